What follows belongs to an exercise in optimizing a design on an open flow for small area; a production flow would make more cautious choices. RTL that was checked went through simulation tests only; none was proved equivalent to the original. Order is by start time. A run may have started before the one above it ended, and the first run may already hold edits. Not every run is shown, and edits may drop behaviour that the tests do not exercise. Function not checked in runs 12, 13, 15 and 16: the RTL went through the layout flow alone. The clock port is modelled as an ideal driver; clocking choices that lean on that would not hold on a real chip.

===== config.mk =====
export PLATFORM = sky130hd
export DESIGN_NAME = sha256_msg_padder
export DESIGN_NICKNAME = sha256_msg_padder
export VERILOG_FILES = /design/flow/design.v
export SDC_FILE = /design/flow/constraint.sdc
export NUM_CORES = 4
export LEC_CHECK = 0
export CAP_MARGIN = 20
export CORE_MARGIN = 2
export CORE_UTILIZATION = 40
export SLEW_MARGIN = 20

===== constraint.sdc =====
create_clock -name core_clock -period 6.5 [get_ports {clk}]
set_input_delay 1.3000 -clock core_clock [delete_from_list [all_inputs] [get_ports {clk}]]
set_output_delay 1.3000 -clock core_clock [all_outputs]
set_load 0.01 [all_outputs]

===== design.v =====
module sha256_msg_padder #(
  parameter int MAX_NIB = 128,
  parameter int CNT_W   = 8
) (
  input  logic         clk,
  input  logic         rst_n,
  input  logic         in_valid,
  output logic         in_ready,
  input  logic [3:0]   in_nibble,
  input  logic         in_last,
  output logic         blk_valid,
  input  logic         blk_ready,
  output logic [511:0] blk_data,
  output logic         blk_last,
  output logic [63:0]  msg_bits,
  output logic         ovf,
  output logic [1:0]   dbg_state
);
  localparam int LEN_W = CNT_W + 2;
  localparam int SINGLE_MAX = (4 * MAX_NIB - 65) / 4;
  typedef enum logic [1:0] {
    COLLECT = 2'd0,
    EMIT0   = 2'd1,
    EMIT1   = 2'd2
  } state_t;
  state_t             state, state_nxt;
  logic [511:0]       blk_buf, buf_nxt;
  logic [CNT_W-1:0]   count, count_nxt;
  logic [CNT_W-1:0]   n_cnt;
  logic [LEN_W-1:0]   len_q, len_nxt;
  logic               two_q, two_nxt;
  logic               ovf_q, ovf_nxt;
  logic               nib_xfer;
  logic               blk_xfer;
  logic               full_msg;
  assign in_ready  = (state == COLLECT);
  assign blk_valid = (state == EMIT0) || (state == EMIT1);
  assign nib_xfer  = in_valid && in_ready;
  assign blk_xfer  = blk_valid && blk_ready;
  assign n_cnt     = count + CNT_W'(1);
  assign full_msg  = (len_q == LEN_W'(4 * MAX_NIB));
  assign dbg_state = state;
  assign ovf       = ovf_q;
  assign blk_last = ((state == EMIT0) && !two_q) || (state == EMIT1);
  assign msg_bits = blk_valid ? 64'(len_q) : 64'd0;
  always_comb begin
    blk_data = '0;
    if (state == EMIT0) begin
      blk_data = blk_buf;
    end else if (state == EMIT1) begin
      blk_data = {full_msg, 447'd0, 64'(len_q)};
    end
  end
  always_comb begin
    state_nxt = state;
    buf_nxt   = blk_buf;
    count_nxt = count;
    len_nxt   = len_q;
    two_nxt   = two_q;
    ovf_nxt   = 1'b0;
    case (state)
      COLLECT: begin
        if (nib_xfer) begin
          buf_nxt[511 - 4 * int'(count) -: 4] = in_nibble;
          count_nxt = n_cnt;
          if (in_last || (count == CNT_W'(MAX_NIB - 1))) begin
            state_nxt = EMIT0;
            len_nxt   = {n_cnt, 2'b00};
            two_nxt   = (int'(n_cnt) > SINGLE_MAX);
            ovf_nxt   = !in_last;
            if (int'(n_cnt) < MAX_NIB) begin
              buf_nxt[511 - 4 * int'(n_cnt) -: 4] = 4'h8;
            end
            if (int'(n_cnt) <= SINGLE_MAX) begin
              buf_nxt[63:0] = 64'({n_cnt, 2'b00});
            end
          end
        end
      end
      EMIT0: begin
        if (blk_xfer) begin
          if (two_q) begin
            state_nxt = EMIT1;
          end else begin
            state_nxt = COLLECT;
            buf_nxt   = '0;
            count_nxt = '0;
          end
        end
      end
      EMIT1: begin
        if (blk_xfer) begin
          state_nxt = COLLECT;
          buf_nxt   = '0;
          count_nxt = '0;
        end
      end
      default: begin
        state_nxt = COLLECT;
        buf_nxt   = '0;
        count_nxt = '0;
      end
    endcase
  end
  always_ff @(posedge clk or negedge rst_n) begin
    if (!rst_n) begin
      state   <= COLLECT;
      blk_buf <= '0;
      count   <= '0;
      len_q   <= '0;
      two_q   <= 1'b0;
      ovf_q   <= 1'b0;
    end else begin
      state   <= state_nxt;
      blk_buf <= buf_nxt;
      count   <= count_nxt;
      len_q   <= len_nxt;
      two_q   <= two_nxt;
      ovf_q   <= ovf_nxt;
    end
  end
endmodule

===== run.sh =====
#!/bin/bash
# synth_recipe.tcl (not shown) runs the flow's synth.tcl, then flattens the netlist and writes it again
# the make line also repeats each setting of config.mk as NAME=value (left out here)
make -C /OpenROAD-flow-scripts/flow DESIGN_CONFIG=/design/flow/config.mk WORK_HOME=/design/flow/orfs CLKGATE_MAP_FILE= SYNTH_SCRIPT=/design/flow/synth_recipe.tcl finish

==> results of run 1 <==
-- flip-flops by register name, summed over array words and instances, names as in the netlist --
register,cells
blk_buf,512
count,8
len_q,8
state,2
ovf_q,1
two_q,1
-- cells in the mapped netlist, types with 27 or more instances --
library cell,number
nand3_1,54
o31ai_1,27
o221ai_1,49
nand2_1,382
o21ai_1,47
nor2_1,97
a31oi_1,35
a21oi_1,102
nor3_1,48
a22o_1,60
o21ai_0,617
buf_4,58
dfrtp_1,532
a21boi_0,27
nor4_1,44
and2_1,517
clkbuf_1,234
o2bb2ai_1,35
-- worst max-delay path, delay by kind of cell, from the launching register on --
family	cells	cell delay, ps
fa+ha+maj	2	880
simple gates	7	2950
flops	1	530
compound gates	5	960
buf+inv	3	520
-- final timing paths --
kind                                       endpoint  cells after the start
max                         blk_buf[28]$_DFFE_PN0P_                     17
min                        blk_buf[257]$_DFFE_PN0P_                      2
max reg2reg                 blk_buf[28]$_DFFE_PN0P_                     17
min reg2reg                blk_buf[257]$_DFFE_PN0P_                      2
max in group asynchronous  blk_buf[411]$_DFFE_PN0P_                      2
min in group asynchronous   blk_buf[26]$_DFFE_PN0P_                      1
-- layer usage --
metal	up-vias	part of all wire, %
met4	2	5.7
met5	-	0.010
li1	12700	-
met3	400	10
met1	14500	40
met2	1777	44
-- stage by stage --
stage	instance area, um^2	cells	setup WS [ps]	hold WS [ps]
after CTS	37400	4796	739	477
after detailed placement	35600	4694	740	463
after global routing	37400	4796	212	496
final	37400	4796	545	473
after global placement	35600	4694	857	454
after floorplan	29400	3407	1350	431
-- logic make-up after synthesis --
group,after synthesis
AOI/OAI and AO/OA,1166
adders and majority gates,21
buffers and inverters,358
and+or+nand+nor,1251
other,1
muxes,11
DFF,532
xor gates and xnor gates,12
-- final cells by class --
class | instances | area, um^2 | area share [%]
Timing Repair Buffer | 660 | 6380 | 17.0
Sequential cell | 532 | 13300 | 35.6
Clock inverter | 22 | 215 | 0.575
Tap cell | 959 | 1200 | 3.21
Inverter | 26 | 97.6 | 0.261
Multi-Input combinational cell | 2517 | 14600 | 39.0
Clock buffer | 80 | 1610 | 4.31
==> run notes, run 1 <==
met3 GRT Util=9.09%; synth warn=1; via count of the routed design=29300; cell at the root of the clock tree=clkbuf_16; status=complete, no violations; vias per cell=6.11; Synth cell types=91; mux cell area share after synthesis=0.377%; Worst Setup SP=count[5]$_DFFE_PN0P_; drt total wl=135000 um; CTS clk-pin slew, worst paths=60 ps; crit-path cells=nand2_1, or3_1, ha_1, nor2_1, buf_4, o21ai_0, inv_1, ha_1, or4b_2, o22ai_1, o21ai_1, or4_1, buf_4, nor4_1, o31ai_1, nand2_1, o21ai_0; HP Class=reg -> reg; kind of critical path=reg -> reg; drt first-iter violations=3840; core area=72600 um^2; I/O Buffers=534; setup TNS=0 ps; Reg2Reg Setup Slack=540 ps; met2 usage=52.9%; final core utilization=51.6%; final worst-path cycle share=91.6%; total I/O pin count=591; ranking of synthesized cells by area=dfrtp_1 46%, and2_1 11%, o21ai_0 11%; endpoints failing setup=0; cts hold-fix bufs=0; CP Capture Type=flip-flop; FMAX=168 MHz; WP data required=7010 ps; worst-margin pin slew=1190 ps; Placer Congestion=0.976; largest family of logic cells by synthesized area=compound AO/OA/AOI/OAI gates; Antenna Cells=0; adder and majority gate portion of the synthesized area=0.900%; Period minus WS final=5960 ps; Setup Skew=39.3 ps; XOR/XNOR Fraction of Synth Area=0.386%; RSZ-0062 raised after global routing=false; most frequent cells in the layout=616 x o21ai_0, 532 x dfrtp_1, 532 x clkdlybuf4s50_1; total grt overflow=0; H-tree levels=2; TritonCTS Sinks=532; Mapped Area=29200 um^2; largest net degree at the start of global routing=174; total CTS buffers=57; Antenna Violating Nets Remaining=0; final net count=3824; fill count=7062; worst-path maximum fanout=12; met1 Usage GRT=46.2%; top-area cell type share of the netlist area=45.6%; asr flop ratio synth=100%; Initial Util=40.2%; Clock Path Buffers=3; CP Data Arrival Time=6460 ps; CP max-delay cell=or4_1; Final Max Slew Viols=0; CP max stage delay=740 ps; Avg WL per Cell=28.1 um; Max transition margin=19.7%; most common cell after layout, fill and taps aside=o21ai_0; total setup buffers inserted after CTS=0; most used flip-flop cell after synthesis=dfrtp_1; leading area contributor after synthesis=dfrtp_1; Avg Cell Area, Syn=8.71 um^2; Critical Path Start Type=flip-flop; grt peak-use layer=met2; total track usage=34.9%; number of synthesized flops with an enable pin=0; Final HPWL DP=95700 um; DRC Markers=0; final hold vios=0; share of post-route cells with drive strength above 1=6.93%; HP Start=blk_buf[257]$_DFFE_PN0P_; register area share after synthesis=45.6%; num rows=99; Cells after Synth=3352; TritonCTS clock tree=done; Max Cap Viol=0; die width=274 um; #FFs+latches synth=532; Clock Latency Late Sink=660 ps; die area=75200 um^2; area delta synth->final=28.1%; first-pass GRT wire length=195000 um; area fraction in compound gates after synthesis=24.5%; Die H=274 um; FF-to-FF Start=count[5]$_DFFE_PN0P_; Post-CTS Resized=0; antenna violations before repair=2; post-synthesis simple-gate area fraction=22.7%; First-pass DRT Iterations=9; vias in the first global route=28400
Power of run 1 is not shown: the default activity estimate is doubtful for this run.
==> run 2, diff against run 1 <==
==> design.v (replaced) <==
module sha256_msg_padder #(
  parameter int MAX_NIB = 128,
  parameter int CNT_W   = 8
) (
  input  logic         clk,
  input  logic         rst_n,
  input  logic         in_valid,
  output logic         in_ready,
  input  logic [3:0]   in_nibble,
  input  logic         in_last,
  output logic         blk_valid,
  input  logic         blk_ready,
  output logic [511:0] blk_data,
  output logic         blk_last,
  output logic [63:0]  msg_bits,
  output logic         ovf,
  output logic [1:0]   dbg_state
);
  typedef enum logic [1:0] {
    COLLECT = 2'd0,
    MARK    = 2'd1,
    PAD     = 2'd2,
    OFFER   = 2'd3
  } phase_t;
  phase_t       phase;
  logic         sec;        
  logic [6:0]   cnt;        
  logic [7:0]   len;        
  logic         ovf_q;
  logic [511:0] sr;
  logic [7:0]   cnt_inc;
  logic         two;        
  logic         fin;        
  logic         nib_xfer;
  logic         shift;
  logic [3:0]   pad_nib;
  logic [3:0]   sh_in;
  logic         end_msg;
  assign cnt_inc  = {1'b0, cnt} + 8'd1;
  assign two      = len[7] | (&len[6:4]);
  assign fin      = sec | ~two;
  assign in_ready = (phase == COLLECT);
  assign nib_xfer = in_ready & in_valid;
  assign shift    = nib_xfer | (phase == MARK) | (phase == PAD);
  assign end_msg  = in_last | (&cnt);
  always_comb begin
    pad_nib = 4'h0;
    if (phase == MARK) begin
      pad_nib = 4'h8;
    end else if (fin) begin
      case (cnt[1:0])
        2'd1: pad_nib = {2'b00, len[7:6]};
        2'd2: pad_nib = len[5:2];
        2'd3: pad_nib = {len[1:0], 2'b00};
        default: pad_nib = 4'h0;
      endcase
      if (cnt[6:2] != 5'h1f) pad_nib = 4'h0;
    end
  end
  assign sh_in = (phase == COLLECT) ? in_nibble : pad_nib;
  always_ff @(posedge clk) begin
    if (shift) sr <= {sr[507:0], sh_in};
  end
  always_ff @(posedge clk) begin
    if (nib_xfer && end_msg) len <= cnt_inc;
  end
  always_ff @(posedge clk or negedge rst_n) begin
    if (!rst_n) begin
      phase <= COLLECT;
      sec   <= 1'b0;
      cnt   <= '0;
      ovf_q <= 1'b0;
    end else begin
      ovf_q <= nib_xfer & (&cnt) & ~in_last;
      if (shift) cnt <= cnt_inc[6:0];
      case (phase)
        COLLECT: begin
          if (nib_xfer && end_msg) phase <= (&cnt) ? OFFER : MARK;
        end
        MARK, PAD: begin
          phase <= (&cnt) ? OFFER : PAD;
        end
        default: begin
          if (blk_ready) begin
            if (fin) begin
              phase <= COLLECT;
              sec   <= 1'b0;
            end else begin
              phase <= len[7] ? MARK : PAD;
              sec   <= 1'b1;
            end
          end
        end
      endcase
    end
  end
  assign blk_valid = (phase == OFFER);
  assign blk_data  = sr;
  assign blk_last  = fin;
  assign msg_bits  = {54'd0, len, 2'b00};
  assign ovf       = ovf_q;
  assign dbg_state = blk_valid ? {sec, ~sec} : 2'b00;
endmodule
==> run 2 against run 1 <==
Compared with the run above:
- routed wire length is 69% lower
- sequential cell count down 1
- final area fell by 35%
- cell count fell by 61%
- register-to-register slack improved by 2800 ps
- clock skew decreased by 19 ps
- highest routed layer is now met4
==> run notes, run 2 <==
cts hold-fix bufs=0; share of post-route cells with drive strength above 1=6.95%; die width=210 um; Antenna Violating Nets Remaining=0; vias in the first global route=8465; CP Data Arrival Time=2310 ps; max reg flops=512; delay-heaviest family, CP=buffers and inverters; most used flip-flop cell after synthesis=edfxtp_1; HP Class=reg -> reg; Setup Skew=20.4 ps; total I/O pin count=591; total grt overflow=0; DP Area=22800 um^2; CP Capture Type=primary output; placed insts=1749; die area=43900 um^2; total setup buffers inserted after CTS=0; cell with the most instances after synthesis=edfxtp_1; status=complete, no violations; drt total wl=42500 um; Avg Cell Area, Syn=25.1 um^2; kind of critical path=reg -> out; drt first-iter violations=829; TritonCTS clock tree=done; Placer Congestion=0.887; leading area contributor after synthesis=edfxtp_1; crit-path cells=inv_1, ha_1, clkdlybuf4s50_1; I/O Buffers=534; TritonCTS Sinks=531; cell count of the worst hold path=0; R2R cell count=6; worst-path maximum fanout=11; Regs by FF count=sr: 512 flops, len: 8 flops, cnt: 7 flops; antenna violations before repair=0; FF-to-FF Start=phase[0]$_DFFE_PN0P_; ranking of synthesized cells by area=edfxtp_1 92%, buf_4 2.6%, dfrtp_1 1.6%; WP data required=5200 ps; most frequent cells in the layout=534 x clkdlybuf4s50_1, 520 x edfxtp_1, 57 x clkbuf_16; Period minus WS final=3610 ps; Final Max Slew Viols=0; top-area cell type share of the netlist area=92.4%; Cells after Synth=674; synth warn=1; Die H=210 um; Synth cell types=31; Final HPWL DP=30400 um; RSZ-0062 raised after global routing=false; RR Endpoint=sr[349]$_DFFE_PP_; worst hold slack=442 ps; H-tree levels=2; Initial Util=40.4%; core area=41900 um^2; FMAX=277 MHz; HP Start=sr[408]$_DFFE_PP_; vias per cell=4.64; final net count=1284; Buffers & Inverters on Critical Path=2; Clock Latency Late Sink=590 ps; asr flop ratio synth=2.07%; total CTS buffers=54; endpoints failing setup=0; Antenna Cells=0; Max transition margin=41.4%; CP max-delay cell=clkdlybuf4s50_1; number of synthesized flops with an enable pin=520; register area share after synthesis=94.0%; Mapped Area=16900 um^2; final worst-path cycle share=55.5%; cell at the root of the clock tree=clkbuf_16; Clock Path Buffers=3; setup TNS=0 ps; #FFs+latches synth=531; most common cell after layout, fill and taps aside=clkdlybuf4s50_1; First-pass DRT Iterations=5; Max Cap Viol=0; Post-Layout Cell Count=1849; CTS clk-pin slew, worst paths=60 ps; synth cell count leaders=520 x edfxtp_1, 58 x buf_4, 11 x dfrtp_1; Worst Setup SP=phase[0]$_DFFE_PN0P_; final hold vios=0; worst-margin pin slew=877 ps; final instance area=24500 um^2; total track usage=18.6%; Post-CTS Resized=0; CP max stage delay=680 ps; area delta synth->final=44.9%; Critical Path Start Type=flip-flop; Avg WL per Cell=23.0 um; largest net degree at the start of global routing=135; via count of the routed design=8586; Reg2Reg Setup Slack=3390 ps; worst hold endpoint=sr[412]$_DFFE_PP_; first-pass GRT wire length=59200 um; largest reg by FF count=sr; DRC Markers=0; num rows=75
-- run 2: final cells by class --
type | instances | area (um^2)
fill | 3119 | 17400
sequential | 531 | 15900
timing repair buffer | 542 | 5440
clock buffer | 75 | 1520
multi-input combinational | 131 | 763
tap | 539 | 674
clock inverter | 25 | 171
inverter | 6 | 26.3
-- run 2: per-stage QoR --
| step | utilization (%) | worst slack (ps) |
|---|---|---|
| 3_3_place_gp | 54.5 | 2530 |
| 4_1_cts | 58.5 | 2840 |
| 6_report | 58.5 | 2890 |
| 2_1_floorplan | - | -3210 |
| 5_1_grt | 58.5 | 2750 |
| 3_5_place_dp | 54.5 | 2490 |
-- run 2: per-layer routing --
layer	share of wire (%)	up-vias	global-route usage, %
li1	-	3725	-
met1	39	4328	23.7
met2	45	473	27.8
met3	14	60	10.5
met4	1.8	0	4.52
met5	0	-	0
-- run 2: logic make-up after synthesis --
| logic type | share of synthesized area, % |
|---|---|
| compound gates | 0.659 |
| buf+inv | 2.79 |
| other cells | 0.0222 |
| xor+xnor | 0.570 |
| flops | 94.0 |
| fa+ha+maj | 0.666 |
| mux | 0.259 |
| simple gates | 1.01 |
-- run 2: worst max-delay path by stage --
| stage | cells after the start | slack [ps] | endpoint |
|---|---|---|---|
| 2_1_floorplan | 4 | -3210 | sr[0]$_DFFE_PP_ |
| 3_3_place_gp | 5 | 2530 | sr[285]$_DFFE_PP_ |
| 3_5_place_dp | 5 | 2490 | sr[353]$_DFFE_PP_ |
| 4_1_cts | 3 | 2840 | in_ready |
| 5_1_grt | 3 | 2750 | in_ready |
| 6_report | 3 | 2890 | in_ready |
Power of run 2 is not shown: the default activity estimate is doubtful for this run.
==> run 3, diff against run 2 <==
==> flow/run.sh (new file) <==
#!/bin/bash
# Standard layout, with the port buffers taken as the smallest buffer cell.
set -euo pipefail
export BUFFER_PORTS_ARGS="-buffer_cell sky130_fd_sc_hd__buf_1"
bash standard.sh finish > standard.log 2>&1
==> standard.sh (new file) <==
#!/bin/bash
# synth_recipe.tcl (not shown) runs the flow's synth.tcl, then flattens the netlist and writes it again
# the make line also repeats each setting of config.mk as NAME=value (left out here)
make -C /OpenROAD-flow-scripts/flow DESIGN_CONFIG=/design/flow/config.mk WORK_HOME=/design/flow/orfs CLKGATE_MAP_FILE= SYNTH_SCRIPT=/design/flow/synth_recipe.tcl "${@:-finish}"
removed: run.sh
==> run 3 against run 2 <==
Compared with the run above:
- synthesized cell count is the same
- register-to-register slack got worse by 310 ps
- area after synthesis did not move
==> run notes, run 3 <==
synth warn=1; CP Capture Type=flip-flop; TritonCTS clock tree=done; fill count=3454; Post-CTS Resized=0; Max Cap Viol=0; number of synthesized flops with an enable pin=520; kind of critical path=reg -> reg; Critical Path Start Type=flip-flop; drt total wl=38400 um; RSZ-0062 raised after global routing=false; Final HPWL DP=26600 um; antenna violations before repair=0; CP Data Arrival Time=3620 ps; ranking of synthesized cells by area=edfxtp_1 92%, buf_4 2.6%, dfrtp_1 1.6%; register area share after synthesis=94.0%; HP Class=reg -> reg; crit-path cells=inv_1, ha_1, nand2_8, and2_4, clkinvlp_4, buf_12, buf_4; CP max-delay cell=buf_4; endpoints failing setup=0; die width=210 um; Setup Skew=10.4 ps; via count of the routed design=8511; Avg WL per Cell=20.9 um; worst-path maximum fanout=188; TritonCTS Sinks=531; total setup buffers inserted after CTS=0; CTS clk-pin slew, worst paths=70 ps; num rows=75; Initial Util=40.4%; worst-margin pin slew=980 ps; most frequent cells in the layout=534 x buf_1, 520 x edfxtp_1, 56 x conb_1; total track usage=16.5%; final hold vios=0; Synth cell types=31; Clock Latency Late Sink=570 ps; CP max stage delay=790 ps; leading area contributor after synthesis=edfxtp_1; Final Max Slew Viols=0; final worst-path cycle share=52.7%; largest net degree at the start of global routing=212; largest reg by FF count=sr; total I/O pin count=591; WP data required=6690 ps; final net count=1279; I/O Buffers=534; Cells after Synth=674; Clock Path Buffers=3; most used flip-flop cell after synthesis=edfxtp_1; total grt overflow=0; cts hold-fix bufs=0; vias in the first global route=8039; #FFs+latches synth=531; final core utilization=50.5%; die area=43900 um^2; First-pass DRT Iterations=4; Antenna Violating Nets Remaining=0; vias per cell=4.63; top-area cell type share of the netlist area=92.4%; area delta synth->final=25.0%; DRC Markers=0; first-pass GRT wire length=53700 um; status=complete, no violations; max reg flops=512; Period minus WS final=3420 ps; H-tree levels=2; core area=41900 um^2; cell with the most instances after synthesis=edfxtp_1; total CTS buffers=52; FMAX=292 MHz; share of post-route cells with drive strength above 1=6.54%; synth cell count leaders=520 x edfxtp_1, 58 x buf_4, 11 x dfrtp_1; Die H=210 um; Avg Cell Area, Syn=25.1 um^2; Max transition margin=34.7%; drt first-iter violations=890; Placer Congestion=0.823; asr flop ratio synth=2.07%; Mapped Area=16900 um^2; Regs by FF count=sr: 512 flops, len: 8 flops, cnt: 7 flops; most common cell after layout, fill and taps aside=buf_1; cell at the root of the clock tree=clkbuf_16
[run 3: changes by cell type in the layout (fill, tap and decap cells not counted), moves of 2 or more]
cell             before  now
buf_4                 5    2
clkinv_1             10   12
buf_1                 0  534
clkinv_2             10    8
bufinv_16             2    6
clkdlybuf4s50_1     534    0
clkbuf_1             15    9
clkbuf_16            57   53
[run 3: final timing paths]
| kind | slack (ps) | cells past startpoint | endpoint | from |
|---|---|---|---|---|
| setup / recovery | 3080 | 7 | sr[426]$_DFFE_PP_ | phase[0]$_DFFE_PN0P_ |
| hold / removal | 430 | 0 | sr[243]$_DFFE_PP_ | sr[239]$_DFFE_PP_ |
| setup reg to reg | 3080 | 7 | sr[426]$_DFFE_PP_ | phase[0]$_DFFE_PN0P_ |
| hold reg to reg | 430 | 0 | sr[243]$_DFFE_PP_ | sr[239]$_DFFE_PP_ |
| max in group asynchronous | 5240 | 1 | phase[1]$_DFFE_PN0P_ | rst_n |
| min in group asynchronous | 780 | 1 | ovf_q$_DFF_PN0_ | rst_n |
[run 3: final cells by class]
class | count | area (um^2) | share of cell area, %
multi-input combinational | 131 | 763 | 3.61
inverter | 6 | 26.3 | 0.124
clock buffer | 64 | 1390 | 6.57
clock inverter | 29 | 292 | 1.38
antenna | 1 | 2.50 | 0.0118
sequential | 531 | 15900 | 75.2
tap | 539 | 674 | 3.19
timing repair buffer | 539 | 2090 | 9.88
[run 3: per-stage QoR]
stage               instance area (um^2)  cells  hold WS (ps)  setup TNS, ps  setup slack, ps
floorplan                          17100    729           474       -1650640            -3210
global placement                   19400   1745           427              0             2650
detailed placement                 19400   1745           429              0             2570
CTS                                21100   1838           429              0             3130
global route                       21100   1839           442              0             2850
finish                             21100   1840           433              0             3080
[run 3: critical path, delay by kind of cell, from the launching register on]
family / cells / cell delay [ps]
AND/OR/NAND/NOR: 2 / 290
flip-flops: 1 / 430
buffers and inverters: 4 / 1660
adder cells (fa/ha/maj): 1 / 500
[run 3: layer usage]
| metal | share of wire [%] | track usage [%] |
|---|---|---|
| met4 | 1.3 | 3.91 |
| met3 | 12 | 7.74 |
| met1 | 41 | 21.9 |
| met2 | 46 | 24.7 |
| met5 | 0 | 0 |
[run 3: cell families after synthesis]
group	after synthesis	synth area share (%)
multiplexers	4	0.259
buffers and inverters	67	2.79
XOR/XNOR	11	0.570
other	1	0.0222
AND/OR/NAND/NOR	34	1.01
flip-flops	531	94.0
adder cells (fa/ha/maj)	9	0.666
AO/OA/AOI/OAI	17	0.659
Power of run 3 is not shown: the default activity estimate is doubtful for this run.
==> run 4, diff against run 3 <==
==> run.sh (new file) <==
#!/bin/bash
# synth_recipe.tcl (not shown) runs the flow's synth.tcl, then flattens the netlist and writes it again
# the make line also repeats each setting of config.mk as NAME=value (left out here)
make -C /OpenROAD-flow-scripts/flow DESIGN_CONFIG=/design/flow/config.mk WORK_HOME=/design/flow/orfs CLKGATE_MAP_FILE= SYNTH_SCRIPT=/design/flow/synth_recipe.tcl finish
--- a/config.mk
+++ b/config.mk
@@ -7,5 +7,6 @@
 export LEC_CHECK = 0
 export CAP_MARGIN = 20
 export CORE_MARGIN = 2
-export CORE_UTILIZATION = 40
+export CORE_UTILIZATION = 70
+export CTS_CLUSTER_SIZE = 30
 export SLEW_MARGIN = 20
removed: flow/run.sh
removed: standard.sh
==> run 4 against run 3 <==
Compared with the run above:
- the flow now stops in I/O pin placement
- synthesized cell count stayed put
- area after synthesis unchanged
==> run notes, run 4 <==
tool error=[ERROR PPL-0024] Number of IO pins (591) exceeds maximum number of available positions (568). Increase the die perimeter from 637.52um to 803.76um.; status=aborted with a tool error; number of synthesized flops with an enable pin=520; Die H=159 um; synth cell count leaders=520 x edfxtp_1, 58 x buf_4, 11 x dfrtp_1; Avg Cell Area, Syn=25.1 um^2; Last stage=I/O pin placement; ranking of synthesized cells by area=edfxtp_1 92%, buf_4 2.6%, dfrtp_1 1.6%; Synth cell types=31; die width=159 um; register area share after synthesis=94.0%; num rows=56; top-area cell type share of the netlist area=92.4%; most used flip-flop cell after synthesis=edfxtp_1; Cells after Synth=674; Mapped Area=16900 um^2; #FFs+latches synth=531; synth warn=1; leading area contributor after synthesis=edfxtp_1; asr flop ratio synth=2.07%; cell with the most instances after synthesis=edfxtp_1; Initial Util=71.6%
[run 4: cell counts after synthesis]
No cell type changed its count.
[run 4: cell families after synthesis]
family                   synth area share, %
buffers and inverters                   2.79
flip-flops                              94.0
XOR/XNOR                               0.570
AND/OR/NAND/NOR                         1.01
AO/OA/AOI/OAI                          0.659
other                                 0.0222
adder cells (fa/ha/maj)                0.666
multiplexers                           0.259
==> run 5, diff against run 4 <==
==> flow/run.sh (new file) <==
#!/bin/bash
# Standard layout, with the port buffers taken as the smallest buffer cell and
# a clock tree of larger sink clusters without dummy loads.
set -euo pipefail
export BUFFER_PORTS_ARGS="-buffer_cell sky130_fd_sc_hd__buf_1"
export CTS_ARGS="-sink_clustering_enable -repair_clock_nets -dont_use_dummy_load -sink_clustering_size 40 -sink_clustering_max_diameter 150 -buf_list sky130_fd_sc_hd__clkbuf_16"
bash standard.sh finish > standard.log 2>&1
==> standard.sh (new file) <==
#!/bin/bash
# synth_recipe.tcl (not shown) runs the flow's synth.tcl, then flattens the netlist and writes it again
# the make line also repeats each setting of config.mk as NAME=value (left out here)
make -C /OpenROAD-flow-scripts/flow DESIGN_CONFIG=/design/flow/config.mk WORK_HOME=/design/flow/orfs CLKGATE_MAP_FILE= SYNTH_SCRIPT=/design/flow/synth_recipe.tcl "${@:-finish}"
--- a/config.mk
+++ b/config.mk
@@ -6,7 +6,6 @@
 export NUM_CORES = 4
 export LEC_CHECK = 0
 export CAP_MARGIN = 20
-export CORE_MARGIN = 2
-export CORE_UTILIZATION = 70
-export CTS_CLUSTER_SIZE = 30
+export CORE_AREA = 2 2 128 203
+export DIE_AREA = 0 0 130 205
 export SLEW_MARGIN = 20
removed: run.sh
==> run 5 against run 4 <==
Compared with the run above:
- the flow again stops in I/O pin placement
- area after synthesis unchanged
- synthesized cell count unchanged
==> run notes, run 5 <==
most used flip-flop cell after synthesis=edfxtp_1; top-area cell type share of the netlist area=92.4%; ranking of synthesized cells by area=edfxtp_1 92%, buf_4 2.6%, dfrtp_1 1.6%; die width=130 um; cell with the most instances after synthesis=edfxtp_1; synth warn=1; synth cell count leaders=520 x edfxtp_1, 58 x buf_4, 11 x dfrtp_1; Last stage=I/O pin placement; Die H=205 um; asr flop ratio synth=2.07%; status=aborted with a tool error; #FFs+latches synth=531; Synth cell types=31; tool error=[ERROR PPL-0024] Number of IO pins (591) exceeds maximum number of available positions (572). Increase the die perimeter from 670.00um to 803.76um.; Avg Cell Area, Syn=25.1 um^2; Mapped Area=16900 um^2; num rows=73; register area share after synthesis=94.0%; Cells after Synth=674; leading area contributor after synthesis=edfxtp_1; number of synthesized flops with an enable pin=520; Initial Util=67.8%
-- run 5: cell counts after synthesis --
No cell type changed its count.
-- run 5: logic make-up after synthesis --
logic type                 count (synthesis)  synth area share (%)
adders and majority gates                  9                 0.666
and+or+nand+nor                           34                  1.01
xor gates and xnor gates                  11                 0.570
AOI/OAI and AO/OA                         17                 0.659
other                                      1                0.0222
buffers and inverters                     67                  2.79
muxes                                      4                 0.259
DFF                                      531                  94.0
==> run 6, diff against run 5 <==
==> flow/run.sh (replaced) <==
#!/bin/bash
# Standard layout, with the port buffers taken as the smallest buffer cell and
# a clock tree of larger sink clusters without dummy loads.
set -euo pipefail
export BUFFER_PORTS_ARGS="-buffer_cell sky130_fd_sc_hd__buf_1"
export CTS_ARGS="-sink_clustering_enable -repair_clock_nets -dont_use_dummy_load -sink_clustering_size 30 -sink_clustering_max_diameter 80 -buf_list sky130_fd_sc_hd__clkbuf_16"
bash standard.sh finish > standard.log 2>&1
--- a/config.mk
+++ b/config.mk
@@ -6,6 +6,6 @@
 export NUM_CORES = 4
 export LEC_CHECK = 0
 export CAP_MARGIN = 20
-export CORE_AREA = 2 2 128 203
-export DIE_AREA = 0 0 130 205
+export CORE_AREA = 2 2 170 170
+export DIE_AREA = 0 0 172 172
 export SLEW_MARGIN = 20
==> run 6 against run 5 <==
Compared with the run above:
- the run now finishes clean
- area after synthesis did not move
- synthesized cell count did not move
==> run notes, run 6 <==
R2R cell count=6; kind of critical path=reg -> out; delay-heaviest family, CP=adder cells; final instance area=19800 um^2; asr flop ratio synth=2.07%; TritonCTS clock tree=done; total grt overflow=0; Avg Cell Area, Syn=25.1 um^2; CP Capture Type=primary output; Buffers & Inverters on Critical Path=2; CTS clk-pin slew, worst paths=110 ps; Die H=172 um; H-tree levels=1; Final HPWL DP=28000 um; most frequent cells in the layout=534 x buf_1, 520 x edfxtp_1, 56 x conb_1; Clock Latency Late Sink=550 ps; drt first-iter violations=964; largest reg by FF count=sr; Clock Path Buffers=3; final worst-path cycle share=47.5%; antenna violations before repair=0; ranking of synthesized cells by area=edfxtp_1 92%, buf_4 2.6%, dfrtp_1 1.6%; max reg flops=512; setup TNS=0 ps; Synth cell types=31; CP max-delay cell=ha_1; cell count of the worst hold path=0; Initial Util=60.8%; Placer Congestion=0.854; Final Max Slew Viols=0; register area share after synthesis=94.0%; largest net degree at the start of global routing=216; worst-path maximum fanout=11; top-area cell type share of the netlist area=92.4%; Period minus WS final=3080 ps; First-pass DRT Iterations=5; CP max stage delay=480 ps; FMAX=324 MHz; total track usage=23.8%; most used flip-flop cell after synthesis=edfxtp_1; crit-path cells=inv_1, ha_1, buf_1; Levels on crit path=3; total setup buffers inserted after CTS=0; HP Class=reg -> reg; synth cell count leaders=520 x edfxtp_1, 58 x buf_4, 11 x dfrtp_1; Mapped Area=16900 um^2; Max transition margin=26.2%; core area=27800 um^2; drt total wl=38200 um; die area=29600 um^2; leading area contributor after synthesis=edfxtp_1; Critical Path Start Type=flip-flop; cell at the root of the clock tree=clkbuf_16; final core utilization=71.2%; Post-CTS Resized=0; Setup Skew=55.9 ps; status=complete, no violations; final net count=1247; RSZ-0062 raised after global routing=false; DRC Markers=0; DP Area=19200 um^2; #FFs+latches synth=531; Cells after Synth=674; most common cell after layout, fill and taps aside=buf_1; num rows=61; cell with the most instances after synthesis=edfxtp_1; I/O Buffers=534; final hold vios=0; CP Data Arrival Time=1780 ps; Max Cap Viol=0; vias in the first global route=7225; first-pass GRT wire length=49900 um; worst-margin pin slew=1110 ps; TritonCTS Sinks=531; total I/O pin count=591; share of post-route cells with drive strength above 1=2.69%; number of synthesized flops with an enable pin=520; cts hold-fix bufs=0; vias per cell=5.13; synth warn=1; total CTS buffers=22; endpoints failing setup=0; Regs by FF count=sr: 512 flops, len: 8 flops, cnt: 7 flops; Antenna Violating Nets Remaining=0; Avg WL per Cell=23.8 um; via count of the routed design=8233; Antenna Cells=0; die width=172 um; area delta synth->final=17.0%; WP data required=5200 ps
run 6: worst paths after layout:
path,startpoint,end,slack (ps)
worst max-delay path,phase[0]$_DFFE_PN0P_,in_ready,3420
worst min-delay path,sr[51]$_DFFE_PP_,sr[55]$_DFFE_PP_,390
worst max register to register,phase[0]$_DFFE_PN0P_,sr[477]$_DFFE_PP_,3750
worst min register to register,sr[51]$_DFFE_PP_,sr[55]$_DFFE_PP_,390
max in group asynchronous,rst_n,cnt[2]$_DFFE_PN0P_,5270
min in group asynchronous,rst_n,cnt[0]$_DFFE_PN0P_,770
run 6: layer usage:
| metal | vias up | part of all wire [%] | global-route usage, % |
|---|---|---|---|
| li1 | 3604 | - | - |
| met1 | 4178 | 37 | 30.4 |
| met2 | 405 | 51 | 39.7 |
| met3 | 46 | 10 | 7.97 |
| met4 | 0 | 2.7 | 6.39 |
| met5 | - | 0 | 0 |
run 6: final cells by class:
class / instances / area [um^2]
multi-input cells: 131 / 763
clock buffers: 22 / 551
well taps: 378 / 473
inverters: 6 / 26.3
flip-flops and latches: 531 / 15900
repair buffers: 537 / 2060
fillers: 1845 / 8010
run 6: cell families after synthesis:
| group | Yosys count | share of synthesized area [%] |
|---|---|---|
| flops | 531 | 94.0 |
| buf+inv | 67 | 2.79 |
| simple gates | 34 | 1.01 |
| compound gates | 17 | 0.659 |
| xor+xnor | 11 | 0.570 |
| fa+ha+maj | 9 | 0.666 |
| mux | 4 | 0.259 |
| other cells | 1 | 0.0222 |
run 6: through the flow:
step | hold WS [ps] | std cells | setup slack, ps
2_1_floorplan | 474 | 729 | -3210
3_3_place_gp | 430 | 1583 | 3300
3_5_place_dp | 430 | 1583 | 3290
4_1_cts | 396 | 1605 | 3380
5_1_grt | 407 | 1605 | 3320
6_report | 394 | 1605 | 3420
run 6: worst reg2reg max path: cells and delay by family (launching register included):
kind	cells	cell delay [ps]
flops	1	440
simple gates	2	290
fa+ha+maj	1	480
buf+inv	3	980
Power of run 6 is not shown: the default activity estimate is doubtful for this run.
==> run 7, diff against run 6 <==
==> flow/run.sh (replaced) <==
#!/bin/bash
# Standard layout, with the port buffers taken as the smallest buffer cell and
# a clock tree of larger sink clusters without dummy loads.
set -euo pipefail
export BUFFER_PORTS_ARGS="-buffer_cell sky130_fd_sc_hd__buf_1"
export CTS_ARGS="-sink_clustering_enable -repair_clock_nets -dont_use_dummy_load -sink_clustering_size 24 -sink_clustering_max_diameter 100 -buf_list sky130_fd_sc_hd__clkbuf_16"
bash standard.sh finish > standard.log 2>&1
--- a/config.mk
+++ b/config.mk
@@ -6,6 +6,6 @@
 export NUM_CORES = 4
 export LEC_CHECK = 0
 export CAP_MARGIN = 20
-export CORE_AREA = 2 2 170 170
-export DIE_AREA = 0 0 172 172
+export CORE_AREA = 2 2 203 128
+export DIE_AREA = 0 0 205 130
 export SLEW_MARGIN = 20
==> run 7 against run 6 <==
Compared with the run above:
- still clean
- clock skew about the same
- cell count shrank 2.2%
- global-route usage is 2.9 points higher
==> run notes, run 7 <==
largest net degree at the start of global routing=152; Final HPWL DP=27900 um; H-tree levels=1; core area=25100 um^2; total I/O pin count=591; FMAX=321 MHz; number of synthesized flops with an enable pin=520; Clock Latency Late Sink=550 ps; drt total wl=37900 um; CP Data Arrival Time=1820 ps; max reg flops=512; share of post-route cells with drive strength above 1=3.16%; Critical Path Start Type=flip-flop; cell count of the worst hold path=0; crit-path cells=inv_1, ha_1, buf_1; cell with the most instances after synthesis=edfxtp_1; most frequent cells in the layout=534 x buf_1, 520 x edfxtp_1, 56 x conb_1; Levels on crit path=3; CP max-delay cell=ha_1; most used flip-flop cell after synthesis=edfxtp_1; setup TNS=0 ps; HP Class=reg -> reg; Placer Congestion=0.886; total CTS buffers=26; most common cell after layout, fill and taps aside=buf_1; total track usage=26.7%; register area=15900 um^2; final hold vios=0; CP max stage delay=500 ps; Avg Cell Area, Syn=25.1 um^2; leading area contributor after synthesis=edfxtp_1; final net count=1253; Period minus WS final=3120 ps; kind of critical path=reg -> out; ranking of synthesized cells by area=edfxtp_1 92%, buf_4 2.6%, dfrtp_1 1.6%; via count of the routed design=8303; top-area cell type share of the netlist area=92.4%; cts hold-fix bufs=0; Max Cap Viol=0; Final Max Slew Viols=0; status=complete, no violations; RR Endpoint=sr[256]$_DFFE_PP_; Critical Path End=in_ready; First-pass DRT Iterations=5; register area share after synthesis=94.0%; Avg WL per Cell=24.1 um; Worst Setup SP=phase[0]$_DFFE_PN0P_; final worst-path cycle share=47.9%; synth cell count leaders=520 x edfxtp_1, 58 x buf_4, 11 x dfrtp_1; antenna violations before repair=0; cell at the root of the clock tree=clkbuf_16; Reg2Reg Setup Slack=3590 ps; Post-CTS Resized=0; asr flop ratio synth=2.07%; Mapped Area=16900 um^2; #FFs+latches synth=531; Antenna Violating Nets Remaining=0; Die H=130 um; I/O Buffers=534; total setup buffers inserted after CTS=0; area delta synth->final=17.3%; DRC Markers=0; Initial Util=67.3%; RSZ-0062 raised after global routing=false; R2R cell count=6; num rows=46; synth warn=1; WP data required=5200 ps; die area=26700 um^2; Clock Path Buffers=3; vias per cell=5.29; FF-to-FF Start=phase[0]$_DFFE_PN0P_; drt first-iter violations=918; endpoints failing setup=0; Synth cell types=31; total grt overflow=0; worst-path maximum fanout=11; largest reg by FF count=sr; delay-heaviest family, CP=adder cells; CTS clk-pin slew, worst paths=100 ps; Multi-input gate area=763 um^2; first-pass GRT wire length=50600 um; worst-margin pin slew=808 ps; Regs by FF count=sr: 512 flops, len: 8 flops, cnt: 7 flops; vias in the first global route=7501; Max transition margin=46.1%; TritonCTS clock tree=done; Setup Skew=55.9 ps; TritonCTS Sinks=531; die width=205 um; Cells after Synth=674; fill count=1400; Buffers & Inverters on Critical Path=2; Antenna Cells=0; final core utilization=79.0%; CP Capture Type=primary output
[run 7: changes by cell type in the layout (fill, tap and decap cells not counted)]
cell | previous run | this run
buf_4 | 0 | 2
clkbuf_16 | 22 | 26
[run 7: kinds of logic (layout without fill, tap and decap cells)]
group,count (synthesis),count (layout),share of synthesized area (%)
AOI/OAI and AO/OA,17,17,0.659
xor gates and xnor gates,11,11,0.570
adders and majority gates,9,9,0.666
buffers and inverters,67,571,2.79
DFF,531,531,94.0
muxes,4,4,0.259
other,1,56,0.0222
and+or+nand+nor,34,34,1.01
[run 7: area by class of cell]
type	instances	share of cell area, %
tap	336	2.12
inverter	6	0.133
sequential	531	80.1
multi-input combinational	131	3.85
timing repair buffer	539	10.5
clock buffer	26	3.28
[run 7: layer usage]
metal	wire, um	up-vias	track usage [%]
li1	-	3608	-
met1	14500	4193	37.2
met2	18900	456	43.3
met3	3670	46	7.57
met4	803	0	6.52
met5	0	-	0
[run 7: how the worst min path moves through the flow]
stage	start	end
6_report	sr[42]$_DFFE_PP_	sr[46]$_DFFE_PP_
3_5_place_dp	sr[248]$_DFFE_PP_	sr[252]$_DFFE_PP_
4_1_cts	sr[42]$_DFFE_PP_	sr[46]$_DFFE_PP_
5_1_grt	sr[42]$_DFFE_PP_	sr[46]$_DFFE_PP_
2_1_floorplan	cnt[6]$_DFFE_PN0P_	cnt[6]$_DFFE_PN0P_
3_3_place_gp	sr[319]$_DFFE_PP_	sr[323]$_DFFE_PP_
[run 7: per-stage QoR]
step / hold WS, ps / setup WS (ps) / std cells / instance area, um^2
2_1_floorplan: 474 / -3210 / 729 / 17100
3_3_place_gp: 429 / 3180 / 1543 / 19200
5_1_grt: 420 / 3280 / 1569 / 19800
6_report: 397 / 3380 / 1569 / 19800
3_5_place_dp: 429 / 3130 / 1543 / 19200
4_1_cts: 401 / 3400 / 1569 / 19800
Power of run 7 is not shown: the default activity estimate is doubtful for this run.
==> run 8, diff against run 7 <==
==> design.v (replaced) <==
module sha256_msg_padder #(
  parameter int MAX_NIB = 128,
  parameter int CNT_W   = 8
) (
  input  logic         clk,
  input  logic         rst_n,
  input  logic         in_valid,
  output logic         in_ready,
  input  logic [3:0]   in_nibble,
  input  logic         in_last,
  output logic         blk_valid,
  input  logic         blk_ready,
  output logic [511:0] blk_data,
  output logic         blk_last,
  output logic [63:0]  msg_bits,
  output logic         ovf,
  output logic [1:0]   dbg_state
);
  logic         col_q;      
  logic         pad_q;      
  logic         off_q;      
  logic         mark_q;     
  logic         sec;        
  logic [6:0]   cnt;        
  logic [7:0]   len;        
  logic         ovf_q;
  logic [511:0] sr;
  logic [7:0]   cnt_inc;
  logic         two;        
  logic         fin;        
  logic         nib_xfer;
  logic         sh, hd;
  logic [3:0]   pad_nib;
  logic [3:0]   sh_in;
  logic         end_msg;
  logic         full;
  assign cnt_inc  = {1'b0, cnt} + 8'd1;
  assign full     = &cnt;
  assign two      = len[7] | (&len[6:4]);
  assign fin      = sec | ~two;
  assign in_ready = col_q;
  assign nib_xfer = col_q & in_valid;
  assign sh       = nib_xfer | pad_q;
  assign hd       = off_q | (col_q & ~in_valid);
  assign end_msg  = in_last | full;
  always_comb begin
    pad_nib = 4'h0;
    if (mark_q) begin
      pad_nib = 4'h8;
    end else if (fin && (cnt[6:2] == 5'h1f)) begin
      case (cnt[1:0])
        2'd1:    pad_nib = {2'b00, len[7:6]};
        2'd2:    pad_nib = len[5:2];
        2'd3:    pad_nib = {len[1:0], 2'b00};
        default: pad_nib = 4'h0;
      endcase
    end
  end
  assign sh_in = col_q ? in_nibble : pad_nib;
  always_ff @(posedge clk) begin
    sr <= ({512{sh}} & {sr[507:0], sh_in}) | ({512{hd}} & sr);
  end
  always_ff @(posedge clk) begin
    if (nib_xfer && end_msg) len <= cnt_inc;
  end
  always_ff @(posedge clk or negedge rst_n) begin
    if (!rst_n) begin
      col_q  <= 1'b1;
      pad_q  <= 1'b0;
      off_q  <= 1'b0;
      mark_q <= 1'b0;
      sec    <= 1'b0;
      cnt    <= '0;
      ovf_q  <= 1'b0;
    end else begin
      ovf_q <= nib_xfer & full & ~in_last;
      if (sh) cnt <= cnt_inc[6:0];
      if (nib_xfer && end_msg) begin
        col_q  <= 1'b0;
        pad_q  <= ~full;
        off_q  <= full;
        mark_q <= ~full;
      end
      if (pad_q) begin
        mark_q <= 1'b0;
        if (full) begin
          pad_q <= 1'b0;
          off_q <= 1'b1;
        end
      end
      if (off_q && blk_ready) begin
        off_q <= 1'b0;
        if (fin) begin
          col_q <= 1'b1;
          sec   <= 1'b0;
        end else begin
          pad_q  <= 1'b1;
          mark_q <= len[7];
          sec    <= 1'b1;
        end
      end
    end
  end
  assign blk_valid = off_q;
  assign blk_data  = sr;
  assign blk_last  = fin;
  assign msg_bits  = {54'd0, len, 2'b00};
  assign ovf       = ovf_q;
  assign dbg_state = {off_q & sec, off_q & ~sec};
endmodule
==> flow/run.sh (replaced) <==
#!/bin/bash
# Standard layout, with the port buffers taken as the smallest buffer cell and
# a clock tree of larger sink clusters without dummy loads.
set -euo pipefail
export BUFFER_PORTS_ARGS="-buffer_cell sky130_fd_sc_hd__buf_1"
export CTS_ARGS="-sink_clustering_enable -repair_clock_nets -dont_use_dummy_load -sink_clustering_size 30 -sink_clustering_max_diameter 80 -buf_list sky130_fd_sc_hd__clkbuf_16"
bash standard.sh finish > standard.log 2>&1
--- a/config.mk
+++ b/config.mk
@@ -6,6 +6,6 @@
 export NUM_CORES = 4
 export LEC_CHECK = 0
 export CAP_MARGIN = 20
-export CORE_AREA = 2 2 203 128
-export DIE_AREA = 0 0 205 130
+export CORE_AREA = 2 2 170 170
+export DIE_AREA = 0 0 172 172
 export SLEW_MARGIN = 20
==> run 8 against run 7 <==
Compared with the run above:
- still clean
- setup slack better by 150 ps
- routed wire length up 19%
- cell count up 35%
- clock skew down 43 ps
==> run notes, run 8 <==
mux cell area share after synthesis=0.194%; H-tree levels=1; share of post-route cells with drive strength above 1=2.13%; worst-margin pin slew=1160 ps; register area=10800 um^2; First-pass DRT Iterations=5; vias per cell=5.73; Multi-input gate area=5190 um^2; antenna violations before repair=1; cell at the root of the clock tree=clkbuf_16; Clock Latency Late Sink=540 ps; synth cell count leaders=512 x dfxtp_1, 508 x a22o_1, 98 x buf_6; synth warn=1; WP data required=6970 ps; final net count=1754; fill count=2250; asr flop ratio synth=2.44%; Clock Path Buffers=3; post-synthesis simple-gate area fraction=0.947%; endpoints failing setup=0; Avg Cell Area, Syn=13.5 um^2; final hold vios=0; area delta synth->final=9.58%; Final Max Slew Viols=0; cell with the most instances after synthesis=dfxtp_1; HP Class=reg -> reg; #FFs+latches synth=533; total track usage=27.7%; drt first-iter violations=1189; I/O Buffers=534; CP Capture Type=flip-flop; RSZ-0062 raised after global routing=false; largest net degree at the start of global routing=257; routed wl met3=4400 um; Regs by FF count=sr: 512 flops, len: 8 flops, cnt: 7 flops; Critical Path Start Type=input pin; Max transition margin=22.4%; Setup Skew=13.2 ps; max reg flops=512; setup TNS=0 ps; total I/O pin count=591; top-area cell type share of the netlist area=58.8%; most used flip-flop cell after synthesis=dfxtp_1; adder and majority gate portion of the synthesized area=0.287%; via count of the routed design=12100; Die H=172 um; Mapped Area=17400 um^2; ranking of synthesized cells by area=dfxtp_1 59%, a22o_1 26%, buf_6 6.3%; Cells after Synth=1295; FMAX=337 MHz; register area share after synthesis=62.0%; Avg WL per Cell=21.3 um; worst-path maximum fanout=91; total CTS buffers=21; wl on met1=17500 um; die width=172 um; largest family of logic cells by synthesized area=compound AO/OA/AOI/OAI gates; TritonCTS clock tree=done; total grt overflow=0; CTS clk-pin slew, worst paths=110 ps; drt total wl=45000 um; Antenna Violating Nets Remaining=0; number of synthesized flops with an enable pin=8; Placer Congestion=0.849; most frequent cells in the layout=534 x buf_1, 512 x dfxtp_1, 508 x a22o_1; Antenna Cells=0; Period minus WS final=2960 ps; leading area contributor after synthesis=dfxtp_1; first-pass GRT wire length=63700 um; num rows=61; area fraction in compound gates after synthesis=26.5%; cts hold-fix bufs=0; total setup buffers inserted after CTS=0; most common cell after layout, fill and taps aside=buf_1; top layer in use=met5; TritonCTS Sinks=533; largest reg by FF count=sr; metal2 WL=21300 um; Post-CTS Resized=0; status=complete, no violations; kind of critical path=in -> reg; Max Cap Viol=0; die area=29600 um^2; DRC Markers=0; Initial Util=62.8%; CP Data Arrival Time=3440 ps; Final HPWL DP=31900 um; vias in the first global route=10600; XOR/XNOR Fraction of Synth Area=0.552%; final worst-path cycle share=45.6%; Synth cell types=42; core area=27800 um^2
-- run 8: through the flow --
stage                     cells  instance area (um^2)  hold WS, ps  setup WS (ps)  utilization [%]
final                      2117                 19100          497           3540             68.8
after global routing       2117                 19100          518           3380             68.8
after CTS                  2117                 19100          492           3610             68.8
after detailed placement   2096                 18600          466           3040             66.9
after global placement     2096                 18600          459           3090             66.9
after floorplan            1350                 17700          479           4280                -
-- run 8: cells by family (layout without fill, tap and decap cells) --
| kind of cell | Yosys count | count (layout) |
|---|---|---|
| compound gates | 532 | 532 |
| xor+xnor | 11 | 11 |
| fa+ha+maj | 4 | 4 |
| buf+inv | 178 | 567 |
| flops | 533 | 533 |
| mux | 3 | 3 |
| other cells | 1 | 56 |
| simple gates | 33 | 33 |
-- run 8: final cells by class --
type / instances / area share [%]
Clock buffer: 21 / 2.75
Timing Repair Buffer: 541 / 11.0
Inverter: 5 / 0.0982
Sequential cell: 533 / 56.6
Tap cell: 378 / 2.47
Multi-Input combinational cell: 639 / 27.1
-- run 8: layer usage --
layer | up-vias | global-route usage, %
met2 | 425 | 44.7
met5 | - | 0
met4 | 2 | 11.3
met3 | 82 | 10.1
met1 | 5960 | 33.6
li1 | 5669 | -
-- run 8: worst max-delay path, stage by stage --
cell      delay (ps)
buf_1            230
nand2_1          210
nand2b_4         570
buf_4            820
a22o_1           230
-- run 8: final timing paths --
check	startpoint	to	cells past startpoint	slack (ps)
max	in_valid	sr[252]$_DFF_P_	5	3540
min	sr[425]$_DFF_P_	sr[429]$_DFF_P_	1	500
max reg2reg	col_q$_DFF_PN1_	sr[252]$_DFF_P_	4	3900
min reg2reg	sr[425]$_DFF_P_	sr[429]$_DFF_P_	1	500
max in group asynchronous	rst_n	cnt[3]$_DFFE_PN0N_	1	5200
min in group asynchronous	rst_n	ovf_q$_DFF_PN0_	1	800
Power of run 8 is not shown: the default activity estimate is doubtful for this run.
==> run 9, diff against run 8 <==
--- a/config.mk
+++ b/config.mk
@@ -6,6 +6,6 @@
 export NUM_CORES = 4
 export LEC_CHECK = 0
 export CAP_MARGIN = 20
-export CORE_AREA = 2 2 170 170
-export DIE_AREA = 0 0 172 172
+export CORE_AREA = 2 2 203 113
+export DIE_AREA = 0 0 205 115
 export SLEW_MARGIN = 20
==> run 9 against run 8 <==
Compared with the run above:
- still clean
- hold slack worse by 0.54 ps
- via count up 6.0%
- maximum frequency down 0.29%
- global-route usage up 9.5 points
- critical path type is now reg -> out
- critical endpoint is now blk_last
- highest routed layer is now met4
==> run notes, run 9 <==
core area=21800 um^2; vias in the first global route=11400; ranking of synthesized cells by area=dfxtp_1 59%, a22o_1 26%, buf_6 6.3%; TritonCTS Sinks=533; antenna violations before repair=0; CP Capture Type=primary output; worst-path maximum fanout=6; Clock Path Buffers=3; #FFs+latches synth=533; total CTS buffers=21; Max transition margin=44.0%; CTS clk-pin slew, worst paths=110 ps; HP Class=reg -> reg; final hold vios=0; via count of the routed design=12900; TritonCTS clock tree=done; Max Cap Viol=0; cell at the root of the clock tree=clkbuf_16; most frequent cells in the layout=534 x buf_1, 512 x dfxtp_1, 508 x a22o_1; Cells after Synth=1295; final net count=1754; Post-CTS Resized=0; Avg Cell Area, Syn=13.5 um^2; Critical Path Start Type=flip-flop; Synth cell types=42; Die H=115 um; cell count of the worst hold path=1; fill count=1135; asr flop ratio synth=2.44%; Mapped Area=17400 um^2; Antenna Cells=0; first-pass GRT wire length=68600 um; Antenna Violating Nets Remaining=0; Regs by FF count=sr: 512 flops, len: 8 flops, cnt: 7 flops; Setup Skew=19.0 ps; Period minus WS final=2970 ps; die width=205 um; RSZ-0062 raised after global routing=false; Final Max Slew Viols=0; drt total wl=47100 um; final core utilization=87.2%; most used flip-flop cell after synthesis=dfxtp_1; total setup buffers inserted after CTS=0; H-tree levels=1; Final HPWL DP=31600 um; largest net degree at the start of global routing=181; register area share after synthesis=62.0%; setup TNS=0 ps; DRC Markers=0; Initial Util=79.9%; Placer Congestion=0.930; kind of critical path=reg -> out; total grt overflow=0; top-area cell type share of the netlist area=58.8%; number of synthesized flops with an enable pin=8; worst-margin pin slew=840 ps; CP Data Arrival Time=1670 ps; leading area contributor after synthesis=dfxtp_1; R2R cell count=5; total I/O pin count=591; Clock Latency Late Sink=530 ps; cell with the most instances after synthesis=dfxtp_1; FMAX=336 MHz; WP data required=5200 ps; max reg flops=512; largest reg by FF count=sr; num rows=40; synth cell count leaders=512 x dfxtp_1, 508 x a22o_1, 98 x buf_6; vias per cell=6.33; area delta synth->final=9.07%; final worst-path cycle share=45.7%; share of post-route cells with drive strength above 1=2.13%; die area=23600 um^2; most common cell after layout, fill and taps aside=buf_1; status=complete, no violations; endpoints failing setup=0; I/O Buffers=534; Avg WL per Cell=23.2 um; First-pass DRT Iterations=7; drt first-iter violations=1606; synth warn=1; cts hold-fix bufs=0; total track usage=37.2%
==> run 9: stage by stage <==
stage	std cells	setup WS (ps)	hold WS [ps]	area (um^2)
final	2033	3530	496	19000
after global placement	2012	3160	460	18500
after floorplan	1350	4280	479	17700
after detailed placement	2012	3040	465	18500
after global routing	2033	3410	512	19000
after CTS	2033	3570	493	19000
==> run 9: area by class of cell <==
cell class	instances	area (um^2)	share of cell area [%]
Clock buffer	21	526	2.76
Inverter	5	18.8	0.0986
Multi-Input combinational cell	639	5190	27.3
Sequential cell	533	10800	56.8
Tap cell	294	368	1.93
Timing Repair Buffer	541	2110	11.1
==> run 9: cells by family after synthesis <==
kind of cell | after synthesis | share of synthesized area (%)
flip-flops | 533 | 62.0
AO/OA/AOI/OAI | 532 | 26.5
buffers and inverters | 178 | 9.53
AND/OR/NAND/NOR | 33 | 0.947
XOR/XNOR | 11 | 0.552
adder cells (fa/ha/maj) | 4 | 0.287
multiplexers | 3 | 0.194
other | 1 | 0.0215
==> run 9: path summary, 6_finish.rpt <==
check	from	endpoint	slack [ps]
min reg2reg	sr[510]$_DFF_P_	sr[510]$_DFF_P_	500
max reg2reg	col_q$_DFF_PN1_	cnt[3]$_DFFE_PN0N_	3900
max in group asynchronous	rst_n	cnt[1]$_DFFE_PN0N_	5230
min	sr[510]$_DFF_P_	sr[510]$_DFF_P_	500
min in group asynchronous	rst_n	mark_q$_DFF_PN0_	800
max	len[6]$_DFFE_PN_	blk_last	3530
==> run 9: critical path: stages (launching register included) <==
cell and delay [ps]:
edfxtp_1 480, a31oi_1 190, or2_2 220, buf_1 250
==> run 9: metal layers <==
metal,vias to the layer above,wire length [um],GRT usage (%)
li1,5677,-,-
met1,6342,18000,48.5
met2,688,22600,60.6
met3,159,4180,8.16
met4,0,2330,16.8
met5,-,0,0
Power of run 9 is not shown: the default activity estimate is doubtful for this run.
==> run 10, diff against run 9 <==
==> flow/run.sh (replaced) <==
#!/bin/bash
# Standard layout, with the port buffers taken as the smallest buffer cell and
# a clock tree of larger sink clusters without dummy loads.
set -euo pipefail
export BUFFER_PORTS_ARGS="-buffer_cell sky130_fd_sc_hd__buf_1"
export CTS_ARGS="-sink_clustering_enable -repair_clock_nets -dont_use_dummy_load -sink_clustering_size 40 -sink_clustering_max_diameter 50 -buf_list sky130_fd_sc_hd__clkbuf_16"
bash standard.sh finish > standard.log 2>&1
--- a/config.mk
+++ b/config.mk
@@ -6,6 +6,6 @@
 export NUM_CORES = 4
 export LEC_CHECK = 0
 export CAP_MARGIN = 20
-export CORE_AREA = 2 2 203 113
-export DIE_AREA = 0 0 205 115
+export CORE_AREA = 2 2 170 170
+export DIE_AREA = 0 0 172 172
 export SLEW_MARGIN = 20
==> run 10 against run 9 <==
Compared with the run above:
- still clean on timing, DRC and antenna
- maximum frequency is 1.2% lower
- synthesized cell count did not move
- first-iteration DRC count is 30% lower
- critical endpoint is now sr[195]$_DFF_P_
- largest cell class unchanged
==> run notes, run 10 <==
WP data required=6930 ps; setup TNS=0 ps; Antenna Cells=0; RSZ-0062 raised after global routing=false; Post-CTS Resized=0; total I/O pin count=591; Critical Path Start Type=input pin; Synth cell types=42; fill count=2195; via count of the routed design=12200; Post-Layout Cell Count=2133; grt peak-use layer=met2; CP Data Arrival Time=3440 ps; Avg Cell Area, Syn=13.5 um^2; vias per cell=5.73; kind of critical path=in -> reg; ranking of synthesized cells by area=dfxtp_1 59%, a22o_1 26%, buf_6 6.3%; largest reg by FF count=sr; Clock Path Buffers=3; final worst-path cycle share=46.3%; final core utilization=70.2%; I/O Buffers=534; die area=29600 um^2; total CTS buffers=37; antenna violations before repair=1; most frequent cells in the layout=534 x buf_1, 512 x dfxtp_1, 508 x a22o_1; DRC Markers=0; synth cell count leaders=512 x dfxtp_1, 508 x a22o_1, 98 x buf_6; H-tree levels=2; final net count=1770; core area=27800 um^2; status=complete, no violations; Multi-input gate area=5190 um^2; first-pass GRT wire length=64000 um; most used flip-flop cell after synthesis=dfxtp_1; num rows=61; Regs by FF count=sr: 512 flops, len: 8 flops, cnt: 7 flops; Max transition margin=25.7%; Initial Util=62.8%; final hold vios=0; synth warn=1; Final HPWL DP=31900 um; delay-heaviest family, CP=buffers and inverters; CP Capture Type=flip-flop; worst-path maximum fanout=91; Avg WL per Cell=21.2 um; Period minus WS final=3010 ps; Setup Skew=27.7 ps; TritonCTS Sinks=533; top-area cell type share of the netlist area=58.8%; placed insts=2096; asr flop ratio synth=2.44%; Die H=172 um; cell with the most instances after synthesis=dfxtp_1; most common cell after layout, fill and taps aside=buf_1; Max Cap Viol=0; total setup buffers inserted after CTS=0; HP Class=reg -> reg; met3 GRT Util=10.7%; drt total wl=45200 um; total track usage=27.9%; cell at the root of the clock tree=clkbuf_16; Cells after Synth=1295; Placer Congestion=0.849; CTS clk-pin slew, worst paths=80 ps; cts hold-fix bufs=0; First-pass DRT Iterations=5; share of post-route cells with drive strength above 1=3.02%; total grt overflow=0; CP max-delay cell=buf_4; register area share after synthesis=62.0%; drt first-iter violations=1126; Final Max Slew Viols=0; FMAX=332 MHz; TritonCTS clock tree=done; area delta synth->final=11.9%; max reg flops=512; register area=10800 um^2; crit-path cells=buf_1, nand2_1, nand2b_4, buf_4, a22o_1; number of synthesized flops with an enable pin=8; Mapped Area=17400 um^2; Clock Latency Late Sink=510 ps; endpoints failing setup=0; Antenna Violating Nets Remaining=0; worst-margin pin slew=1120 ps; die width=172 um; largest net degree at the start of global routing=257; met1 Usage GRT=33.1%; Buffers & Inverters on Critical Path=2; met2 usage=45.0%; vias in the first global route=10800; CP max stage delay=810 ps; leading area contributor after synthesis=dfxtp_1; #FFs+latches synth=533
[run 10: cell count changes in the layout (fill, tap and decap cells not counted)]
cell	change
buf_12	-1
buf_6	-1
buf_4	+2
clkbuf_16	+16
[run 10: area by class of cell]
cell class | instances | area share, %
inverters | 5 | 0.0962
flip-flops and latches | 533 | 55.4
repair buffers | 541 | 10.7
well taps | 378 | 2.42
multi-input cells | 639 | 26.6
clock buffers | 37 | 4.74
[run 10: path summary, 6_finish.rpt]
check / start / to / slack [ps] / cells after the start
hold reg to reg: sr[210]$_DFF_P_ / sr[214]$_DFF_P_ / 470 / 1
setup / recovery: in_valid / sr[195]$_DFF_P_ / 3490 / 5
setup reg to reg: col_q$_DFF_PN1_ / sr[195]$_DFF_P_ / 3910 / 4
hold / removal: sr[210]$_DFF_P_ / sr[214]$_DFF_P_ / 470 / 1
max in group asynchronous: rst_n / cnt[3]$_DFFE_PN0N_ / 5150 / 1
min in group asynchronous: rst_n / mark_q$_DFF_PN0_ / 830 / 1
[run 10: metal layers]
layer | part of all wire (%) | up-vias
li1 | - | 5716
met1 | 38 | 5969
met2 | 47 | 449
met3 | 10 | 92
met4 | 4.4 | 2
met5 | 0.024 | -
[run 10: cell families (layout without fill, tap and decap cells)]
group	count (synthesis)	count (layout)	synth area share [%]
AOI/OAI and AO/OA	532	532	26.5
xor gates and xnor gates	11	11	0.552
adders and majority gates	4	4	0.287
buffers and inverters	178	583	9.53
DFF	533	533	62.0
muxes	3	3	0.194
other	1	56	0.0215
and+or+nand+nor	33	33	0.947
[run 10: metrics by stage]
stage               cell area (um^2)  hold WS [ps]  worst slack (ps)
detailed placement             18600           466              3040
global route                   19500           481              3320
finish                         19500           467              3490
floorplan                      17700           479              4280
CTS                            19500           464              3570
global placement               18600           459              3090
Power of run 10 is not shown: the default activity estimate is doubtful for this run.
==> run 11, diff against run 10 <==
==> flow/run.sh (replaced) <==
#!/bin/bash
# Standard layout, with the port buffers taken as the smallest buffer cell and
# a clock tree of larger sink clusters without dummy loads.
set -euo pipefail
export BUFFER_PORTS_ARGS="-buffer_cell sky130_fd_sc_hd__buf_1"
export CTS_ARGS="-sink_clustering_enable -repair_clock_nets -dont_use_dummy_load -sink_clustering_size 35 -sink_clustering_max_diameter 60 -buf_list sky130_fd_sc_hd__clkbuf_16"
bash standard.sh finish > standard.log 2>&1
==> run 11 against run 10 <==
Compared with the run above:
- global-route usage up 0.12 points
- count of clock-buffer cells in the layout unchanged
- sequential share of layout area unchanged
- cell count unchanged
- sequential cell count unchanged
- synthesized cell count unchanged
- non-clock buffer count unchanged
- core utilization unchanged
- critical path depth unchanged
- die area unchanged
- still clean on timing, DRC and antenna
==> run notes, run 11 <==
wl on met1=17600 um; final hold vios=0; total I/O pin count=591; largest net degree at the start of global routing=257; antenna violations before repair=1; most frequent cells in the layout=534 x buf_1, 512 x dfxtp_1, 508 x a22o_1; First-pass DRT Iterations=4; FMAX=333 MHz; share of post-route cells with drive strength above 1=3.02%; register area share after synthesis=62.0%; Avg Cell Area, Syn=13.5 um^2; TritonCTS clock tree=done; drt total wl=45500 um; Post-Layout Cell Count=2133; endpoints failing setup=0; Critical Path Start Type=input pin; vias in the first global route=10800; Synth cell types=42; max reg flops=512; CP max-delay cell=buf_4; metal2 WL=21400 um; total CTS buffers=37; cell with the most instances after synthesis=dfxtp_1; CP max stage delay=810 ps; total grt overflow=0; CP Data Arrival Time=3450 ps; Regs by FF count=sr: 512 flops, len: 8 flops, cnt: 7 flops; core area=27800 um^2; die width=172 um; delay-heaviest family, CP=buffers and inverters; most common cell after layout, fill and taps aside=buf_1; worst-path maximum fanout=91; top-area cell type share of the netlist area=58.8%; placed insts=2096; synth cell count leaders=512 x dfxtp_1, 508 x a22o_1, 98 x buf_6; WP data required=6950 ps; worst-margin pin slew=1160 ps; CP Capture Type=flip-flop; TritonCTS Sinks=533; ranking of synthesized cells by area=dfxtp_1 59%, a22o_1 26%, buf_6 6.3%; H-tree levels=2; routed wl met3=4530 um; CTS clk-pin slew, worst paths=90 ps; status=complete, no violations; Clock Path Buffers=3; crit-path cells=buf_1, nand2_1, nand2b_4, buf_4, a22o_1; Avg WL per Cell=21.3 um; number of synthesized flops with an enable pin=8; Setup Skew=49.9 ps; final core utilization=70.2%; cts hold-fix bufs=0; Mapped Area=17400 um^2; cell at the root of the clock tree=clkbuf_16; I/O Buffers=534; final worst-path cycle share=46.2%; num rows=61; most used flip-flop cell after synthesis=dfxtp_1; Die H=172 um; Antenna Cells=0; Period minus WS final=3000 ps; total setup buffers inserted after CTS=0; HP Class=reg -> reg; RSZ-0062 raised after global routing=false; kind of critical path=in -> reg; synth warn=1; via count of the routed design=12200; Placer Congestion=0.849; vias per cell=5.72; Initial Util=62.8%; Buffers & Inverters on Critical Path=2; asr flop ratio synth=2.44%; DRC Markers=0; #FFs+latches synth=533; Clock Latency Late Sink=520 ps; leading area contributor after synthesis=dfxtp_1; die area=29600 um^2; Post-CTS Resized=0; total track usage=28.0%; Final HPWL DP=31900 um; Cells after Synth=1295; setup TNS=0 ps; final net count=1770; first-pass GRT wire length=64200 um; Max transition margin=22.9%; Antenna Violating Nets Remaining=0; drt first-iter violations=1027; top layer in use=met5; area delta synth->final=11.9%; Final Max Slew Viols=0; Max Cap Viol=0; largest reg by FF count=sr
run 11: logic make-up (layout without fill, tap and decap cells):
group                    count (synthesis)  in the layout  synth area share, %
flip-flops                             533            533                 62.0
adder cells (fa/ha/maj)                  4              4                0.287
buffers and inverters                  178            583                 9.53
AO/OA/AOI/OAI                          532            532                 26.5
other                                    1             56               0.0215
multiplexers                             3              3                0.194
XOR/XNOR                                11             11                0.552
AND/OR/NAND/NOR                         33             33                0.947
run 11: worst register-to-register path: cells and delay by family, from the launching register on:
| kind | cells | cell delay (ps) |
|---|---|---|
| flip-flops | 1 | 650 |
| AO/OA/AOI/OAI | 1 | 290 |
| AND/OR/NAND/NOR | 2 | 760 |
| buffers and inverters | 1 | 830 |
run 11: path summary, 6_finish.rpt:
path,from,slack [ps],depth (start not counted),endpoint
worst max-delay path,in_valid,3500,5,sr[195]$_DFF_P_
worst min-delay path,sr[107]$_DFF_P_,450,1,sr[111]$_DFF_P_
worst max register to register,col_q$_DFF_PN1_,3910,4,sr[195]$_DFF_P_
worst min register to register,sr[107]$_DFF_P_,450,1,sr[111]$_DFF_P_
max in group asynchronous,rst_n,5160,1,sec$_DFFE_PN0P_
min in group asynchronous,rst_n,830,1,cnt[6]$_DFFE_PN0N_
run 11: metrics by stage:
stage / area (um^2) / setup WS [ps] / hold WS, ps
global route: 19500 / 3340 / 466
detailed placement: 18600 / 3040 / 466
finish: 19500 / 3500 / 446
global placement: 18600 / 3090 / 459
CTS: 19500 / 3580 / 451
floorplan: 17700 / 4280 / 479
run 11: cell type report:
| cell class | count | area (um^2) |
|---|---|---|
| clock buffers | 37 | 926 |
| fillers | 2210 | 8270 |
| inverters | 5 | 18.8 |
| multi-input cells | 639 | 5190 |
| flip-flops and latches | 533 | 10800 |
| well taps | 378 | 473 |
| repair buffers | 541 | 2090 |
run 11: per-layer routing:
metal | global-route usage, % | up-vias
met1 | 33.3 | 5960
li1 | - | 5712
met2 | 45.3 | 434
met4 | 12.1 | 2
met5 | 0 | -
met3 | 10.6 | 89
Power of run 11 is not shown: the default activity estimate is doubtful for this run.
==> run 12, diff against run 11 <==
--- a/design.v
+++ b/design.v
@@ -16,7 +16,7 @@
   output logic         ovf,
   output logic [1:0]   dbg_state
 );
-  logic         col_q;      
+  logic         col;        
   logic         pad_q;      
   logic         off_q;      
   logic         mark_q;     
@@ -38,10 +38,11 @@
   assign full     = &cnt;
   assign two      = len[7] | (&len[6:4]);
   assign fin      = sec | ~two;
-  assign in_ready = col_q;
-  assign nib_xfer = col_q & in_valid;
+  assign col      = ~pad_q & ~off_q;
+  assign in_ready = col;
+  assign nib_xfer = col & in_valid;
   assign sh       = nib_xfer | pad_q;
-  assign hd       = off_q | (col_q & ~in_valid);
+  assign hd       = off_q | (col & ~in_valid);
   assign end_msg  = in_last | full;
   always_comb begin
     pad_nib = 4'h0;
@@ -56,7 +57,7 @@
       endcase
     end
   end
-  assign sh_in = col_q ? in_nibble : pad_nib;
+  assign sh_in = col ? in_nibble : pad_nib;
   always_ff @(posedge clk) begin
     sr <= ({512{sh}} & {sr[507:0], sh_in}) | ({512{hd}} & sr);
   end
@@ -65,7 +66,6 @@
   end
   always_ff @(posedge clk or negedge rst_n) begin
     if (!rst_n) begin
-      col_q  <= 1'b1;
       pad_q  <= 1'b0;
       off_q  <= 1'b0;
       mark_q <= 1'b0;
@@ -76,7 +76,6 @@
       ovf_q <= nib_xfer & full & ~in_last;
       if (sh) cnt <= cnt_inc[6:0];
       if (nib_xfer && end_msg) begin
-        col_q  <= 1'b0;
         pad_q  <= ~full;
         off_q  <= full;
         mark_q <= ~full;
@@ -91,7 +90,6 @@
       if (off_q && blk_ready) begin
         off_q <= 1'b0;
         if (fin) begin
-          col_q <= 1'b1;
           sec   <= 1'b0;
         end else begin
           pad_q  <= 1'b1;
==> flow/run.sh (replaced) <==
#!/bin/bash
# Standard layout, with the port buffers taken as the smallest buffer cell and
# a clock tree of larger sink clusters without dummy loads.
set -euo pipefail
export BUFFER_PORTS_ARGS="-buffer_cell sky130_fd_sc_hd__buf_1"
export CTS_ARGS="-sink_clustering_enable -repair_clock_nets -dont_use_dummy_load -sink_clustering_size 30 -sink_clustering_max_diameter 80 -buf_list sky130_fd_sc_hd__clkbuf_16"
bash standard.sh finish > standard.log 2>&1
==> run 12 against run 11 <==
Compared with the run above:
- still clean
- sequential share of layout area up 0.70 points
- area after synthesis down 1.8%
- die area unchanged
- maximum frequency down 6.0%
- via count up 1.5%
- count of clock-buffer cells in the layout down 16
- final area down 1.5%
- first-iteration DRC count up 11%
- register-to-register slack worse by 240 ps
- sequential cell count down 1
- critical endpoint is now cnt[1]$_DFFE_PN0N_
- highest routed layer is now met4
==> run notes, run 12 <==
Antenna Cells=0; most used flip-flop cell after synthesis=dfxtp_1; final hold vios=0; I/O Buffers=534; Final Max Slew Viols=0; endpoints failing setup=0; TritonCTS clock tree=done; register area share after synthesis=63.0%; synth cell count leaders=512 x a22o_1, 512 x dfxtp_1, 78 x buf_4; Period minus WS final=3190 ps; Die H=172 um; worst hold endpoint=sr[240]$_DFF_P_; die width=172 um; Synth cell types=39; Clock Latency Late Sink=540 ps; Antenna Violating Nets Remaining=0; via count of the routed design=12400; Avg Cell Area, Syn=13.1 um^2; met3 GRT Util=8.47%; leading area contributor after synthesis=dfxtp_1; Mapped Area=17100 um^2; cell at the root of the clock tree=clkbuf_16; largest reg by FF count=sr; share of post-route cells with drive strength above 1=1.88%; synth warn=1; WP data required=6890 ps; Multi-input gate area=5300 um^2; cell count of the worst hold path=1; antenna violations before repair=0; FMAX=313 MHz; Clock Path Buffers=3; kind of critical path=in -> reg; first-pass GRT wire length=64900 um; vias per cell=5.81; num rows=61; Max transition margin=41.9%; core area=27800 um^2; status=complete, no violations; setup TNS=0 ps; Setup Skew=26.4 ps; cts hold-fix bufs=0; Placer Congestion=0.895; Max Cap Viol=0; top-area cell type share of the netlist area=59.8%; max reg flops=512; Final HPWL DP=31500 um; final worst-path cycle share=49.1%; total CTS buffers=21; R2R cell count=4; final instance area=19200 um^2; worst-path maximum fanout=199; Post-CTS Resized=0; RR Endpoint=cnt[1]$_DFFE_PN0N_; met2 usage=44.2%; HP Start=sr[236]$_DFF_P_; placed insts=2107; die area=29600 um^2; Post-Layout Cell Count=2129; vias in the first global route=10800; total setup buffers inserted after CTS=0; CP Data Arrival Time=3580 ps; area delta synth->final=12.2%; final net count=1766; drt total wl=44900 um; First-pass DRT Iterations=5; worst-margin pin slew=872 ps; Avg WL per Cell=21.1 um; register area=10800 um^2; total I/O pin count=591; grt peak-use layer=met2; RSZ-0062 raised after global routing=false; fill count=2237; FF-to-FF Start=pad_q$_DFF_PN0_; #FFs+latches synth=532; most common cell after layout, fill and taps aside=buf_1; Cells after Synth=1311; number of synthesized flops with an enable pin=8; total grt overflow=0; DRC Markers=0; HP Class=reg -> reg; met1 Usage GRT=36.0%; Regs by FF count=sr: 512 flops, len: 8 flops, cnt: 7 flops; Initial Util=61.7%; largest net degree at the start of global routing=286; TritonCTS Sinks=532; ranking of synthesized cells by area=dfxtp_1 60%, a22o_1 26%, buf_4 3.4%; most frequent cells in the layout=534 x buf_1, 512 x a22o_1, 512 x dfxtp_1; DP Area=18700 um^2; CP Capture Type=flip-flop; asr flop ratio synth=2.26%; Critical Path Start Type=input pin; Reg2Reg Setup Slack=3670 ps; total track usage=27.9%; H-tree levels=1; drt first-iter violations=1136; CTS clk-pin slew, worst paths=110 ps
run 12: cell types whose count changed after synthesis, sizes merged, moves of 5 or more:
cell,delta
nand3,+5
and3b,+5
o21ai,+5
a22oi,-6
o2111ai,+6
clkbuf,+7
run 12: layer usage:
| metal | part of all wire (%) | up-vias | wire length (um) |
|---|---|---|---|
| li1 | - | 5749 | - |
| met1 | 40 | 6063 | 18200 |
| met2 | 47 | 486 | 21000 |
| met3 | 8.9 | 82 | 4020 |
| met4 | 3.9 | 0 | 1760 |
| met5 | 0 | - | 0 |
run 12: cells by family (layout without fill, tap and decap cells):
family / after synthesis / in the layout / share of synthesized area (%)
AO/OA/AOI/OAI: 536 / 536 / 27.1
AND/OR/NAND/NOR: 47 / 47 / 1.62
adder cells (fa/ha/maj): 4 / 4 / 0.292
XOR/XNOR: 11 / 11 / 0.562
buffers and inverters: 180 / 565 / 7.40
flip-flops: 532 / 532 / 63.0
other: 1 / 56 / 0.0219
run 12: layout make-up:
type | count | area share, %
Tap cell | 378 | 2.46
Multi-Input combinational cell | 654 | 27.6
Clock buffer | 21 | 2.73
Sequential cell | 532 | 56.1
Inverter | 4 | 0.0781
Timing Repair Buffer | 540 | 11.0
run 12: worst max path at each step:
stage / startpoint / endpoint / slack (ps) / cells after the start
detailed placement: in_valid / cnt[1]$_DFFE_PN0N_ / 2820 / 5
global placement: in_valid / cnt[1]$_DFFE_PN0N_ / 2900 / 5
CTS: len[7]$_DFFE_PN_ / blk_last / 3350 / 3
global route: in_valid / sr[283]$_DFF_P_ / 3180 / 5
finish: in_valid / cnt[1]$_DFFE_PN0N_ / 3310 / 5
floorplan: len[4]$_DFFE_PN_ / blk_last / 4220 / 2
run 12: metrics by stage:
stage                     setup WS [ps]  util (%)  hold slack (ps)
after floorplan                    4220         -              521
after global placement             2900      67.2              459
after detailed placement           2820      67.2              467
after CTS                          3350      69.1              497
after global routing               3180      69.2              509
final                              3310      69.2              500
run 12: worst max-delay path, cell delays in order:
cell and delay [ps]:
buf_1 390, nand2b_2 220, nand2_8 660, buf_12 630
o21ai_0 170
Power of run 12 is not shown: the default activity estimate is doubtful for this run.
==> run 13, diff against run 12 <==
--- a/config.mk
+++ b/config.mk
@@ -5,6 +5,7 @@
 export SDC_FILE = /design/flow/constraint.sdc
 export NUM_CORES = 4
 export LEC_CHECK = 0
+export ABC_AREA = 1
 export CAP_MARGIN = 20
 export CORE_AREA = 2 2 170 170
 export DIE_AREA = 0 0 172 172
==> run 13 against run 12 <==
Compared with the run above:
- highest routed layer is now met5
- critical path type is now reg -> out
- non-clock buffer count unchanged
- maximum frequency increased by 8.9%
- register-to-register slack improved by 260 ps
- routed wire length increased by 4.6%
- critical path depth decreased by 1
- final area increased by 2.9%
- core utilization increased by 2.0 points
- still clean
- hold slack got worse by 26 ps
- cell count increased by 25%
==> run notes, run 13 <==
Setup Skew=24.6 ps; Clock Path Buffers=3; Avg WL per Cell=17.6 um; drt first-iter violations=1023; final core utilization=71.2%; endpoints failing setup=0; Period minus WS final=2930 ps; largest family of logic cells by synthesized area=compound AO/OA/AOI/OAI gates; setup TNS=0 ps; vias in the first global route=12500; total track usage=29.5%; area delta synth->final=13.1%; die width=172 um; total I/O pin count=591; vias per cell=5.14; HP Class=reg -> reg; total setup buffers inserted after CTS=0; Final Max Slew Viols=0; XOR/XNOR Fraction of Synth Area=0.250%; status=complete, no violations; I/O Buffers=534; total grt overflow=0; First-pass DRT Iterations=7; cts hold-fix bufs=0; leading area contributor after synthesis=dfxtp_1; Critical Path Start Type=flip-flop; Max transition margin=23.0%; Antenna Violating Nets Remaining=0; kind of critical path=reg -> out; max reg flops=512; DRC Markers=0; synth warn=1; CP Capture Type=primary output; #FFs+latches synth=532; share of post-route cells with drive strength above 1=1.40%; synth cell count leaders=525 x inv_1, 512 x dfxtp_1, 501 x o22ai_1; core area=27800 um^2; total CTS buffers=21; CP Data Arrival Time=1630 ps; most common cell after layout, fill and taps aside=buf_1; worst-margin pin slew=1160 ps; TritonCTS Sinks=532; largest reg by FF count=sr; Initial Util=62.9%; Placer Congestion=0.946; Cells after Synth=1842; RSZ-0062 raised after global routing=false; num rows=61; final worst-path cycle share=45.1%; largest net degree at the start of global routing=274; Die H=172 um; antenna violations before repair=4; adder and majority gate portion of the synthesized area=0.286%; Clock Latency Late Sink=550 ps; most frequent cells in the layout=534 x buf_1, 525 x inv_1, 512 x dfxtp_1; Post-CTS Resized=0; mux cell area share after synthesis=0%; Avg Cell Area, Syn=9.49 um^2; FMAX=341 MHz; fill count=2298; Final HPWL DP=34400 um; post-synthesis simple-gate area fraction=1.90%; most used flip-flop cell after synthesis=dfxtp_1; Synth cell types=24; final hold vios=0; H-tree levels=1; Max Cap Viol=0; drt total wl=47000 um; Regs by FF count=sr: 512 flops, len: 8 flops, cnt: 7 flops; WP data required=5200 ps; worst-path maximum fanout=4; top-area cell type share of the netlist area=58.6%; first-pass GRT wire length=67700 um; CTS clk-pin slew, worst paths=110 ps; Mapped Area=17500 um^2; TritonCTS clock tree=done; ranking of synthesized cells by area=dfxtp_1 59%, o22ai_1 18%, inv_1 11%; number of synthesized flops with an enable pin=8; register area share after synthesis=61.7%; area fraction in compound gates after synthesis=18.6%; die area=29600 um^2; asr flop ratio synth=2.26%; cell at the root of the clock tree=clkbuf_16; cell with the most instances after synthesis=inv_1; via count of the routed design=13700; final net count=2304
## run 13: cell count changes after synthesis, sizes merged, moves of 4 or more
cell	delta
inv	+522
a22o	-512
o22ai	+499
nand2	+48
xnor2	-9
nor2	+8
o2111ai	-6
and3b	-5
o21ai	+5
buf	-4
nor2b	-4
o21bai	+4
## run 13: worst max-delay path: stages (launching register included)
cell	delay (ps)
edfxtp_1	480
inv_1	80
nand2_1	80
nand2_1	140
buf_1	300
## run 13: cell families (layout without fill, tap and decap cells)
group / Yosys count / in the layout
simple gates: 81 / 81
other cells: 1 / 59
fa+ha+maj: 4 / 4
xor+xnor: 5 / 5
buf+inv: 696 / 1088
flops: 532 / 532
compound gates: 523 / 523
## run 13: area by class of cell
| cell class | instances | area [um^2] | area share [%] |
|---|---|---|---|
| Timing Repair Buffer | 540 | 2100 | 10.6 |
| Multi-Input combinational cell | 669 | 3910 | 19.7 |
| Clock buffer | 21 | 526 | 2.66 |
| Antenna cell | 3 | 7.51 | 0.0380 |
| Inverter | 527 | 1980 | 10.0 |
| Sequential cell | 532 | 10800 | 54.6 |
| Tap cell | 378 | 473 | 2.39 |
## run 13: per-stage QoR
step	cells	hold slack [ps]	setup slack, ps	area [um^2]
floorplan	1897	469	4200	17700
global route	2668	504	3430	19800
CTS	2667	481	3520	19800
finish	2670	474	3570	19800
global placement	2646	440	3120	19200
detailed placement	2646	455	3080	19200
## run 13: layer usage
metal | vias up | routed length (um) | GRT usage, %
met5 | - | 74 | 1.22
met4 | 6 | 2310 | 13.4
met3 | 107 | 4630 | 10.6
met2 | 469 | 22400 | 49.7
met1 | 6351 | 17600 | 33.6
li1 | 6791 | - | -
## run 13: path summary, 6_finish.rpt
check	from	end	slack, ps	depth (start not counted)
worst max-delay path	len[7]$_DFFE_PN_	blk_last	3570	4
worst min-delay path	sr[510]$_DFF_P_	sr[510]$_DFF_P_	470	2
worst max register to register	off_q$_DFF_PN0_	cnt[5]$_DFFE_PN0N_	3930	8
worst min register to register	sr[510]$_DFF_P_	sr[510]$_DFF_P_	470	2
max in group asynchronous	rst_n	cnt[1]$_DFFE_PN0N_	5280	1
min in group asynchronous	rst_n	cnt[5]$_DFFE_PN0N_	770	1
Power of run 13 is not shown: the default activity estimate is doubtful for this run.
==> run 14, diff against run 13 <==
--- a/design.v
+++ b/design.v
@@ -16,7 +16,7 @@
   output logic         ovf,
   output logic [1:0]   dbg_state
 );
-  logic         col;        
+  logic         col_q;      
   logic         pad_q;      
   logic         off_q;      
   logic         mark_q;     
@@ -38,11 +38,10 @@
   assign full     = &cnt;
   assign two      = len[7] | (&len[6:4]);
   assign fin      = sec | ~two;
-  assign col      = ~pad_q & ~off_q;
-  assign in_ready = col;
-  assign nib_xfer = col & in_valid;
+  assign in_ready = col_q;
+  assign nib_xfer = col_q & in_valid;
   assign sh       = nib_xfer | pad_q;
-  assign hd       = off_q | (col & ~in_valid);
+  assign hd       = off_q | (col_q & ~in_valid);
   assign end_msg  = in_last | full;
   always_comb begin
     pad_nib = 4'h0;
@@ -57,7 +56,7 @@
       endcase
     end
   end
-  assign sh_in = col ? in_nibble : pad_nib;
+  assign sh_in = col_q ? in_nibble : pad_nib;
   always_ff @(posedge clk) begin
     sr <= ({512{sh}} & {sr[507:0], sh_in}) | ({512{hd}} & sr);
   end
@@ -66,6 +65,7 @@
   end
   always_ff @(posedge clk or negedge rst_n) begin
     if (!rst_n) begin
+      col_q  <= 1'b1;
       pad_q  <= 1'b0;
       off_q  <= 1'b0;
       mark_q <= 1'b0;
@@ -76,6 +76,7 @@
       ovf_q <= nib_xfer & full & ~in_last;
       if (sh) cnt <= cnt_inc[6:0];
       if (nib_xfer && end_msg) begin
+        col_q  <= 1'b0;
         pad_q  <= ~full;
         off_q  <= full;
         mark_q <= ~full;
@@ -90,6 +91,7 @@
       if (off_q && blk_ready) begin
         off_q <= 1'b0;
         if (fin) begin
+          col_q <= 1'b1;
           sec   <= 1'b0;
         end else begin
           pad_q  <= 1'b1;
==> flow/run.sh (replaced) <==
#!/bin/bash
# Standard layout, with the port buffers taken as the smallest buffer cell and
# a clock tree of larger sink clusters without dummy loads.
set -euo pipefail
export BUFFER_PORTS_ARGS="-buffer_cell sky130_fd_sc_hd__buf_1"
export CTS_ARGS="-sink_clustering_enable -repair_clock_nets -dont_use_dummy_load -sink_clustering_size 32 -sink_clustering_max_diameter 100 -buf_list sky130_fd_sc_hd__clkbuf_16"
bash standard.sh finish > standard.log 2>&1
--- a/config.mk
+++ b/config.mk
@@ -5,7 +5,6 @@
 export SDC_FILE = /design/flow/constraint.sdc
 export NUM_CORES = 4
 export LEC_CHECK = 0
-export ABC_AREA = 1
 export CAP_MARGIN = 20
 export CORE_AREA = 2 2 170 170
 export DIE_AREA = 0 0 172 172
==> run 14 against run 13 <==
Compared with the run above:
- sequential cell count rose by 1
- routed wire length fell by 4.5%
- hold slack got worse by 15 ps
- still clean on timing, DRC and antenna
- synthesized cell count fell by 30%
==> run notes, run 14 <==
total CTS buffers=20; drt total wl=44900 um; vias per cell=5.74; total I/O pin count=591; TritonCTS Sinks=533; total setup buffers inserted after CTS=0; core area=27800 um^2; largest reg by FF count=sr; cell with the most instances after synthesis=dfxtp_1; Placer Congestion=0.849; most used flip-flop cell after synthesis=dfxtp_1; final hold vios=0; CP Capture Type=flip-flop; cell at the root of the clock tree=clkbuf_16; total track usage=27.6%; Post-CTS Resized=0; crit-path cells=buf_1, nand2_1, nand2b_4, buf_4, a22o_1; Final Max Slew Viols=0; status=complete, no violations; setup TNS=0 ps; WP data required=6990 ps; Die H=172 um; post-synthesis simple-gate area fraction=0.947%; Critical Path Start Type=input pin; Clock Latency Late Sink=550 ps; register area=10800 um^2; most common cell after layout, fill and taps aside=buf_1; Antenna Cells=0; Regs by FF count=sr: 512 flops, len: 8 flops, cnt: 7 flops; num rows=61; drt first-iter violations=1046; Multi-input gate area=5190 um^2; CTS clk-pin slew, worst paths=120 ps; TritonCTS clock tree=done; area delta synth->final=9.44%; first-pass GRT wire length=63700 um; CP Data Arrival Time=3450 ps; worst-margin pin slew=1150 ps; RSZ-0062 raised after global routing=false; antenna violations before repair=1; Period minus WS final=2960 ps; max reg flops=512; largest family of logic cells by synthesized area=compound AO/OA/AOI/OAI gates; endpoints failing setup=0; kind of critical path=in -> reg; CP max stage delay=820 ps; adder and majority gate portion of the synthesized area=0.287%; ranking of synthesized cells by area=dfxtp_1 59%, a22o_1 26%, buf_6 6.3%; fill count=2257; vias in the first global route=10600; XOR/XNOR Fraction of Synth Area=0.552%; share of post-route cells with drive strength above 1=2.07%; Final HPWL DP=31900 um; First-pass DRT Iterations=6; Setup Skew=33.1 ps; top-area cell type share of the netlist area=58.8%; #FFs+latches synth=533; Max Cap Viol=0; FMAX=338 MHz; Max transition margin=23.6%; most frequent cells in the layout=534 x buf_1, 512 x dfxtp_1, 508 x a22o_1; DRC Markers=0; number of synthesized flops with an enable pin=8; total grt overflow=0; final net count=1753; worst-path maximum fanout=91; Avg Cell Area, Syn=13.5 um^2; I/O Buffers=534; final worst-path cycle share=45.5%; H-tree levels=1; CP max-delay cell=buf_4; register area share after synthesis=62.0%; die width=172 um; synth warn=1; synth cell count leaders=512 x dfxtp_1, 508 x a22o_1, 98 x buf_6; Cells after Synth=1295; Initial Util=62.8%; asr flop ratio synth=2.44%; Clock Path Buffers=3; largest net degree at the start of global routing=257; mux cell area share after synthesis=0.194%; Mapped Area=17400 um^2; leading area contributor after synthesis=dfxtp_1; die area=29600 um^2; Antenna Violating Nets Remaining=0; worst hold slack=459 ps; Synth cell types=42; cts hold-fix bufs=0; Avg WL per Cell=21.2 um; via count of the routed design=12200; HP Class=reg -> reg; area fraction in compound gates after synthesis=26.5%
==> run 14: kinds of logic after synthesis <==
logic type | count (synthesis)
AO/OA/AOI/OAI | 532
adder cells (fa/ha/maj) | 4
XOR/XNOR | 11
AND/OR/NAND/NOR | 33
multiplexers | 3
buffers and inverters | 178
flip-flops | 533
other | 1
==> run 14: area by class of cell <==
cell class / count / share of cell area [%]
inverter: 5 / 0.0983
clock buffer: 20 / 2.62
timing repair buffer: 541 / 11.0
multi-input combinational: 639 / 27.2
tap: 378 / 2.48
sequential: 533 / 56.7
==> run 14: worst paths after layout <==
check,from,endpoint,slack [ps],cells after the start
max,in_valid,sr[208]$_DFF_P_,3540,5
min,sr[88]$_DFF_P_,sr[92]$_DFF_P_,460,1
max reg2reg,col_q$_DFF_PN1_,sr[208]$_DFF_P_,3890,4
min reg2reg,sr[88]$_DFF_P_,sr[92]$_DFF_P_,460,1
max in group asynchronous,rst_n,cnt[0]$_DFFE_PN0N_,5200,1
min in group asynchronous,rst_n,ovf_q$_DFF_PN0_,790,1
==> run 14: per-stage QoR <==
stage | area [um^2] | utilization, % | std cells | setup slack [ps]
after global placement | 18600 | 66.9 | 2096 | 3090
after global routing | 19100 | 68.7 | 2116 | 3380
final | 19100 | 68.7 | 2116 | 3540
after detailed placement | 18600 | 66.9 | 2096 | 3040
after floorplan | 17700 | - | 1350 | 4280
after CTS | 19100 | 68.7 | 2116 | 3610
==> run 14: critical path: cells and delay by family <==
kind / cells / cell delay [ps]
and+or+nand+nor: 2 / 780
buffers and inverters: 2 / 1060
AOI/OAI and AO/OA: 1 / 240
==> run 14: layer usage <==
metal  track usage [%]  part of all wire, %
met1              33.5                   39
met3              9.93                  9.6
met2              44.7                   47
met4              11.1                  4.3
met5                 0                0.031
Power of run 14 is not shown: the default activity estimate is doubtful for this run.
==> run 15, diff against run 14 <==
==> design.v (replaced) <==
module sha256_msg_padder #(
  parameter int MAX_NIB = 128,
  parameter int CNT_W   = 8
) (
  input  logic         clk,
  input  logic         rst_n,
  input  logic         in_valid,
  output logic         in_ready,
  input  logic [3:0]   in_nibble,
  input  logic         in_last,
  output logic         blk_valid,
  input  logic         blk_ready,
  output logic [511:0] blk_data,
  output logic         blk_last,
  output logic [63:0]  msg_bits,
  output logic         ovf,
  output logic [1:0]   dbg_state
);
  logic         pad_q;      
  logic         off_q;      
  logic         mark_q;     
  logic         sec;        
  logic [6:0]   cnt;        
  logic [7:0]   len;        
  logic         ovf_q;
  logic [511:0] sr;
  logic [7:0]   cnt_inc;
  logic         col;        
  logic         two;        
  logic         fin;        
  logic         nib_xfer;
  logic         msg_end;    
  logic         next_blk;   
  logic         sh, hd;
  logic [3:0]   pad_nib;
  logic [3:0]   sh_in;
  logic         full;
  assign cnt_inc  = {1'b0, cnt} + 8'd1;
  assign full     = &cnt;
  assign two      = len[7] | (&len[6:4]);
  assign fin      = sec | ~two;
  assign col      = ~pad_q & ~off_q;
  assign in_ready = col;
  assign nib_xfer = col & in_valid;
  assign msg_end  = nib_xfer & (in_last | full);
  assign next_blk = off_q & blk_ready & ~fin;
  assign sh       = nib_xfer | pad_q;
  assign hd       = off_q | (col & ~in_valid);
  always_comb begin
    pad_nib = 4'h0;
    if (mark_q) begin
      pad_nib = 4'h8;
    end else if (fin && (cnt[6:2] == 5'h1f)) begin
      case (cnt[1:0])
        2'd1:    pad_nib = {2'b00, len[7:6]};
        2'd2:    pad_nib = len[5:2];
        2'd3:    pad_nib = {len[1:0], 2'b00};
        default: pad_nib = 4'h0;
      endcase
    end
  end
  assign sh_in = col ? in_nibble : pad_nib;
  always_ff @(posedge clk) begin
    sr <= ({512{sh}} & {sr[507:0], sh_in}) | ({512{hd}} & sr);
  end
  always_ff @(posedge clk) begin
    if (msg_end) len <= cnt_inc;
    if (msg_end) sec <= 1'b0;
    else if (next_blk) sec <= 1'b1;
    mark_q <= (msg_end & ~full) | (next_blk & len[7]);
  end
  always_ff @(posedge clk or negedge rst_n) begin
    if (!rst_n) begin
      pad_q <= 1'b0;
      off_q <= 1'b0;
      cnt   <= '0;
      ovf_q <= 1'b0;
    end else begin
      ovf_q <= nib_xfer & full & ~in_last;
      if (sh) cnt <= cnt_inc[6:0];
      pad_q <= (msg_end & ~full) | next_blk | (pad_q & ~full);
      off_q <= (msg_end & full) | (pad_q & full) | (off_q & ~blk_ready);
    end
  end
  assign blk_valid = off_q;
  assign blk_data  = sr;
  assign blk_last  = fin;
  assign msg_bits  = {54'd0, len, 2'b00};
  assign ovf       = ovf_q;
  assign dbg_state = {off_q & sec, off_q & ~sec};
endmodule
==> flow/run.sh (replaced) <==
#!/bin/bash
# Standard layout, with the port buffers taken as the smallest buffer cell and
# a clock tree of larger sink clusters without dummy loads.
set -euo pipefail
export BUFFER_PORTS_ARGS="-buffer_cell sky130_fd_sc_hd__buf_1"
export CTS_ARGS="-sink_clustering_enable -repair_clock_nets -dont_use_dummy_load -sink_clustering_size 30 -sink_clustering_max_diameter 80 -buf_list sky130_fd_sc_hd__clkbuf_16"
bash standard.sh finish > standard.log 2>&1
==> run 15 against run 14 <==
Compared with the run above:
- still clean on timing, DRC and antenna
- synthesized cell count increased by 0.77%
- count of clock-buffer cells in the layout is 1 higher
- global-route usage grew 0.19 points
- via count is 1.1% higher
- routed wire length up 0.27%
- sequential cell count down 1
- critical path depth fell by 2
- largest cell class unchanged
- highest routed layer is now met4
==> run notes, run 15 <==
total grt overflow=0; number of synthesized flops with an enable pin=8; setup TNS=0 ps; Final Max Slew Viols=0; cts hold-fix bufs=0; total track usage=27.8%; Buffers & Inverters on Critical Path=1; #FFs+latches synth=532; HP Class=reg -> reg; met2 usage=46.1%; most frequent cells in the layout=534 x buf_1, 514 x dfxtp_1, 512 x a22o_1; Avg WL per Cell=21.2 um; final worst-path cycle share=51.0%; leading area contributor after synthesis=dfxtp_1; met1 Usage GRT=35.3%; vias in the first global route=10700; CP Capture Type=primary output; crit-path cells=a31oi_1, or2_2, buf_1; final net count=1758; Max Cap Viol=0; first-pass GRT wire length=64400 um; RSZ-0062 raised after global routing=false; H-tree levels=1; worst-path maximum fanout=6; endpoints failing setup=0; TritonCTS clock tree=done; Post-CTS Resized=0; Die H=172 um; total I/O pin count=591; DRC Markers=0; share of post-route cells with drive strength above 1=1.78%; cell at the root of the clock tree=clkbuf_16; drt first-iter violations=1289; ranking of synthesized cells by area=dfxtp_1 61%, a22o_1 27%, buf_4 2.5%; met3 GRT Util=8.01%; die width=172 um; most common cell after layout, fill and taps aside=buf_1; CP Data Arrival Time=2010 ps; vias per cell=5.79; grt peak-use layer=met2; largest reg by FF count=sr; Clock Path Buffers=3; Synth cell types=39; most used flip-flop cell after synthesis=dfxtp_1; Avg Cell Area, Syn=12.9 um^2; CTS clk-pin slew, worst paths=110 ps; kind of critical path=reg -> out; Final HPWL DP=31400 um; largest net degree at the start of global routing=271; Placer Congestion=0.894; area delta synth->final=13.5%; Clock Latency Late Sink=550 ps; WP data required=5200 ps; total setup buffers inserted after CTS=0; CP max stage delay=540 ps; Regs by FF count=sr: 512 flops, len: 8 flops, cnt: 7 flops; final hold vios=0; antenna violations before repair=0; Mapped Area=16900 um^2; Critical Path Start Type=flip-flop; First-pass DRT Iterations=5; status=complete, no violations; CP max-delay cell=a31oi_1; Cells after Synth=1305; Worst Setup SP=len[4]$_DFFE_PN_; delay-heaviest family, CP=compound AO/OA/AOI/OAI gates; HP Start=sr[6]$_DFF_P_; Antenna Violating Nets Remaining=0; core area=27800 um^2; Initial Util=60.8%; num rows=61; I/O Buffers=534; die area=29600 um^2; asr flop ratio synth=1.88%; synth cell count leaders=514 x dfxtp_1, 512 x a22o_1, 75 x buf_2; TritonCTS Sinks=532; worst hold slack=489 ps; top-area cell type share of the netlist area=60.9%; cell with the most instances after synthesis=dfxtp_1; worst-margin pin slew=1270 ps; Setup Skew=20.8 ps; FMAX=302 MHz; FF-to-FF Start=cnt[0]$_DFFE_PN0N_; synth warn=1; via count of the routed design=12300; max reg flops=512; register area share after synthesis=63.8%; Period minus WS final=3310 ps; Antenna Cells=0; Max transition margin=15.6%; total CTS buffers=21; drt total wl=45000 um
[run 15: routing by layer]
| layer | part of all wire (%) | up-vias |
|---|---|---|
| met5 | 0 | - |
| li1 | - | 5706 |
| met4 | 3.0 | 0 |
| met3 | 9.0 | 72 |
| met1 | 40 | 6041 |
| met2 | 48 | 468 |
[run 15: layout make-up]
class | instances | area (um^2)
flip-flops and latches | 532 | 10800
fillers | 2197 | 8610
multi-input cells | 646 | 5260
repair buffers | 540 | 2120
clock buffers | 21 | 526
well taps | 378 | 473
inverters | 4 | 15.0
[run 15: metrics by stage]
step / std cells / setup slack (ps) / area [um^2] / utilization [%]
finish: 2121 / 3190 / 19200 / 69.0
CTS: 2120 / 3210 / 19100 / 68.9
detailed placement: 2099 / 3320 / 18600 / 67.0
global route: 2121 / 3170 / 19200 / 69.0
global placement: 2099 / 3420 / 18600 / 67.0
floorplan: 1360 / 4110 / 17100 / -
[run 15: path summary, 6_finish.rpt]
kind | end | slack (ps) | cells after the start
max | blk_last | 3190 | 3
min | sr[10]$_DFF_P_ | 490 | 1
max reg2reg | len[1]$_DFFE_PN_ | 4090 | 4
min reg2reg | sr[10]$_DFF_P_ | 490 | 1
max in group asynchronous | cnt[6]$_DFFE_PN0N_ | 5230 | 1
min in group asynchronous | ovf_q$_DFF_PN0_ | 780 | 1
[run 15: cell families after synthesis]
family,after synthesis,synth area share [%]
xor gates and xnor gates,11,0.570
DFF,532,63.8
adders and majority gates,4,0.296
buffers and inverters,182,6.37
AOI/OAI and AO/OA,537,27.6
and+or+nand+nor,38,1.32
other,1,0.0222
Power of run 15 is not shown: the default activity estimate is doubtful for this run.
==> run 16, diff against run 15 <==
==> flow/run.sh (replaced) <==
#!/bin/bash
# Standard layout, with the port buffers taken as the smallest buffer cell and
# a clock tree of larger sink clusters without dummy loads.
set -euo pipefail
export BUFFER_PORTS_ARGS="-buffer_cell sky130_fd_sc_hd__buf_1"
export CTS_ARGS="-sink_clustering_enable -repair_clock_nets -dont_use_dummy_load -sink_clustering_size 32 -sink_clustering_max_diameter 100 -buf_list sky130_fd_sc_hd__clkbuf_16"
bash standard.sh finish > standard.log 2>&1
==> run 16 against run 15 <==
Compared with the run above:
- hold slack about the same
- routed wire length about the same
- cell count about the same
- sequential cell count is the same
- core utilization shrank 0.090 points
- register-to-register slack about the same
- via count about the same
- critical path type unchanged
- critical endpoint unchanged
- largest cell class unchanged
==> run notes, run 16 <==
Setup Skew=32.0 ps; #FFs+latches synth=532; worst hold slack=489 ps; asr flop ratio synth=1.88%; Period minus WS final=3300 ps; Antenna Cells=0; via count of the routed design=12300; die width=172 um; pre-CTS setup slack=3320 ps; Post-CTS Resized=0; top-area cell type share of the netlist area=60.9%; most common cell after layout, fill and taps aside=buf_1; largest net degree at the start of global routing=271; die area=29600 um^2; Initial Util=60.8%; max reg flops=512; num rows=61; ranking of synthesized cells by area=dfxtp_1 61%, a22o_1 27%, buf_4 2.5%; vias in the first global route=10600; DRC Markers=0; number of synthesized flops with an enable pin=8; FMAX=303 MHz; final net count=1757; cell count of the worst hold path=1; Cells after Synth=1305; Max Cap Viol=0; Die H=172 um; WP data required=5200 ps; Avg WL per Cell=21.2 um; worst-margin pin slew=1080 ps; share of post-route cells with drive strength above 1=1.72%; kind of critical path=reg -> out; total grt overflow=0; Max transition margin=28.1%; cell at the root of the clock tree=clkbuf_16; setup TNS=0 ps; vias per cell=5.79; Mapped Area=16900 um^2; Final Max Slew Viols=0; final worst-path cycle share=50.7%; TritonCTS clock tree=done; CP Capture Type=primary output; routed wl met3=3780 um; worst-path maximum fanout=6; first-pass GRT wire length=64000 um; TritonCTS Sinks=532; register area share after synthesis=63.8%; final core utilization=68.9%; Critical Path Start Type=flip-flop; synth warn=1; total CTS buffers=20; HP Start=sr[109]$_DFF_P_; R2R cell count=4; First-pass DRT Iterations=5; final hold vios=0; RR Endpoint=sr[365]$_DFF_P_; CP Data Arrival Time=2000 ps; leading area contributor after synthesis=dfxtp_1; Regs by FF count=sr: 512 flops, len: 8 flops, cnt: 7 flops; antenna violations before repair=0; top layer in use=met4; Reg2Reg Setup Slack=4090 ps; FF-to-FF Start=pad_q$_DFF_PN0_; cell with the most instances after synthesis=dfxtp_1; Antenna Violating Nets Remaining=0; core area=27800 um^2; RSZ-0062 raised after global routing=false; largest reg by FF count=sr; wl on met1=18100 um; total track usage=27.7%; total I/O pin count=591; cts hold-fix bufs=0; CTS clk-pin slew, worst paths=120 ps; synth cell count leaders=514 x dfxtp_1, 512 x a22o_1, 75 x buf_2; drt first-iter violations=1148; post-route setup slack=3200 ps; drt total wl=45000 um; I/O Buffers=534; endpoints failing setup=0; Avg Cell Area, Syn=12.9 um^2; Synth cell types=39; worst hold endpoint=sr[113]$_DFF_P_; area delta synth->final=13.3%; total setup buffers inserted after CTS=0; most frequent cells in the layout=534 x buf_1, 514 x dfxtp_1, 512 x a22o_1; Clock Path Buffers=3; most used flip-flop cell after synthesis=dfxtp_1; status=complete, no violations; H-tree levels=1; HP Class=reg -> reg; metal2 WL=21600 um; Clock Latency Late Sink=540 ps; Final HPWL DP=31400 um; Placer Congestion=0.894
run 16: cell counts after synthesis:
No cell type changed its count.
run 16: metrics by stage:
| step | std cells | cell area, um^2 |
|---|---|---|
| 5_1_grt | 2120 | 19200 |
| 2_1_floorplan | 1360 | 17100 |
| 6_report | 2120 | 19200 |
| 3_5_place_dp | 2099 | 18600 |
| 4_1_cts | 2119 | 19100 |
| 3_3_place_gp | 2099 | 18600 |
run 16: kinds of logic (layout without fill, tap and decap cells):
logic type | count (synthesis) | after routing | synth area share (%)
simple gates | 38 | 38 | 1.32
other cells | 1 | 56 | 0.0222
fa+ha+maj | 4 | 4 | 0.296
buf+inv | 182 | 564 | 6.37
xor+xnor | 11 | 11 | 0.570
compound gates | 537 | 537 | 27.6
flops | 532 | 532 | 63.8
run 16: worst max-delay path: stages (launching register included):
cell and delay (ps):
edfxtp_1 530, a31oi_1 530, or2_2 230, buf_1 170
run 16: worst max path at each step:
stage / start / end / slack [ps] / cells after the start
2_1_floorplan: in_valid / len[0]$_DFFE_PN_ / 4110 / 2
3_3_place_gp: in_valid / sr[359]$_DFF_P_ / 3420 / 5
3_5_place_dp: in_valid / len[4]$_DFFE_PN_ / 3320 / 3
4_1_cts: len[4]$_DFFE_PN_ / blk_last / 3200 / 3
5_1_grt: len[4]$_DFFE_PN_ / blk_last / 3170 / 3
6_report: len[4]$_DFFE_PN_ / blk_last / 3200 / 3
run 16: layout make-up:
| class | instances | area [um^2] |
|---|---|---|
| sequential | 532 | 10800 |
| fill | 2201 | 8630 |
| multi-input combinational | 646 | 5260 |
| timing repair buffer | 540 | 2120 |
| clock buffer | 20 | 500 |
| tap | 378 | 473 |
| inverter | 4 | 15.0 |
run 16: metal layers:
layer	vias to the layer above	global-route usage [%]
met2	473	46.2
met4	0	9.17
met3	72	7.64
met5	-	0
met1	6038	34.9
li1	5697	-
Power of run 16 is not shown: the default activity estimate is doubtful for this run.
==> run 17, diff against run 16 <==
==> design.v: back to that of run 8 <==
==> flow/run.sh (replaced) <==
#!/bin/bash
# Standard layout, with the port buffers taken as the smallest buffer cell and
# a clock tree of larger sink clusters without dummy loads.
set -euo pipefail
export BUFFER_PORTS_ARGS="-buffer_cell sky130_fd_sc_hd__buf_1"
export CTS_ARGS="-sink_clustering_enable -repair_clock_nets -dont_use_dummy_load -sink_clustering_size 34 -sink_clustering_max_diameter 90 -buf_list sky130_fd_sc_hd__clkbuf_16"
bash standard.sh finish > standard.log 2>&1
==> run 17 against run 16 <==
Compared with the run above:
- core utilization down 0.31 points
- first-iteration DRC count up 8.5%
- hold slack worse by 21 ps
- routed wire length about the same
- critical endpoint is now sr[232]$_DFF_P_
- maximum frequency up 12%
- still clean
- highest routed layer unchanged
- sequential share of layout area up 0.44 points
==> run notes, run 17 <==
status=complete, no violations; CP Data Arrival Time=3440 ps; TritonCTS clock tree=done; ranking of synthesized cells by area=dfxtp_1 59%, a22o_1 26%, buf_6 6.3%; CTS clk-pin slew, worst paths=120 ps; kind of critical path=in -> reg; Max transition margin=23.0%; Max Cap Viol=0; mux cell area share after synthesis=0.194%; register area share after synthesis=62.0%; Critical Path Start Type=input pin; total CTS buffers=19; Placer Congestion=0.849; Setup Skew=27.2 ps; drt first-iter violations=1246; die width=172 um; synth cell count leaders=512 x dfxtp_1, 508 x a22o_1, 98 x buf_6; Avg WL per Cell=21.3 um; XOR/XNOR Fraction of Synth Area=0.552%; Reg2Reg Setup Slack=3910 ps; Period minus WS final=2950 ps; setup TNS=0 ps; top-area cell type share of the netlist area=58.8%; I/O Buffers=534; Mapped Area=17400 um^2; adder and majority gate portion of the synthesized area=0.287%; Initial Util=62.8%; post-route setup slack=3550 ps; Antenna Violating Nets Remaining=0; cell at the root of the clock tree=clkbuf_16; Post-CTS Resized=0; leading area contributor after synthesis=dfxtp_1; area delta synth->final=9.30%; pre-CTS setup slack=3040 ps; HP Class=reg -> reg; Regs by FF count=sr: 512 flops, len: 8 flops, cnt: 7 flops; total track usage=27.6%; worst-margin pin slew=1150 ps; Synth cell types=42; total setup buffers inserted after CTS=0; DP Area=18600 um^2; TritonCTS Sinks=533; num rows=61; largest net degree at the start of global routing=257; number of synthesized flops with an enable pin=8; FMAX=339 MHz; via count of the routed design=12200; RSZ-0062 raised after global routing=false; Final Max Slew Viols=0; synth warn=1; First-pass DRT Iterations=5; die area=29600 um^2; vias in the first global route=10600; asr flop ratio synth=2.44%; #FFs+latches synth=533; post-synthesis simple-gate area fraction=0.947%; DRC Markers=0; endpoints failing setup=0; Cells after Synth=1295; final hold vios=0; core area=27800 um^2; total grt overflow=0; worst-path maximum fanout=91; total I/O pin count=591; most frequent cells in the layout=534 x buf_1, 512 x dfxtp_1, 508 x a22o_1; CP Capture Type=flip-flop; drt total wl=45000 um; vias per cell=5.77; share of post-route cells with drive strength above 1=2.01%; largest reg by FF count=sr; most common cell after layout, fill and taps aside=buf_1; area fraction in compound gates after synthesis=26.5%; Antenna Cells=0; Clock Latency Late Sink=530 ps; H-tree levels=1; final net count=1752; Die H=172 um; cts hold-fix bufs=0; max reg flops=512; Clock Path Buffers=3; Final HPWL DP=31900 um; antenna violations before repair=0; final instance area=19100 um^2; most used flip-flop cell after synthesis=dfxtp_1; final worst-path cycle share=45.4%; WP data required=6980 ps; cell with the most instances after synthesis=dfxtp_1; first-pass GRT wire length=64000 um; Avg Cell Area, Syn=13.5 um^2; largest family of logic cells by synthesized area=compound AO/OA/AOI/OAI gates
run 17: logic make-up after synthesis:
group / count (synthesis)
AOI/OAI and AO/OA: 532
other: 1
and+or+nand+nor: 33
muxes: 3
buffers and inverters: 178
xor gates and xnor gates: 11
adders and majority gates: 4
DFF: 533
run 17: layer usage:
| metal | GRT usage [%] | vias to the layer above | share of wire (%) |
|---|---|---|---|
| li1 | - | 5675 | - |
| met1 | 34.2 | 6034 | 40 |
| met2 | 45.8 | 431 | 48 |
| met3 | 8.42 | 66 | 8.8 |
| met4 | 9.61 | 0 | 3.6 |
| met5 | 0 | - | 0 |
run 17: final timing paths:
check / end / depth (start not counted) / startpoint
max: sr[232]$_DFF_P_ / 5 / in_valid
min: sr[92]$_DFF_P_ / 1 / sr[88]$_DFF_P_
max reg2reg: sr[232]$_DFF_P_ / 4 / col_q$_DFF_PN1_
min reg2reg: sr[92]$_DFF_P_ / 1 / sr[88]$_DFF_P_
max in group asynchronous: cnt[4]$_DFFE_PN0N_ / 1 / rst_n
min in group asynchronous: ovf_q$_DFF_PN0_ / 1 / rst_n
run 17: area by class of cell:
cell class	instances	area [um^2]
timing repair buffer	541	2090
fill	2251	8720
tap	378	473
sequential	533	10800
inverter	5	18.8
multi-input combinational	639	5190
clock buffer	19	475
run 17: worst max-delay path, cell delays in order:
cell and delay, ps:
buf_1 240, nand2_1 210, nand2b_4 570, buf_4 820, a22o_1 230
run 17: metrics by stage:
step | std cells | hold slack [ps] | utilization, %
final | 2115 | 468 | 68.6
after global routing | 2115 | 496 | 68.6
after CTS | 2115 | 473 | 68.6
after detailed placement | 2096 | 466 | 66.9
after global placement | 2096 | 459 | 66.9
after floorplan | 1350 | 479 | -
Power of run 17 is not shown: the default activity estimate is doubtful for this run.
==> run 18, diff against run 17 <==
==> flow/run.sh (replaced) <==
#!/bin/bash
# Standard layout, with the port buffers taken as the smallest buffer cell and
# a clock tree of larger sink clusters without dummy loads.
set -euo pipefail
export BUFFER_PORTS_ARGS="-buffer_cell sky130_fd_sc_hd__buf_1"
export CTS_ARGS="-sink_clustering_enable -repair_clock_nets -dont_use_dummy_load -sink_clustering_size 34 -sink_clustering_max_diameter 90 -buf_list \"sky130_fd_sc_hd__clkbuf_4 sky130_fd_sc_hd__clkbuf_8 sky130_fd_sc_hd__clkbuf_16\""
bash standard.sh finish > standard.log 2>&1
==> run 18 against run 17 <==
Compared with the run above:
- global-route usage unchanged
- non-clock buffer count unchanged
- first-iteration DRC count unchanged
- synthesized cell count unchanged
- cell count unchanged
- sequential cell count unchanged
- highest routed layer unchanged
==> run notes, run 18 <==
Max Cap Viol=0; Antenna Cells=0; Synth cell types=42; WP data required=6980 ps; cell at the root of the clock tree=clkbuf_16; FMAX=339 MHz; antenna violations before repair=0; TritonCTS clock tree=done; CP Data Arrival Time=3440 ps; Avg WL per Cell=21.3 um; Post-CTS Resized=0; Antenna Violating Nets Remaining=0; crit-path cells=buf_1, nand2_1, nand2b_4, buf_4, a22o_1; via count of the routed design=12200; worst-margin pin slew=1150 ps; status=complete, no violations; Max transition margin=23.0%; total CTS buffers=19; asr flop ratio synth=2.44%; synth warn=1; Clock Latency Late Sink=530 ps; kind of critical path=in -> reg; Regs by FF count=sr: 512 flops, len: 8 flops, cnt: 7 flops; largest reg by FF count=sr; Critical Path Start Type=input pin; #FFs+latches synth=533; vias per cell=5.77; pre-CTS setup slack=3040 ps; leading area contributor after synthesis=dfxtp_1; synth cell count leaders=512 x dfxtp_1, 508 x a22o_1, 98 x buf_6; DP Area=18600 um^2; delay-heaviest family, CP=buffers and inverters; ranking of synthesized cells by area=dfxtp_1 59%, a22o_1 26%, buf_6 6.3%; total track usage=27.6%; First-pass DRT Iterations=5; worst-path maximum fanout=91; Initial Util=62.8%; number of synthesized flops with an enable pin=8; final hold vios=0; CP max-delay cell=buf_4; DRC Markers=0; I/O Buffers=534; final instance area=19100 um^2; Final Max Slew Viols=0; Die H=172 um; cts hold-fix bufs=0; Final HPWL DP=31900 um; area delta synth->final=9.30%; Period minus WS final=2950 ps; most used flip-flop cell after synthesis=dfxtp_1; largest net degree at the start of global routing=257; most frequent cells in the layout=534 x buf_1, 512 x dfxtp_1, 508 x a22o_1; setup TNS=0 ps; Placer Congestion=0.849; worst hold slack=468 ps; Cells after Synth=1295; TritonCTS Sinks=533; H-tree levels=1; max reg flops=512; register area share after synthesis=62.0%; core area=27800 um^2; CP max stage delay=820 ps; total setup buffers inserted after CTS=0; post-route setup slack=3550 ps; total I/O pin count=591; top-area cell type share of the netlist area=58.8%; share of post-route cells with drive strength above 1=2.01%; Avg Cell Area, Syn=13.5 um^2; total grt overflow=0; Clock Path Buffers=3; die width=172 um; CTS clk-pin slew, worst paths=120 ps; drt total wl=45000 um; drt first-iter violations=1246; RSZ-0062 raised after global routing=false; first-pass GRT wire length=64000 um; die area=29600 um^2; Mapped Area=17400 um^2; num rows=61; final net count=1752; endpoints failing setup=0; Buffers & Inverters on Critical Path=2; Setup Skew=27.2 ps; most common cell after layout, fill and taps aside=buf_1; vias in the first global route=10600; cell with the most instances after synthesis=dfxtp_1; final worst-path cycle share=45.4%; CP Capture Type=flip-flop; HP Class=reg -> reg
## run 18: kinds of logic (layout without fill, tap and decap cells)
family,after synthesis,count (layout),share of synthesized area [%]
AOI/OAI and AO/OA,532,532,26.5
muxes,3,3,0.194
adders and majority gates,4,4,0.287
other,1,56,0.0215
xor gates and xnor gates,11,11,0.552
buffers and inverters,178,565,9.53
and+or+nand+nor,33,33,0.947
DFF,533,533,62.0
## run 18: stage by stage
step	utilization (%)	cells
CTS	68.6	2115
global route	68.6	2115
detailed placement	66.9	2096
global placement	66.9	2096
floorplan	-	1350
finish	68.6	2115
## run 18: final cells by class
cell class                      count  area, um^2
Clock buffer                       19         475
Timing Repair Buffer              541        2090
Tap cell                          378         473
Multi-Input combinational cell    639        5190
Sequential cell                   533       10800
Fill cell                        2251        8720
Inverter                            5        18.8
## run 18: final timing paths
kind | from | slack (ps) | endpoint | cells after the start
hold / removal | sr[88]$_DFF_P_ | 470 | sr[92]$_DFF_P_ | 1
setup / recovery | in_valid | 3550 | sr[232]$_DFF_P_ | 5
max in group asynchronous | rst_n | 5200 | cnt[4]$_DFFE_PN0N_ | 1
min in group asynchronous | rst_n | 810 | ovf_q$_DFF_PN0_ | 1
hold reg to reg | sr[88]$_DFF_P_ | 470 | sr[92]$_DFF_P_ | 1
setup reg to reg | col_q$_DFF_PN1_ | 3910 | sr[232]$_DFF_P_ | 4
## run 18: layer usage
layer	vias to the layer above	track usage [%]	routed length, um	share of wire (%)
met5	-	0	0	0
met2	431	45.8	21600	48
met3	66	8.42	3970	8.8
met4	0	9.61	1620	3.6
li1	5675	-	-	-
met1	6034	34.2	17800	40
Power of run 18 is not shown: the default activity estimate is doubtful for this run.
==> run 19, diff against run 18 <==
==> flow/run.sh (replaced) <==
#!/bin/bash
# Standard layout, with the port buffers taken as the smallest buffer cell and
# a clock tree of larger sink clusters without dummy loads.
set -euo pipefail
export BUFFER_PORTS_ARGS="-buffer_cell sky130_fd_sc_hd__buf_1"
export CTS_ARGS="-sink_clustering_enable -repair_clock_nets -dont_use_dummy_load -sink_clustering_size 34 -sink_clustering_max_diameter 90 -buf_list sky130_fd_sc_hd__clkbuf_16 -root_buf sky130_fd_sc_hd__clkbuf_4"
bash standard.sh finish > standard.log 2>&1
==> run 19 against run 18 <==
Compared with the run above:
- still clean
- sequential cell count stayed put
- maximum frequency is 3.9% lower
- register-to-register slack hardly changed
- count of clock-buffer cells in the layout stayed put
- routed wire length is 0.20% lower
- non-clock buffer count stayed put
- cell count hardly changed
- area after synthesis stayed put
==> run notes, run 19 <==
Avg WL per Cell=21.2 um; vias in the first global route=10600; drt total wl=44900 um; cell at the root of the clock tree=clkbuf_4; CP Data Arrival Time=1770 ps; cell with the most instances after synthesis=dfxtp_1; most frequent cells in the layout=534 x buf_1, 512 x dfxtp_1, 508 x a22o_1; top-area cell type share of the netlist area=58.8%; num rows=61; Max Cap Viol=0; TritonCTS Sinks=533; FF-to-FF Start=col_q$_DFF_PN1_; WP data required=5200 ps; TritonCTS clock tree=done; Period minus WS final=3070 ps; die width=172 um; register area share after synthesis=62.0%; Post-CTS Resized=0; Critical Path Start Type=flip-flop; total grt overflow=0; worst-path maximum fanout=6; Synth cell types=42; Clock Latency Late Sink=750 ps; most common cell after layout, fill and taps aside=buf_1; status=complete, no violations; ranking of synthesized cells by area=dfxtp_1 59%, a22o_1 26%, buf_6 6.3%; share of post-route cells with drive strength above 1=2.01%; fill count=2257; final hold vios=0; most used flip-flop cell after synthesis=dfxtp_1; Reg2Reg Setup Slack=3900 ps; worst-margin pin slew=1110 ps; max reg flops=512; area delta synth->final=9.01%; #FFs+latches synth=533; total CTS buffers=19; via count of the routed design=12100; asr flop ratio synth=2.44%; number of synthesized flops with an enable pin=8; total track usage=27.5%; Cells after Synth=1295; worst hold slack=469 ps; final net count=1752; Antenna Violating Nets Remaining=0; DRC Markers=0; Setup Skew=28.8 ps; total setup buffers inserted after CTS=0; total I/O pin count=591; Placer Congestion=0.849; kind of critical path=reg -> out; vias per cell=5.72; Final Max Slew Viols=0; HP Start=sr[88]$_DFF_P_; Regs by FF count=sr: 512 flops, len: 8 flops, cnt: 7 flops; Clock Path Buffers=3; CP Capture Type=primary output; die area=29600 um^2; antenna violations before repair=2; CTS clk-pin slew, worst paths=120 ps; I/O Buffers=534; Final HPWL DP=31900 um; RSZ-0062 raised after global routing=false; Mapped Area=17400 um^2; final worst-path cycle share=47.3%; core area=27800 um^2; H-tree levels=1; FMAX=325 MHz; Max transition margin=26.1%; first-pass GRT wire length=63500 um; First-pass DRT Iterations=5; largest net degree at the start of global routing=257; drt first-iter violations=1091; synth cell count leaders=512 x dfxtp_1, 508 x a22o_1, 98 x buf_6; Initial Util=62.8%; setup TNS=0 ps; endpoints failing setup=0; cts hold-fix bufs=0; Die H=172 um; largest reg by FF count=sr; synth warn=1; HP Class=reg -> reg; Worst Setup SP=len[6]$_DFFE_PN_; leading area contributor after synthesis=dfxtp_1; Avg Cell Area, Syn=13.5 um^2
[run 19: cell counts after synthesis]
No cell type changed its count.
[run 19: metrics by stage]
step / util [%] / worst slack [ps] / instances / area (um^2)
after global placement: 66.9 / 3090 / 2096 / 18600
after floorplan: - / 4280 / 1350 / 17700
final: 68.4 / 3430 / 2116 / 19000
after CTS: 68.4 / 3370 / 2115 / 19000
after detailed placement: 66.9 / 3040 / 2096 / 18600
after global routing: 68.4 / 3360 / 2116 / 19000
[run 19: cells by family after synthesis]
| family | count (synthesis) | synth area share, % |
|---|---|---|
| buffers and inverters | 178 | 9.53 |
| and+or+nand+nor | 33 | 0.947 |
| adders and majority gates | 4 | 0.287 |
| other | 1 | 0.0215 |
| muxes | 3 | 0.194 |
| xor gates and xnor gates | 11 | 0.552 |
| DFF | 533 | 62.0 |
| AOI/OAI and AO/OA | 532 | 26.5 |
[run 19: worst max-delay path: stages (launching register included)]
cell and delay [ps]:
edfxtp_1 450, a31oi_1 170, or2_2 190, buf_1 210
[run 19: path summary, 6_finish.rpt]
| kind | endpoint | cells past startpoint |
|---|---|---|
| max | blk_last | 3 |
| min | sr[92]$_DFF_P_ | 1 |
| max reg2reg | sr[232]$_DFF_P_ | 4 |
| min reg2reg | sr[92]$_DFF_P_ | 1 |
| max in group asynchronous | cnt[4]$_DFFE_PN0N_ | 1 |
| min in group asynchronous | mark_q$_DFF_PN0_ | 1 |
[run 19: final cells by class]
class                      count  area [um^2]  area share (%)
multi-input combinational    639         5190            27.3
clock buffer                  19          423            2.22
tap                          378          473            2.49
antenna                        1         2.50          0.0132
timing repair buffer         541         2090            11.0
sequential                   533        10800            56.9
inverter                       5         18.8          0.0987
[run 19: metal layers]
metal  share of wire [%]  global-route usage (%)  routed length [um]
met5               0.025                       0                  11
met4                 4.3                    11.0                1910
met3                 9.4                    9.52                4200
met2                  48                    44.9               21400
met1                  39                    33.4               17400
Power of run 19 is not shown: the default activity estimate is doubtful for this run.

-- port drivers added, routing unchanged --
In the flow no input, the clock included, has a driving cell. The finished layouts below were timed again as built, in two steps.
Step 1: set_driving_cell puts a clkbuf_16 on clk and a buf_2 on each other input, an assumption about the parent block.
Step 2 times the ports against the registers' clock, not the clock port: input delays grow and output delays shrink by t, the midpoint of the rising clock arrivals with the driver on.
Three values: ideal ports, drivers, drivers and shift; two values: the first two.
run	t, ns	setup slack, ns	hold slack, ns	worst slew at a driven data input, ns	pins driven straight from the clock port
run 1	0.710	0.545 / 0.545 / 0.545	0.473 / 0.473 / 0.473	0.05	1
run 2	0.629	2.890 / 2.841 / 2.513	0.442 / 0.442 / 0.442	0.05	1
run 3	0.617	3.076 / 3.076 / 2.522	0.433 / 0.433 / 0.433	0.04	1
run 6	0.570	3.415 / 3.364 / 3.254	0.394 / 0.394 / 0.394	0.04	1
run 7	0.573	3.385 / 3.332 / 3.116	0.397 / 0.397 / 0.397	0.05	1
run 8	0.583	3.536 / 3.545 / 2.963	0.497 / 0.497 / 0.497	0.06	1
run 9	0.574	3.528 / 3.478 / 2.950	0.496 / 0.496 / 0.496	0.07	1
run 10	0.556	3.492 / 3.499 / 2.943	0.467 / 0.467 / 0.467	0.06	1
run 11	0.547	3.500 / 3.503 / 2.956	0.446 / 0.446 / 0.446	0.06	1
run 12	0.580	3.309 / 3.305 / 2.729	0.500 / 0.500 / 0.500	0.06	1
run 13	0.591	3.569 / 3.516 / 3.130	0.474 / 0.474 / 0.474	0.10	1
run 14	0.583	3.539 / 3.547 / 2.964	0.459 / 0.459 / 0.459	0.06	1
run 15	0.589	3.188 / 3.136 / 3.237	0.489 / 0.489 / 0.489	0.06	1
run 16	0.579	3.205 / 3.150 / 3.238	0.489 / 0.489 / 0.489	0.06	1
run 17	0.573	3.546 / 3.551 / 2.979	0.468 / 0.468 / 0.468	0.06	1
run 18	0.573	3.546 / 3.551 / 2.979	0.468 / 0.468 / 0.468	0.06	1
run 19	0.784	3.427 / 3.378 / 2.979	0.469 / 0.469 / 0.469	0.06	1
After both steps setup and hold are still met in every run listed. For run 12, which loses most, drivers alone change the setup slack by -0.004 ns; drivers and shift together by -0.580 ns.
